This is an optimization exercise on Yosys and OpenROAD, whose aim is small area, not a production implementation.
At most, simulation tests tie the RTL to the original design; equivalence was not proved.
Runs are listed by start time; runs that overlapped did not see each other's results, and the first one shown may already differ from the original design.
Not every run is shown, and edits may drop behaviour that the tests do not exercise.
The RTL of runs 4 and 5 was laid out without a check of its function.
No activity file was given, so power comes from the tool's default toggle rates.

### flow/run.sh
#!/bin/bash
# synth_recipe.tcl (not shown) runs the flow's synth.tcl, then flattens the netlist and writes it again
# the make line also repeats each setting of config.mk as NAME=value (left out here)
make -C /OpenROAD-flow-scripts/flow DESIGN_CONFIG=/design/flow/config.mk WORK_HOME=/design/flow/orfs CLKGATE_MAP_FILE= SYNTH_SCRIPT=/design/flow/synth_recipe.tcl finish
### flow/config.mk
export PLATFORM = sky130hd
export DESIGN_NAME = cache_top
export DESIGN_NICKNAME = cache_top
export VERILOG_FILES = /design/flow/design.v
export SDC_FILE = /design/flow/constraint.sdc
export NUM_CORES = 4
export LEC_CHECK = 0
export CAP_MARGIN = 20
export CORE_MARGIN = 2
export CORE_UTILIZATION = 40
export SLEW_MARGIN = 20
### flow/constraint.sdc
create_clock -name core_clock -period 5.0 [get_ports {clk}]
set_input_delay 1.0000 -clock core_clock [delete_from_list [all_inputs] [get_ports {clk}]]
set_output_delay 1.0000 -clock core_clock [all_outputs]
set_load 0.01 [all_outputs]
### flow/design.v
package cache_pkg;
    localparam int ADDR_WIDTH   = 16;
    localparam int DATA_WIDTH   = 32;
    localparam int BE_WIDTH     = DATA_WIDTH / 8;
    localparam int NUM_WAYS     = 2;
    localparam int NUM_SETS     = 8;
    localparam int INDEX_WIDTH  = 3;
    localparam int OFFSET_WIDTH = 2;
    localparam int TAG_WIDTH    = ADDR_WIDTH - INDEX_WIDTH - OFFSET_WIDTH;
    localparam int COUNT_WIDTH  = 32;
    typedef struct packed {
        logic [TAG_WIDTH-1:0]    tag;
        logic [INDEX_WIDTH-1:0]  index;
        logic [OFFSET_WIDTH-1:0] offset;
    } cache_addr_fields_t;
    typedef union packed {
        logic [ADDR_WIDTH-1:0] word;
        cache_addr_fields_t    fields;
    } cache_addr_t;
    typedef enum logic [2:0] {
        IDLE,
        LOOKUP,
        HIT_RESP,
        WB_REQ,
        WB_WAIT,
        FILL_REQ,
        FILL_WAIT,
        RESP
    } ctrl_state_t;
endpackage
`timescale 1ns/1ps
import cache_pkg::*;
module cache_store (
    input  logic                                clk,
    input  logic                                rst_n,
    input  logic                                lookup_i,
    input  cache_pkg::cache_addr_t              lookup_addr_i,
    input  logic                                write_i,
    input  logic                                write_way_i,
    input  logic [cache_pkg::BE_WIDTH-1:0]      write_be_i,
    input  logic [cache_pkg::DATA_WIDTH-1:0]    write_data_i,
    input  logic                                write_dirty_i,
    input  logic                                touch_i,
    input  logic                                touch_way_i,
    output logic                                hit_o,
    output logic                                hit_way_o,
    output logic [cache_pkg::DATA_WIDTH-1:0]    rdata_o,
    output logic                                victim_way_o,
    output logic                                victim_dirty_o,
    output logic [cache_pkg::TAG_WIDTH-1:0]     victim_tag_o,
    output logic [cache_pkg::DATA_WIDTH-1:0]    victim_data_o
);
    logic [TAG_WIDTH-1:0]   tag_mem  [NUM_WAYS][NUM_SETS];
    logic [DATA_WIDTH-1:0]  data_mem [NUM_WAYS][NUM_SETS];
    logic [NUM_WAYS-1:0]    valid_q  [NUM_SETS];
    logic [NUM_WAYS-1:0]    dirty_q  [NUM_SETS];
    logic [NUM_SETS-1:0]    mru_q;
    logic [INDEX_WIDTH-1:0] idx;
    logic [NUM_WAYS-1:0]    way_hit;
    logic                   vict_way;
    assign idx = lookup_addr_i.fields.index;
    always_comb
    begin
        for (int w = 0; w < NUM_WAYS; w++)
        begin
            way_hit[w] = valid_q[idx][w] && (tag_mem[w][idx] == lookup_addr_i.fields.tag);
        end
    end
    always_comb
    begin
        if (!valid_q[idx][0])
            vict_way = 1'b0;
        else if (!valid_q[idx][1])
            vict_way = 1'b1;
        else
            vict_way = ~mru_q[idx];
    end
    always_ff @(posedge clk)
    begin
        if (!rst_n)
        begin
            hit_o          <= 1'b0;
            hit_way_o      <= 1'b0;
            victim_way_o   <= 1'b0;
            victim_dirty_o <= 1'b0;
        end
        else if (lookup_i)
        begin
            hit_o          <= |way_hit;
            hit_way_o      <= way_hit[1];
            victim_way_o   <= vict_way;
            victim_dirty_o <= valid_q[idx][vict_way] && dirty_q[idx][vict_way];
        end
    end
    always_ff @(posedge clk)
    begin
        if (lookup_i)
        begin
            rdata_o       <= data_mem[way_hit[1]][idx];
            victim_tag_o  <= tag_mem[vict_way][idx];
            victim_data_o <= data_mem[vict_way][idx];
        end
    end
    always_ff @(posedge clk)
    begin
        if (!rst_n)
        begin
            for (int s = 0; s < NUM_SETS; s++)
            begin
                valid_q[s] <= '0;
                dirty_q[s] <= '0;
            end
            mru_q <= '0;
        end
        else
        begin
            if (write_i)
            begin
                valid_q[idx][write_way_i] <= 1'b1;
                dirty_q[idx][write_way_i] <= write_dirty_i;
            end
            if (touch_i)
                mru_q[idx] <= touch_way_i;
        end
    end
    always_ff @(posedge clk)
    begin
        if (write_i)
        begin
            tag_mem[write_way_i][idx] <= lookup_addr_i.fields.tag;
            for (int b = 0; b < BE_WIDTH; b++)
            begin
                if (write_be_i[b])
                    data_mem[write_way_i][idx][8*b +: 8] <= write_data_i[8*b +: 8];
            end
        end
    end
endmodule
`timescale 1ns/1ps
import cache_pkg::*;
module cache_counters (
    input  logic                                clk,
    input  logic                                rst_n,
    input  logic                                hit_i,
    input  logic                                miss_i,
    input  logic                                mem_txn_i,
    output logic [cache_pkg::COUNT_WIDTH-1:0]   hit_count_o,
    output logic [cache_pkg::COUNT_WIDTH-1:0]   miss_count_o,
    output logic [cache_pkg::COUNT_WIDTH-1:0]   mem_txn_count_o
);
    logic [2:0]             inc;
    logic [COUNT_WIDTH-1:0] count_q [3];
    assign inc = {mem_txn_i, miss_i, hit_i};
    always_ff @(posedge clk)
    begin
        if (!rst_n)
        begin
            for (int i = 0; i < 3; i++)
            begin
                count_q[i] <= '0;
            end
        end
        else
        begin
            for (int i = 0; i < 3; i++)
            begin
                if (inc[i] && count_q[i] != '1)
                    count_q[i] <= count_q[i] + 1'b1;
            end
        end
    end
    assign hit_count_o     = count_q[0];
    assign miss_count_o    = count_q[1];
    assign mem_txn_count_o = count_q[2];
endmodule
`timescale 1ns/1ps
import cache_pkg::*;
module cache_ctrl (
    input  logic                                clk,
    input  logic                                rst_n,
    input  logic                                proc_req_i,
    input  logic [cache_pkg::ADDR_WIDTH-1:0]    proc_addr_i,
    input  logic                                proc_we_i,
    input  logic [cache_pkg::BE_WIDTH-1:0]      proc_be_i,
    input  logic [cache_pkg::DATA_WIDTH-1:0]    proc_wdata_i,
    output logic                                proc_gnt_o,
    output logic                                proc_rvalid_o,
    output logic [cache_pkg::DATA_WIDTH-1:0]    proc_rdata_o,
    output logic                                mem_req_o,
    output logic [cache_pkg::ADDR_WIDTH-1:0]    mem_addr_o,
    output logic                                mem_we_o,
    output logic [cache_pkg::BE_WIDTH-1:0]      mem_be_o,
    output logic [cache_pkg::DATA_WIDTH-1:0]    mem_wdata_o,
    input  logic                                mem_gnt_i,
    input  logic                                mem_rvalid_i,
    input  logic [cache_pkg::DATA_WIDTH-1:0]    mem_rdata_i,
    output logic                                lookup_o,
    output cache_pkg::cache_addr_t              lookup_addr_o,
    output logic                                write_o,
    output logic                                write_way_o,
    output logic [cache_pkg::BE_WIDTH-1:0]      write_be_o,
    output logic [cache_pkg::DATA_WIDTH-1:0]    write_data_o,
    output logic                                write_dirty_o,
    output logic                                touch_o,
    output logic                                touch_way_o,
    input  logic                                hit_i,
    input  logic                                hit_way_i,
    input  logic [cache_pkg::DATA_WIDTH-1:0]    rdata_i,
    input  logic                                victim_way_i,
    input  logic                                victim_dirty_i,
    input  logic [cache_pkg::TAG_WIDTH-1:0]     victim_tag_i,
    input  logic [cache_pkg::DATA_WIDTH-1:0]    victim_data_i,
    output logic                                hit_o,
    output logic                                miss_o,
    output logic                                mem_txn_o
);
    cache_pkg::ctrl_state_t            state;
    cache_pkg::cache_addr_t            addr_q;
    logic                   we_q;
    logic [BE_WIDTH-1:0]    be_q;
    logic [DATA_WIDTH-1:0]  wdata_q;
    cache_pkg::cache_addr_t            fill_addr;
    cache_pkg::cache_addr_t            wb_addr;
    logic [DATA_WIDTH-1:0]  merged;
    assign lookup_o = (state == IDLE) && proc_req_i;
    always_comb
    begin
        if (state == IDLE)
            lookup_addr_o.word = proc_addr_i;
        else
            lookup_addr_o = addr_q;
    end
    always_comb
    begin
        fill_addr                = addr_q;
        fill_addr.fields.offset  = '0;
        wb_addr.fields.tag       = victim_tag_i;
        wb_addr.fields.index     = addr_q.fields.index;
        wb_addr.fields.offset    = '0;
    end
    always_comb
    begin
        for (int b = 0; b < BE_WIDTH; b++)
        begin
            if (we_q && be_q[b])
                merged[8*b +: 8] = wdata_q[8*b +: 8];
            else
                merged[8*b +: 8] = mem_rdata_i[8*b +: 8];
        end
    end
    always_comb
    begin
        write_o       = 1'b0;
        touch_o       = 1'b0;
        write_way_o   = victim_way_i;
        write_be_o    = '1;
        write_data_o  = merged;
        write_dirty_o = we_q;
        if (state == LOOKUP && hit_i)
        begin
            touch_o       = 1'b1;
            write_o       = we_q;
            write_way_o   = hit_way_i;
            write_be_o    = be_q;
            write_data_o  = wdata_q;
            write_dirty_o = 1'b1;
        end
        else if (state == FILL_WAIT && mem_rvalid_i)
        begin
            write_o = 1'b1;
            touch_o = 1'b1;
        end
    end
    assign touch_way_o = write_way_o;
    assign proc_gnt_o  = (state == HIT_RESP) || (state == RESP);
    assign mem_be_o    = '1;
    assign hit_o       = (state == LOOKUP) && hit_i;
    assign miss_o      = (state == LOOKUP) && !hit_i;
    assign mem_txn_o   = mem_req_o && mem_gnt_i;
    always_ff @(posedge clk)
    begin
        if (!rst_n)
        begin
            state         <= IDLE;
            mem_req_o     <= 1'b0;
            proc_rvalid_o <= 1'b0;
        end
        else
        begin
            proc_rvalid_o <= 1'b0;
            unique case (state)
                IDLE:
                begin
                    if (proc_req_i)
                        state <= LOOKUP;
                end
                LOOKUP:
                begin
                    if (hit_i)
                        state <= HIT_RESP;
                    else
                    begin
                        mem_req_o <= 1'b1;
                        state     <= victim_dirty_i ? WB_REQ : FILL_REQ;
                    end
                end
                HIT_RESP, RESP:
                begin
                    proc_rvalid_o <= 1'b1;
                    state         <= IDLE;
                end
                WB_REQ:
                begin
                    if (mem_gnt_i)
                    begin
                        mem_req_o <= 1'b0;
                        state     <= WB_WAIT;
                    end
                end
                WB_WAIT:
                begin
                    if (mem_rvalid_i)
                    begin
                        mem_req_o <= 1'b1;
                        state     <= FILL_REQ;
                    end
                end
                FILL_REQ:
                begin
                    if (mem_gnt_i)
                    begin
                        mem_req_o <= 1'b0;
                        state     <= FILL_WAIT;
                    end
                end
                FILL_WAIT:
                begin
                    if (mem_rvalid_i)
                        state <= RESP;
                end
            endcase
        end
    end
    always_ff @(posedge clk)
    begin
        if (state == IDLE && proc_req_i)
        begin
            addr_q.word <= proc_addr_i;
            we_q        <= proc_we_i;
            be_q        <= proc_be_i;
            wdata_q     <= proc_wdata_i;
        end
        if (state == LOOKUP && !hit_i)
        begin
            mem_addr_o  <= victim_dirty_i ? wb_addr.word : fill_addr.word;
            mem_we_o    <= victim_dirty_i;
            mem_wdata_o <= victim_data_i;
        end
        if (state == WB_WAIT && mem_rvalid_i)
        begin
            mem_addr_o <= fill_addr.word;
            mem_we_o   <= 1'b0;
        end
        if (state == FILL_WAIT && mem_rvalid_i)
            proc_rdata_o <= we_q ? '0 : mem_rdata_i;
        if (state == HIT_RESP)
            proc_rdata_o <= we_q ? '0 : rdata_i;
    end
endmodule
`timescale 1ns/1ps
import cache_pkg::*;
module cache_top (
    input  logic                                clk,
    input  logic                                rst_n,
    input  logic                                proc_req_i,
    input  logic [cache_pkg::ADDR_WIDTH-1:0]    proc_addr_i,
    input  logic                                proc_we_i,
    input  logic [cache_pkg::BE_WIDTH-1:0]      proc_be_i,
    input  logic [cache_pkg::DATA_WIDTH-1:0]    proc_wdata_i,
    output logic                                proc_gnt_o,
    output logic                                proc_rvalid_o,
    output logic [cache_pkg::DATA_WIDTH-1:0]    proc_rdata_o,
    output logic                                mem_req_o,
    output logic [cache_pkg::ADDR_WIDTH-1:0]    mem_addr_o,
    output logic                                mem_we_o,
    output logic [cache_pkg::BE_WIDTH-1:0]      mem_be_o,
    output logic [cache_pkg::DATA_WIDTH-1:0]    mem_wdata_o,
    input  logic                                mem_gnt_i,
    input  logic                                mem_rvalid_i,
    input  logic [cache_pkg::DATA_WIDTH-1:0]    mem_rdata_i,
    output logic [cache_pkg::COUNT_WIDTH-1:0]   hit_count_o,
    output logic [cache_pkg::COUNT_WIDTH-1:0]   miss_count_o,
    output logic [cache_pkg::COUNT_WIDTH-1:0]   mem_txn_count_o
);
    logic                   lookup;
    cache_pkg::cache_addr_t            lookup_addr;
    logic                   write;
    logic                   write_way;
    logic [BE_WIDTH-1:0]    write_be;
    logic [DATA_WIDTH-1:0]  write_data;
    logic                   write_dirty;
    logic                   touch;
    logic                   touch_way;
    logic                   hit;
    logic                   hit_way;
    logic [DATA_WIDTH-1:0]  rdata;
    logic                   victim_way;
    logic                   victim_dirty;
    logic [TAG_WIDTH-1:0]   victim_tag;
    logic [DATA_WIDTH-1:0]  victim_data;
    logic                   hit_evt;
    logic                   miss_evt;
    logic                   mem_txn_evt;
    cache_ctrl u_ctrl (
        .clk            (clk),
        .rst_n          (rst_n),
        .proc_req_i     (proc_req_i),
        .proc_addr_i    (proc_addr_i),
        .proc_we_i      (proc_we_i),
        .proc_be_i      (proc_be_i),
        .proc_wdata_i   (proc_wdata_i),
        .proc_gnt_o     (proc_gnt_o),
        .proc_rvalid_o  (proc_rvalid_o),
        .proc_rdata_o   (proc_rdata_o),
        .mem_req_o      (mem_req_o),
        .mem_addr_o     (mem_addr_o),
        .mem_we_o       (mem_we_o),
        .mem_be_o       (mem_be_o),
        .mem_wdata_o    (mem_wdata_o),
        .mem_gnt_i      (mem_gnt_i),
        .mem_rvalid_i   (mem_rvalid_i),
        .mem_rdata_i    (mem_rdata_i),
        .lookup_o       (lookup),
        .lookup_addr_o  (lookup_addr),
        .write_o        (write),
        .write_way_o    (write_way),
        .write_be_o     (write_be),
        .write_data_o   (write_data),
        .write_dirty_o  (write_dirty),
        .touch_o        (touch),
        .touch_way_o    (touch_way),
        .hit_i          (hit),
        .hit_way_i      (hit_way),
        .rdata_i        (rdata),
        .victim_way_i   (victim_way),
        .victim_dirty_i (victim_dirty),
        .victim_tag_i   (victim_tag),
        .victim_data_i  (victim_data),
        .hit_o          (hit_evt),
        .miss_o         (miss_evt),
        .mem_txn_o      (mem_txn_evt)
    );
    cache_store u_store (
        .clk            (clk),
        .rst_n          (rst_n),
        .lookup_i       (lookup),
        .lookup_addr_i  (lookup_addr),
        .write_i        (write),
        .write_way_i    (write_way),
        .write_be_i     (write_be),
        .write_data_i   (write_data),
        .write_dirty_i  (write_dirty),
        .touch_i        (touch),
        .touch_way_i    (touch_way),
        .hit_o          (hit),
        .hit_way_o      (hit_way),
        .rdata_o        (rdata),
        .victim_way_o   (victim_way),
        .victim_dirty_o (victim_dirty),
        .victim_tag_o   (victim_tag),
        .victim_data_o  (victim_data)
    );
    cache_counters u_counters (
        .clk             (clk),
        .rst_n           (rst_n),
        .hit_i           (hit_evt),
        .miss_i          (miss_evt),
        .mem_txn_i       (mem_txn_evt),
        .hit_count_o     (hit_count_o),
        .miss_count_o    (miss_count_o),
        .mem_txn_count_o (mem_txn_count_o)
    );
endmodule
==> impl_results.md, run 1 <==
- Status: finished clean
- Core Area: 0.102 sq mm
- Critical Path AT: 4.95 ns
- Pre-CTS setup slack: 0.00846 ns
- DIE HEIGHT: 324 um
- Number of global-route vias before repair: 25500
- Post-DRT Antenna Nets: 0
- Setup violations, final: 0
- Highest routed layer: met4
- Fmax: 226 MHz
- GRT Total Usage: 20.6%
- CTS buffer count: 105
- DR vias: 25600
- Die area: 0.105 sq mm
- RSZ-0062 raised after global routing: false
- CP max stage delay: 0.50 ns
- DP HPWL: 68700 um
- CP required: 5.52 ns
- Yosys reg bits: 1038
- Yosys warns: 4
- Post-DR wirelength/cell: 24.2 um
- Site Rows: 117
- CP Max Fanout: 26
- Die Wd: 324 um
- Max-cap violations: 0
- Hold Crit Depth: 0
- Layout Nets: 3216
- Commonest non-fill, non-tap cell in the layout: edfxtp_1
- Setup Crit Path Kind: in -> reg
- P per Cell Area: 445 mW/mm^2
- Area grow syn2layout: 20.6%
- Multi-input logic area: 0.0101 sq mm
- Number of flops mapped to enable cells by yosys: 924
- Post-CTS setup buffer count: 0
- Clock tree buffer depth: 3
- Drc violations: 0
- Unique masters post-synth: 70
- Num Clock Sinks: 1038
- Post-Route Setup TNS: 0 ns
- Crit path launch type: input pin
- Fraction of layout cells with a size suffix above 1: 12.0%
- Drt initial violations: 2460
- Starting Density: 40.2%
- Hold WC Path Type: reg -> reg
- Largest net degree at the start of global routing: 129
- Most used cell, CP: buf_4
- Skew final: 0.0349 ns
- Gp weighted congestion: 0.829
- CTS tree: done
- Cell count after synthesis: 2772
- Mapped Area: 0.0409 sq mm
- Top cells by area, synth: edfxtp_1 (68%), dfxtp_1 (5.6%), a22oi_1 (3.1%)
- Initial DRT Pass Iterations: 5
- Grt ovf: 0
- Async SR Flop Fraction: 0%
- CP Cell Sequence: clkdlybuf4s50_1, buf_4, nor4b_1, o21ai_0, a32o_1, a221o_1, xnor2_1, a2111oi_2, buf_4, nand4_1, nor4_4, buf_12, buf_4, mux2i_1
- Syn avg cell area: 14.7 sq um
- Worst slew margin: 25.0%
- Top Ports: 274
- Area share of the largest cell type after synthesis: 67.9%
- CP Capture Type: flip-flop
- Root buf cell: clkbuf_16
- Worst slew pin tran: 1.13 ns
- Post-Route WL: 111000 um
- H-Tree Depth: 3
- Skew-Pair Late Insertion Delay: 0.70 ns
- Quantity of I/O buffers inserted on ports: 265
- Met2 wire len: 53600 um
- Finished Core Util: 48.5%
- Top_reg_cell synth: edfxtp_1
- Tcrit/Tclk final: 88.5%
- Critical-path top delay cell: clkdlybuf4s50_1
- Most area-hungry cell type in the Yosys netlist: edfxtp_1
- Reg2reg path depth: 13
- DP Cell Count: 4378
- FF+latch area: 0.0300 sq mm
- First-pass GRT wire length: 162000 um
- Final setup margin: 0.576 ns
- Via density: 5.59
- Final-report hold violation count: 0
- Leakage power: 16.4 nW
- Min cycle time layout: 4.42 ns
- Max IR drop VDD: 0.000249 V
- Post-CTS Resized: 0
- WL met3: 8370 um
- Worst-path clk slew: 0.06 ns
- Metal-1 WL: 46600 um
- Sequential share of the synthesized area: 73.5%
- Initial antenna violation count: 2
- Final-report max-slew violation count: 0
- Hold bufs inserted after CTS: 0
- Fin cells: 4575
- Commonest non-fill, non-tap cells in the layout: edfxtp_1 (924), clkdlybuf4s50_1 (265), nand2_1 (233)
- Final total power: 22.0 mW
- Filler cells: 8624
==> where the power goes <==
group / internal [mW] / leakage [nW] / switching [mW]
Sequential: 10.1 / 9.34 / 0.132
Combinational: 1.28 / 5.32 / 2.22
Clock: 4.86 / 1.76 / 3.34
==> stage by stage <==
stage | hold WS, ns | area, sq um
global route | 0.422 | 49300
CTS | 0.420 | 49300
detailed placement | 0.405 | 45700
finish | 0.421 | 49300
global placement | 0.406 | 45700
floorplan | 0.400 | 40900
==> cells by family after synthesis <==
kind of cell | count (synthesis) | synth area share, %
compound gates | 502 | 8.84
xor+xnor | 96 | 2.06
fa+ha+maj | 8 | 0.245
buf+inv | 194 | 1.98
flops | 1038 | 73.5
mux | 169 | 4.44
other cells | 2 | 0.0184
simple gates | 763 | 8.97
==> synthesized netlist by cell type (4+ instances only) <==
| cell type | number |
|---|---|
| nor3_1 | 40 |
| a2111oi_0 | 5 |
| nor2_1 | 201 |
| nand4_1 | 44 |
| nand3_1 | 53 |
| or3_1 | 24 |
| nor2b_1 | 6 |
| o31ai_1 | 6 |
| buf_1 | 11 |
| nand3b_1 | 10 |
| and4_1 | 17 |
| xnor2_1 | 46 |
| edfxtp_1 | 924 |
| clkbuf_1 | 117 |
| inv_1 | 37 |
| nor3b_1 | 11 |
| o22ai_1 | 40 |
| and3_1 | 65 |
| and2_1 | 25 |
| nand2b_1 | 14 |
| nand2_1 | 237 |
| buf_4 | 9 |
| a211oi_1 | 4 |
| xor2_1 | 50 |
| a31oi_1 | 7 |
| a32o_1 | 4 |
| buf_2 | 13 |
| buf_6 | 4 |
| a22oi_1 | 171 |
| a22o_1 | 50 |
| mux2i_1 | 93 |
| a21oi_1 | 71 |
| ha_1 | 8 |
| dfxtp_1 | 114 |
| or2_2 | 5 |
| a32oi_1 | 5 |
| o221ai_1 | 7 |
| mux2_2 | 69 |
| o21ai_0 | 50 |
| a221oi_1 | 50 |
==> flip-flops by register name (all words and copies together) (netlist names), 16 cells and up <==
signal / count
u_counters.count_q: 96
u_ctrl.mem_wdata_o: 32
u_ctrl.proc_rdata_o: 32
u_ctrl.wdata_q: 32
u_store.data_mem: 512
u_store.dirty_q: 16
u_store.rdata_o: 32
u_store.tag_mem: 176
u_store.valid_q: 16
u_store.victim_data_o: 32
==> area by class of cell <==
cell class                      instances  area share (%)
Antenna cell                            2          0.0101
Clock buffer                          123            5.57
Clock inverter                         71            1.75
Inverter                               39           0.304
Multi-Input combinational cell       1544            20.6
Sequential cell                      1038            60.9
Tap cell                             1368            3.47
Timing Repair Buffer                  390            7.43
==> metal layers <==
metal  global-route usage [%]  vias up
li1                         -    11400
met1                     27.7    13000
met2                     34.2      987
met3                     3.82      144
met4                     5.97        0
met5                        0        -
==> worst paths after layout <==
path	startpoint	endpoint	slack [ns]
setup reg to reg	u_ctrl.state[2]$_SDFFE_PN0P_	u_store.rdata_o[16]$_DFFE_PP_	0.61
hold reg to reg	u_store.victim_data_o[9]$_DFFE_PP_	u_ctrl.mem_wdata_o[9]$_DFFE_PP_	0.42
hold / removal	u_store.victim_data_o[9]$_DFFE_PP_	u_ctrl.mem_wdata_o[9]$_DFFE_PP_	0.42
setup / recovery	proc_addr_i[2]	u_store.rdata_o[16]$_DFFE_PP_	0.58
==> worst max-delay path: cells and delay by family <==
kind	cells	cell delay [ns]
mux	1	0.22
compound gates	4	1.20
xor+xnor	1	0.15
buf+inv	5	1.54
simple gates	3	0.79
==> run 2, diff against run 1 <==
==> flow/design.v (replaced) <==
package cache_pkg;
    localparam int ADDR_WIDTH   = 16;
    localparam int DATA_WIDTH   = 32;
    localparam int BE_WIDTH     = DATA_WIDTH / 8;
    localparam int NUM_WAYS     = 2;
    localparam int NUM_SETS     = 8;
    localparam int INDEX_WIDTH  = 3;
    localparam int OFFSET_WIDTH = 2;
    localparam int TAG_WIDTH    = ADDR_WIDTH - INDEX_WIDTH - OFFSET_WIDTH;
    localparam int COUNT_WIDTH  = 32;
    typedef struct packed {
        logic [TAG_WIDTH-1:0]    tag;
        logic [INDEX_WIDTH-1:0]  index;
        logic [OFFSET_WIDTH-1:0] offset;
    } cache_addr_fields_t;
    typedef union packed {
        logic [ADDR_WIDTH-1:0] word;
        cache_addr_fields_t    fields;
    } cache_addr_t;
    typedef enum logic [2:0] {
        IDLE,
        LOOKUP,
        HIT_RESP,
        WB_REQ,
        WB_WAIT,
        FILL_REQ,
        FILL_WAIT,
        RESP
    } ctrl_state_t;
endpackage
`timescale 1ns/1ps
module cache_top (
    input  logic                                clk,
    input  logic                                rst_n,
    input  logic                                proc_req_i,
    input  logic [cache_pkg::ADDR_WIDTH-1:0]    proc_addr_i,
    input  logic                                proc_we_i,
    input  logic [cache_pkg::BE_WIDTH-1:0]      proc_be_i,
    input  logic [cache_pkg::DATA_WIDTH-1:0]    proc_wdata_i,
    output logic                                proc_gnt_o,
    output logic                                proc_rvalid_o,
    output logic [cache_pkg::DATA_WIDTH-1:0]    proc_rdata_o,
    output logic                                mem_req_o,
    output logic [cache_pkg::ADDR_WIDTH-1:0]    mem_addr_o,
    output logic                                mem_we_o,
    output logic [cache_pkg::BE_WIDTH-1:0]      mem_be_o,
    output logic [cache_pkg::DATA_WIDTH-1:0]    mem_wdata_o,
    input  logic                                mem_gnt_i,
    input  logic                                mem_rvalid_i,
    input  logic [cache_pkg::DATA_WIDTH-1:0]    mem_rdata_i,
    output logic [cache_pkg::COUNT_WIDTH-1:0]   hit_count_o,
    output logic [cache_pkg::COUNT_WIDTH-1:0]   miss_count_o,
    output logic [cache_pkg::COUNT_WIDTH-1:0]   mem_txn_count_o
);
    localparam int TW = 11;                  
    localparam int LW = TW + 32 + 2;         
    localparam int NL = 16;                  
    localparam int L_S   = 0;
    localparam int L_D   = 1;
    localparam int L_DAT = 2;
    localparam int L_TAG = 34;
    localparam logic [2:0] S_LOOK   = 3'd0;    
    localparam logic [2:0] S_CAPT   = 3'd1;    
    localparam logic [2:0] S_WBREQ  = 3'd2;
    localparam logic [2:0] S_WBWAIT = 3'd3;
    localparam logic [2:0] S_RDREQ  = 3'd4;
    localparam logic [2:0] S_RDWAIT = 3'd5;
    localparam logic [2:0] S_FILL   = 3'd6;    
    localparam logic [2:0] S_ACT1   = 3'd7;    
    logic [NL*LW-1:0]   ring;
    logic [3:0]         ph;
    logic               clr;
    logic [2:0]         st;
    logic               cnt;         
    logic               way;         
    logic               vdirty;
    logic [31:0]        buff;
    logic [TW-1:0]      vtag;
    logic               hit_e, miss_e, txn_e;
    logic [31:0]        hit_q, miss_q, txn_q;
    logic [LW-1:0]      hd;          
    logic [LW-1:0]      nx;          
    logic [LW-1:0]      ins;         
    logic [TW-1:0]      ptag;
    logic [2:0]         pidx;
    logic               at_set;
    logic               look;
    logic               hit0, hit1, hit;
    logic               vw;
    logic               act0;
    logic               fill_wr;
    logic               data_wr;
    logic               s_wr;
    logic               s_new;
    assign hd   = ring[NL*LW-1 -: LW];
    assign nx   = ring[(NL-1)*LW-1 -: LW];
    assign ptag = proc_addr_i[15:5];
    assign pidx = proc_addr_i[4:2];
    assign at_set = (ph == {pidx, 1'b0});
    assign look   = (st == S_LOOK) && proc_req_i && !clr && at_set;
    assign hit0 = (hd[L_S] | nx[L_S]) && (hd[L_TAG +: TW] == ptag);
    assign hit1 = nx[L_S] && (nx[L_TAG +: TW] == ptag);
    assign hit  = hit0 | hit1;
    assign vw   = hd[L_S] ^ nx[L_S];
    assign act0    = look && cnt;
    assign fill_wr = (st == S_FILL) && (ph == {pidx, way});
    assign data_wr = (act0 && !way) || (st == S_ACT1);
    assign s_wr    = act0 || (fill_wr && way);
    assign s_new   = way | !nx[L_S];
    always_comb
    begin
        ins = hd;
        if (fill_wr)
        begin
            ins[L_TAG +: TW] = ptag;
            ins[L_DAT +: 32] = buff;
            ins[L_D]         = 1'b0;
        end
        if (data_wr && proc_we_i)
        begin
            for (int b = 0; b < 4; b++)
                if (proc_be_i[b])
                    ins[L_DAT + 8*b +: 8] = proc_wdata_i[8*b +: 8];
            ins[L_D] = 1'b1;
        end
        if (s_wr)
            ins[L_S] = s_new;
        if (clr)
            ins[L_S] = 1'b0;
    end
    always_ff @(posedge clk)
        ring <= {ring[(NL-1)*LW-1:0], ins};
    always_ff @(posedge clk)
    begin
        if (!rst_n)
        begin
            ph     <= '0;
            clr    <= 1'b1;
            st     <= S_LOOK;
            cnt    <= 1'b0;
            hit_e  <= 1'b0;
            miss_e <= 1'b0;
            txn_e  <= 1'b0;
        end
        else
        begin
            ph     <= ph + 1'b1;
            if (ph == 4'd15)
                clr <= 1'b0;
            hit_e  <= look && !cnt && hit;
            miss_e <= look && !cnt && !hit;
            txn_e  <= mem_req_o && mem_gnt_i;
            case (st)
                S_LOOK:
                begin
                    if (look)
                    begin
                        if (!cnt)
                        begin
                            cnt <= 1'b1;
                            if (!hit)
                                st <= S_CAPT;
                        end
                        else if (way)
                            st <= S_ACT1;
                        else
                            cnt <= 1'b0;
                    end
                end
                S_CAPT:
                    st <= vdirty ? S_WBREQ : S_RDREQ;
                S_WBREQ:
                    if (mem_gnt_i)
                        st <= S_WBWAIT;
                S_WBWAIT:
                    if (mem_rvalid_i)
                        st <= S_RDREQ;
                S_RDREQ:
                    if (mem_gnt_i)
                        st <= S_RDWAIT;
                S_RDWAIT:
                    if (mem_rvalid_i)
                        st <= S_FILL;
                S_FILL:
                    if (fill_wr)
                        st <= S_LOOK;
                S_ACT1:
                begin
                    cnt <= 1'b0;
                    st  <= S_LOOK;
                end
            endcase
        end
    end
    always_ff @(posedge clk)
    begin
        if (look && !cnt)
        begin
            way    <= hit ? hit1 : vw;
            vdirty <= vw ? (nx[L_S] & nx[L_D]) : ((hd[L_S] | nx[L_S]) & hd[L_D]);
        end
        if ((look && !cnt && !hit && !vw) || (st == S_CAPT && way))
        begin
            buff <= hd[L_DAT +: 32];
            vtag <= hd[L_TAG +: TW];
        end
        if (st == S_RDWAIT && mem_rvalid_i)
            buff <= mem_rdata_i;
    end
    assign proc_gnt_o    = (act0 && !way) || (st == S_ACT1);
    assign proc_rvalid_o = proc_gnt_o;
    assign proc_rdata_o  = proc_we_i ? '0 : hd[L_DAT +: 32];
    assign mem_req_o   = (st == S_WBREQ) || (st == S_RDREQ);
    assign mem_we_o    = (st == S_WBREQ);
    assign mem_addr_o  = {mem_we_o ? vtag : ptag, pidx, 2'b00};
    assign mem_be_o    = '1;
    assign mem_wdata_o = buff;
    always_ff @(posedge clk)
    begin
        if (!rst_n)
        begin
            hit_q  <= '0;
            miss_q <= '0;
            txn_q  <= '0;
        end
        else
        begin
            if (hit_e && hit_q != '1)
                hit_q <= hit_q + 1'b1;
            if (miss_e && miss_q != '1)
                miss_q <= miss_q + 1'b1;
            if (txn_e && txn_q != '1)
                txn_q <= txn_q + 1'b1;
        end
    end
    assign hit_count_o     = hit_q;
    assign miss_count_o    = miss_q;
    assign mem_txn_count_o = txn_q;
endmodule
--- a/flow/config.mk
+++ b/flow/config.mk
@@ -7,2 +7,3 @@
 export LEC_CHECK = 0
+export ABC_AREA = 1
 export CAP_MARGIN = 20
==> run 2 against run 1 <==
Still clean. Clock-buffer cell count shrank 7. Fmax grew 6.7%. Clock power shrank about 20%. Clock skew shrank 0.0076 ns. Sequential cell count shrank 165. Synthesized cell count shrank 18%. Area after synthesis shrank 40%. Combinational power shrank 82%. Critical path type is now in -> out. Largest power group unchanged.
==> impl_results.md, run 2 <==
- Status: finished clean
- DIE HEIGHT: 251 um
- Post-Route Setup TNS: 0 ns
- CP Capture Type: output port
- Num Clock Sinks: 873
- Final setup margin: 0.854 ns
- RSZ-0062 raised after global routing: false
- Drt initial violations: 743
- Fraction of layout cells with a size suffix above 1: 7.62%
- Largest reg by FF count: ring
- GRT Total Usage: 15.7%
- CTS buffer count: 84
- Sequential share of the synthesized area: 73.5%
- Post-CTS setup buffer count: 0
- Number of flip-flops in the largest register: 720
- Cell count after synthesis: 2265
- Worst slew pin tran: 0.944 ns
- Commonest non-fill, non-tap cells in the layout: dfxtp_1 (828), nand2_1 (474), clkdlybuf4s50_1 (265)
- Most area-hungry cell type in the Yosys netlist: dfxtp_1
- CTS tree: done
- Post-DRT Antenna Nets: 0
- Critical Path AT: 3.15 ns
- Unique masters post-synth: 43
- Yosys reg bits: 873
- Min cycle time layout: 4.15 ns
- Hold WC Path Type: reg -> reg
- Post-Route WL: 50100 um
- Post-DR wirelength/cell: 14.7 um
- Setup Crit Path Kind: in -> out
- Mapped Area: 0.0244 sq mm
- Root buf cell: clkbuf_16
- Core Area: 0.0604 sq mm
- Layout Nets: 2652
- Clock tree buffer depth: 3
- Final-report hold violation count: 0
- DR vias: 15400
- Site Rows: 90
- Initial DRT Pass Iterations: 5
- Post-synth top cells: dfxtp_1 (828), nand2_1 (475), nor2_1 (207)
- Grt ovf: 0
- Via density: 4.53
- CP Max Fanout: 4
- Fmax: 241 MHz
- Dpl cell area: 0.0277 sq mm
- Number of flops mapped to enable cells by yosys: 45
- Initial antenna violation count: 1
- Tcrit/Tclk final: 82.9%
- Commonest non-fill, non-tap cell in the layout: dfxtp_1
- P per Cell Area: 468 mW/mm^2
- Filler cells: 5447
- Crit path launch type: input pin
- Area grow syn2layout: 25.8%
- FF+latch area: 0.0179 sq mm
- Die area: 0.0630 sq mm
- Largest net degree at the start of global routing: 50
- Hold bufs inserted after CTS: 0
- Setup violations, final: 0
- Most common cell in the netlist: dfxtp_1
- Drc violations: 0
- Number of global-route vias before repair: 14900
- CP required: 4.00 ns
- Design area: 0.0307 sq mm
- Quantity of I/O buffers inserted on ports: 265
- Yosys warns: 1
- Top Ports: 274
- Async SR Flop Fraction: 0%
- Worst slew margin: 36.7%
- Syn avg cell area: 10.8 sq um
- Pre-CTS setup slack: 0.864 ns
- First-pass GRT wire length: 78500 um
- Worst-path clk slew: 0.06 ns
- Gp weighted congestion: 0.861
- Area share of the largest cell type after synthesis: 67.9%
- Skew final: 0.0273 ns
- Final total power: 14.4 mW
- Top cells by area, synth: dfxtp_1 (68%), nand2_1 (7.3%), edfxtp_1 (5.5%)
- Multi-input logic area: 0.00547 sq mm
- Final-report max-slew violation count: 0
- Max IR drop VDD: 0.000282 V
- Top_reg_cell synth: dfxtp_1
- Starting Density: 40.4%
- Max-cap violations: 0
- H-Tree Depth: 3
- Skew-Pair Late Insertion Delay: 0.63 ns
- Die Wd: 251 um
- Post-CTS Resized: 0
- DP HPWL: 33600 um
- Leakage power: 11.8 nW
[run 2: layer usage]
layer / vias up / track usage, % / share of wire [%]
li1: 7765 / - / -
met4: 0 / 5.92 / 2.4
met1: 7201 / 20.7 / 47
met3: 85 / 3.69 / 5.6
met2: 369 / 25.0 / 45
met5: - / 0 / 0
[run 2: kinds of logic after synthesis]
logic type      synth area share [%]
xor+xnor                        2.15
simple gates                    14.8
buf+inv                         4.22
other cells                   0.0308
compound gates                  5.04
fa+ha+maj                      0.256
flops                           73.5
[run 2: path summary, 6_finish.rpt]
kind / startpoint / to / slack (ns) / cells past startpoint
setup / recovery: proc_addr_i[4] / proc_gnt_o / 0.85 / 9
hold / removal: ring[598]$_DFF_P_ / ring[643]$_DFF_P_ / 0.31 / 0
setup reg to reg: way$_DFFE_PP_ / ring[27]$_DFF_P_ / 2.37 / 10
hold reg to reg: ring[598]$_DFF_P_ / ring[643]$_DFF_P_ / 0.31 / 0
[run 2: cell type report]
cell class | instances | area share [%]
Clock inverter | 37 | 1.59
Multi-Input combinational cell | 1166 | 17.8
Antenna cell | 1 | 0.00815
Timing Repair Buffer | 272 | 8.89
Clock buffer | 116 | 8.16
Inverter | 160 | 1.96
Tap cell | 782 | 3.19
Sequential cell | 873 | 58.4
[run 2: worst max-delay path: stages]
cell and delay [ns]:
clkdlybuf4s50_1 0.55, xnor2_1 0.17, nand2_1 0.07, nor2_1 0.18, nand2_1 0.14, inv_2 0.08
nand3_2 0.08, nand2_2 0.21, clkdlybuf4s50_1 0.65
[run 2: metrics by stage]
| step | hold slack [ns] | std cells | util (%) |
|---|---|---|---|
| 5_1_grt | 0.309 | 3406 | 50.9 |
| 2_1_floorplan | 0.310 | 2269 | - |
| 4_1_cts | 0.308 | 3406 | 50.9 |
| 3_5_place_dp | 0.312 | 3253 | 45.9 |
| 6_report | 0.305 | 3407 | 50.9 |
| 3_3_place_gp | 0.309 | 3253 | 45.9 |
[run 2: power by group]
group	leakage (nW)	total (mW)	internal (mW)	switching, mW
Clock	1.48	6.55	3.88	2.67
Sequential	7.06	7.20	7.15	0.0470
Combinational	3.24	0.626	0.257	0.369
==> run 3, diff against run 2 <==
--- a/flow/design.v
+++ b/flow/design.v
@@ -30,2 +30,28 @@
 endpackage
+`timescale 1ns/1ps
+module sat_counter (
+    input  logic        clk,
+    input  logic        rst_n,
+    input  logic        inc_i,
+    output logic [31:0] count_o
+);
+    logic [32:0] c;
+    logic        lo_ones;
+    logic        full;
+    assign lo_ones = &count_o[15:0];
+    assign full    = lo_ones && (&count_o[31:16]);
+    assign c[0]  = inc_i && !full;
+    assign c[16] = c[0] && lo_ones;
+    for (genvar i = 0; i < 15; i++)
+        assign c[i+1] = c[i] && count_o[i];
+    for (genvar i = 16; i < 31; i++)
+        assign c[i+1] = c[i] && count_o[i];
+    always_ff @(posedge clk)
+    begin
+        if (!rst_n)
+            count_o <= '0;
+        else
+            count_o <= count_o ^ c[31:0];
+    end
+endmodule
 `timescale 1ns/1ps
@@ -217,20 +243,5 @@
     assign mem_wdata_o = buff;
-    always_ff @(posedge clk)
-    begin
-        if (!rst_n)
-        begin
-            hit_q  <= '0;
-            miss_q <= '0;
-            txn_q  <= '0;
-        end
-        else
-        begin
-            if (hit_e && hit_q != '1)
-                hit_q <= hit_q + 1'b1;
-            if (miss_e && miss_q != '1)
-                miss_q <= miss_q + 1'b1;
-            if (txn_e && txn_q != '1)
-                txn_q <= txn_q + 1'b1;
-        end
-    end
+    sat_counter u_hit  (.clk(clk), .rst_n(rst_n), .inc_i(hit_e),  .count_o(hit_q));
+    sat_counter u_miss (.clk(clk), .rst_n(rst_n), .inc_i(miss_e), .count_o(miss_q));
+    sat_counter u_txn  (.clk(clk), .rst_n(rst_n), .inc_i(txn_e),  .count_o(txn_q));
     assign hit_count_o     = hit_q;
==> flow/flow/run.sh (new file) <==
#!/bin/bash
# Own layout flow: the standard ORFS flow (standard.sh, unchanged synthesis)
# with two changes that only affect how the layout is built:
#  - every port still gets its own buffer, but a buf_1 instead of ORFS's
#    default pick (clkdlybuf4s50_1), which is plenty for the 10 fF port loads;
#  - clock tree built from clkbuf_8 with larger sink clusters and without
#    dummy balancing loads.
# Each tool's full output is in orfs/logs/ (ORFS writes one log per step);
# the make output itself goes to flow_make.log.
set -euo pipefail
export BUFFER_PORTS_ARGS="-buffer_cell sky130_fd_sc_hd__buf_1"
export CTS_ARGS="-sink_clustering_enable -repair_clock_nets -dont_use_dummy_load -buf_list {sky130_fd_sc_hd__clkbuf_8} -sink_clustering_size 20 -sink_clustering_max_diameter 60"
bash standard.sh finish > flow_make.log 2>&1
==> flow/standard.sh (new file) <==
#!/bin/bash
# synth_recipe.tcl (not shown) runs the flow's synth.tcl, then flattens the netlist and writes it again
# the make line also repeats each setting of config.mk as NAME=value (left out here)
make -C /OpenROAD-flow-scripts/flow DESIGN_CONFIG=/design/flow/config.mk WORK_HOME=/design/flow/orfs CLKGATE_MAP_FILE= SYNTH_SCRIPT=/design/flow/synth_recipe.tcl "${@:-finish}"
--- a/flow/config.mk
+++ b/flow/config.mk
@@ -10,3 +10,4 @@
 export CORE_MARGIN = 2
-export CORE_UTILIZATION = 40
+export CORE_UTILIZATION = 65
+export PLACE_DENSITY = 0.75
 export SLEW_MARGIN = 20
removed: flow/run.sh
==> run 3 against run 2 <==
Still clean on timing, DRC and antenna. Clock-buffer cell count down 65. Cell count is 25% lower. Worst setup slack lost 0.33 ns.
==> impl_results.md, run 3 <==
- Status: finished clean
- Grt ovf: 0
- Post-DR wirelength/cell: 14.1 um
- Setup violations, final: 0
- CTS buffer count: 51
- Num Clock Sinks: 873
- DR vias: 12100
- Async SR Flop Fraction: 0%
- Post-DRT Antenna Nets: 0
- Mapped Area: 0.0227 sq mm
- Max IR drop VDD: 0.000401 V
- CP Capture Type: flip-flop
- Pint: 8.31 mW
- Fraction of layout cells with a size suffix above 1: 3.74%
- Die Wd: 191 um
- Commonest non-fill, non-tap cell in the layout: dfxtp_1
- Top cells by area, synth: dfxtp_1 (73%), edfxtp_1 (5.9%), ha_1 (5.1%)
- Sw frac: 21.3%
- Commonest non-fill, non-tap cells in the layout: dfxtp_1 (828), nand2_1 (304), buf_1 (263)
- Finished Core Util: 72.0%
- Post-CTS setup buffer count: 0
- Hold Crit Depth: 0
- CP required: 5.49 ns
- Cell count after synthesis: 1808
- Number of flops mapped to enable cells by yosys: 45
- Largest net degree at the start of global routing: 66
- Syn avg cell area: 12.6 sq um
- Combinational share of power: 4.3%
- Most area-hungry cell type in the Yosys netlist: dfxtp_1
- RR Startpoint: u_hit.count_o[0]$_SDFF_PN0_
- Switching power of the nets: 2.25 mW
- CP Max Fanout: 3
- Quantity of I/O buffers inserted on ports: 265
- Drc violations: 0
- Unique masters post-synth: 34
- Hold EP: ring[539]$_DFF_P_
- Post-Route Setup TNS: 0 ns
- Worst slew pin tran: 0.886 ns
- Clock tree buffer depth: 3
- Antenna cells: 0
- Max-cap violations: 0
- Area share of the largest cell type after synthesis: 72.9%
- Skew-Pair Late Insertion Delay: 0.63 ns
- Final-report max-slew violation count: 0
- Min cycle time layout: 4.47 ns
- Worst-path clk slew: 0.12 ns
- DIE HEIGHT: 191 um
- Leakage power: 11.1 nW
- Hold WC Path Type: reg -> reg
- Drt initial violations: 573
- Number of global-route vias before repair: 11500
- Reg2reg path depth: 20
- Most common cell in the netlist: dfxtp_1
- Final total power: 10.6 mW
- Post-CTS Resized: 0
- RSZ-0062 raised after global routing: false
- Final-report hold violation count: 0
- Site Rows: 68
- Top Ports: 274
- Starting Density: 66.0%
- GRT Total Usage: 19.6%
- Initial DRT Pass Iterations: 5
- Die area: 0.0365 sq mm
- First-pass GRT wire length: 56100 um
- CTS tree: done
- Root buf cell: clkbuf_8
- Critical Path AT: 4.96 ns
- Gp weighted congestion: 0.835
- Initial antenna violation count: 1
- Worst slew margin: 41.0%
- Skew final: 0.0633 ns
- Sequential power share: 69.4%
- Yosys reg bits: 873
- Area grow syn2layout: 9.22%
- Fmax: 223 MHz
- Crit path launch type: flip-flop
- Sequential share of the synthesized area: 78.9%
- Register-to-register path setup slack: 0.53 ns
- DP HPWL: 24800 um
- Setup Crit Path Kind: reg -> reg
- Clock share of power: 26.3%
- Largest reg by FF count: ring
- Top_reg_cell synth: dfxtp_1
- P per Cell Area: 426 mW/mm^2
- H-Tree Depth: 2
- Yosys warns: 2
- Post-synth top cells: dfxtp_1 (828), nand2_1 (304), inv_1 (180)
- Via density: 4.76
- Layout Nets: 2271
- Tcrit/Tclk final: 89.5%
- Number of flip-flops in the largest register: 720
- Core Area: 0.0345 sq mm
- Hold path start: ring[494]$_DFF_P_
- Hold bufs inserted after CTS: 0
- Reg2reg end: u_hit.count_o[15]$_SDFF_PN0_
- Post-Route WL: 36000 um
==> run 3: final cells by class <==
cell class | count | area (sq um)
Clock buffer | 51 | 702
Multi-Input combinational cell | 707 | 3880
Sequential cell | 873 | 17900
Inverter | 186 | 698
Timing Repair Buffer | 270 | 1050
Fill cell | 2462 | 9640
Tap cell | 455 | 569
==> run 3: critical path, stage by stage, from the launching register on <==
cell and delay [ns]:
dfxtp_1 0.38, nand4_1 0.12, nor4_1 0.54, a21boi_0 0.25
ha_1 0.25, ha_1 0.17, ha_1 0.18, ha_1 0.18
ha_1 0.18, ha_1 0.18, ha_1 0.18, ha_1 0.20
ha_1 0.21, ha_1 0.20, ha_1 0.19, ha_1 0.18
ha_1 0.17, ha_1 0.18, ha_1 0.19, xnor2_1 0.17
nor2_1 0.06
==> run 3: routing by layer <==
layer / up-vias / global-route usage [%] / share of wire [%]
met2: 331 / 31.3 / 45
li1: 6128 / - / -
met3: 82 / 3.95 / 5.7
met4: 2 / 7.22 / 3.0
met5: - / 0 / 0.036
met1: 5545 / 26.5 / 46
==> run 3: power by group through the flow <==
stage	Sequential (mW)	Combinational, mW	Clock (mW)
after floorplan	7.48	0.279	0
after global placement	7.48	0.440	0
after detailed placement	7.49	0.453	0
after CTS	7.34	0.454	2.88
after global routing	7.36	0.507	3.12
final	7.33	0.456	2.77
==> run 3: cell families after synthesis <==
group | Yosys count | share of synthesized area, %
AOI/OAI and AO/OA | 139 | 3.14
xor gates and xnor gates | 9 | 0.347
DFF | 873 | 78.9
buffers and inverters | 232 | 4.17
and+or+nand+nor | 461 | 8.37
adders and majority gates | 92 | 5.06
other | 2 | 0.0330
==> run 3: worst max-delay path by stage <==
stage | cells after the start | slack (ns) | end | start
after floorplan | 22 | 1.08 | u_miss.count_o[31]$_SDFF_PN0_ | u_miss.count_o[12]$_SDFF_PN0_
after global routing | 22 | 0.27 | u_hit.count_o[31]$_SDFF_PN0_ | u_hit.count_o[0]$_SDFF_PN0_
after detailed placement | 20 | 0.51 | u_hit.count_o[15]$_SDFF_PN0_ | u_hit.count_o[0]$_SDFF_PN0_
final | 20 | 0.53 | u_hit.count_o[15]$_SDFF_PN0_ | u_hit.count_o[0]$_SDFF_PN0_
after global placement | 22 | 0.69 | u_hit.count_o[31]$_SDFF_PN0_ | u_hit.count_o[0]$_SDFF_PN0_
after CTS | 20 | 0.47 | u_hit.count_o[15]$_SDFF_PN0_ | u_hit.count_o[0]$_SDFF_PN0_
==> run 3: through the flow <==
step	hold WS (ns)	setup WS [ns]	cell area (sq um)	instances
after floorplan	0.310	1.08	22700	1812
after global placement	0.310	0.689	24100	2490
after detailed placement	0.312	0.508	24100	2490
after CTS	0.262	0.470	24800	2541
after global routing	0.294	0.268	24800	2542
final	0.275	0.525	24800	2542
==> run 4, diff against run 3 <==
--- a/flow/design.v
+++ b/flow/design.v
@@ -87,10 +87,12 @@
     localparam int L_TAG = 34;
-    localparam logic [2:0] S_LOOK   = 3'd0;    
-    localparam logic [2:0] S_CAPT   = 3'd1;    
-    localparam logic [2:0] S_WBREQ  = 3'd2;
-    localparam logic [2:0] S_WBWAIT = 3'd3;
-    localparam logic [2:0] S_RDREQ  = 3'd4;
-    localparam logic [2:0] S_RDWAIT = 3'd5;
-    localparam logic [2:0] S_FILL   = 3'd6;    
-    localparam logic [2:0] S_ACT1   = 3'd7;    
+    localparam logic [3:0] S_LOOK   = 4'd0;    
+    localparam logic [3:0] S_LOOK2  = 4'd1;    
+    localparam logic [3:0] S_ACT1   = 4'd2;    
+    localparam logic [3:0] S_CAPT   = 4'd3;    
+    localparam logic [3:0] S_TAGW   = 4'd4;    
+    localparam logic [3:0] S_FILL   = 4'd5;    
+    localparam logic [3:0] S_RDWAIT = 4'd6;
+    localparam logic [3:0] S_WBWAIT = 4'd7;
+    localparam logic [3:0] S_RDREQ  = 4'd8;
+    localparam logic [3:0] S_WBREQ  = 4'd9;
     logic [NL*LW-1:0]   ring;
@@ -98,3 +100,3 @@
     logic               clr;
-    logic [2:0]         st;
+    logic [3:0]         st;
     logic               cnt;         
@@ -102,4 +104,5 @@
     logic               vdirty;
+    logic               h0;          
     logic [31:0]        buff;
-    logic [TW-1:0]      vtag;
+    logic [TW-1:0]      vtag;        
     logic               hit_e, miss_e, txn_e;
@@ -112,6 +115,9 @@
     logic               at_set;
+    logic               at_line;
     logic               look;
-    logic               hit0, hit1, hit;
-    logic               vw;
+    logic               tag_eq;
+    logic               hit1;
+    logic               hit;
     logic               act0;
+    logic               tag_wr;
     logic               fill_wr;
@@ -120,2 +126,4 @@
     logic               s_new;
+    logic               buf_hd;
+    logic               buf_mem;
     assign hd   = ring[NL*LW-1 -: LW];
@@ -124,10 +132,11 @@
     assign pidx = proc_addr_i[4:2];
-    assign at_set = (ph == {pidx, 1'b0});
-    assign look   = (st == S_LOOK) && proc_req_i && !clr && at_set;
-    assign hit0 = (hd[L_S] | nx[L_S]) && (hd[L_TAG +: TW] == ptag);
-    assign hit1 = nx[L_S] && (nx[L_TAG +: TW] == ptag);
-    assign hit  = hit0 | hit1;
-    assign vw   = hd[L_S] ^ nx[L_S];
+    assign at_set  = (ph == {pidx, 1'b0});
+    assign at_line = (ph == {pidx, way});
+    assign look    = (st == S_LOOK) && proc_req_i && !clr && at_set;
+    assign tag_eq = (hd[L_TAG +: TW] == ptag);
+    assign hit1   = hd[L_S] && tag_eq;
+    assign hit    = h0 || hit1;
     assign act0    = look && cnt;
-    assign fill_wr = (st == S_FILL) && (ph == {pidx, way});
+    assign tag_wr  = (st == S_TAGW) && at_line;
+    assign fill_wr = (st == S_FILL) && at_line;
     assign data_wr = (act0 && !way) || (st == S_ACT1);
@@ -138,5 +147,6 @@
         ins = hd;
+        if (tag_wr)
+            ins[L_TAG +: TW] = ptag;
         if (fill_wr)
         begin
-            ins[L_TAG +: TW] = ptag;
             ins[L_DAT +: 32] = buff;
@@ -175,4 +185,4 @@
                 clr <= 1'b0;
-            hit_e  <= look && !cnt && hit;
-            miss_e <= look && !cnt && !hit;
+            hit_e  <= (st == S_LOOK2) && hit;
+            miss_e <= (st == S_LOOK2) && !hit;
             txn_e  <= mem_req_o && mem_gnt_i;
@@ -184,7 +194,3 @@
                         if (!cnt)
-                        begin
-                            cnt <= 1'b1;
-                            if (!hit)
-                                st <= S_CAPT;
-                        end
+                            st <= S_LOOK2;
                         else if (way)
@@ -195,4 +201,20 @@
                 end
+                S_LOOK2:
+                begin
+                    cnt <= 1'b1;
+                    if (hit)
+                        st <= S_LOOK;
+                    else if (vdirty)
+                        st <= S_CAPT;
+                    else
+                        st <= S_TAGW;
+                end
+                S_ACT1:
+                begin
+                    cnt <= 1'b0;
+                    st  <= S_LOOK;
+                end
                 S_CAPT:
-                    st <= vdirty ? S_WBREQ : S_RDREQ;
+                    if (at_line)
+                        st <= S_WBREQ;
                 S_WBREQ:
@@ -202,2 +224,5 @@
                     if (mem_rvalid_i)
+                        st <= S_TAGW;
+                S_TAGW:
+                    if (at_line)
                         st <= S_RDREQ;
@@ -212,7 +237,4 @@
                         st <= S_LOOK;
-                S_ACT1:
-                begin
-                    cnt <= 1'b0;
-                    st  <= S_LOOK;
-                end
+                default:
+                    st <= S_LOOK;
             endcase
@@ -224,13 +246,17 @@
         begin
-            way    <= hit ? hit1 : vw;
-            vdirty <= vw ? (nx[L_S] & nx[L_D]) : ((hd[L_S] | nx[L_S]) & hd[L_D]);
-        end
-        if ((look && !cnt && !hit && !vw) || (st == S_CAPT && way))
-        begin
-            buff <= hd[L_DAT +: 32];
-            vtag <= hd[L_TAG +: TW];
-        end
-        if (st == S_RDWAIT && mem_rvalid_i)
-            buff <= mem_rdata_i;
-    end
+            h0     <= (hd[L_S] | nx[L_S]) && tag_eq;
+            way    <= hd[L_S] ^ nx[L_S];
+            vdirty <= (hd[L_S] ^ nx[L_S]) ? (nx[L_S] & nx[L_D])
+                                          : ((hd[L_S] | nx[L_S]) & hd[L_D]);
+        end
+        if (st == S_LOOK2 && hit)
+            way <= hit1;
+        if ((st == S_CAPT || st == S_TAGW) && at_line)
+            vtag <= ins[L_TAG +: TW];
+    end
+    assign buf_hd  = (st == S_CAPT) && at_line;
+    assign buf_mem = (st == S_RDWAIT) && mem_rvalid_i;
+    always_ff @(posedge clk)
+        buff <= ({32{buf_hd}} & hd[L_DAT +: 32]) | ({32{buf_mem}} & mem_rdata_i)
+              | ({32{!buf_hd && !buf_mem}} & buff);
     assign proc_gnt_o    = (act0 && !way) || (st == S_ACT1);
@@ -240,3 +266,3 @@
     assign mem_we_o    = (st == S_WBREQ);
-    assign mem_addr_o  = {mem_we_o ? vtag : ptag, pidx, 2'b00};
+    assign mem_addr_o  = {vtag, pidx, 2'b00};
     assign mem_be_o    = '1;
==> run 4 against run 3 <==
First-iteration DRC count is 4.0% higher. Fmax is 3.8% higher. Synthesized cell count is 2.8% higher. Via count is 3.6% higher. Largest cell class unchanged. Utilization is 0.18 points lower.
==> impl_results.md, run 4 <==
- CP max stage delay: 0.43 ns
- Xor and xnor area share after synthesis: 0.576%
- P per Cell Area: 418 mW/mm^2
- Site Rows: 68
- Mapped Area: 0.0228 sq mm
- Post-DR wirelength/cell: 14.8 um
- CTS tree: done
- Compound-Gate Fraction of Synth Area: 2.51%
- Filler cells: 2447
- Grt ovf: 0
- CTS buffer count: 52
- Critical-path top delay cell: nor4_1
- GRT Total Usage: 21.0%
- Hold bufs inserted after CTS: 0
- Fraction of layout cells with a size suffix above 1: 3.80%
- Layout Nets: 2313
- Leakage power: 11.5 nW
- Skew-Pair Late Insertion Delay: 0.67 ns
- Number of flip-flops in the largest register: 720
- Most common cell in the netlist: dfxtp_1
- Initial DRT Pass Iterations: 5
- Commonest non-fill, non-tap cell in the layout: dfxtp_1
- Antenna cells: 0
- DP HPWL: 25900 um
- First-pass GRT wire length: 59600 um
- Via density: 4.85
- Root buf cell: clkbuf_8
- Met2 Usage GRT: 33.9%
- Post-synthesis simple-gate area fraction: 9.96%
- Post-synthesis adder-cell area fraction: 5.05%
- Worst slew pin tran: 1.03 ns
- Crit path launch type: flip-flop
- Post-CTS Resized: 0
- Busiest metal layer after global routing: met2
- Grt met1 use: 28.3%
- Setup Crit Path Kind: reg -> reg
- Post-Route Setup TNS: 0 ns
- DIE HEIGHT: 191 um
- Clock tree buffer depth: 3
- Min cycle time layout: 4.31 ns
- Die Wd: 191 um
- Skew final: 0.0733 ns
- Yosys reg bits: 875
- Crit-path leading delay family: adder cells
- Post-DRT Antenna Nets: 0
- Worst slew margin: 31.2%
- Largest net degree at the start of global routing: 62
- Num Clock Sinks: 875
- Initial antenna violation count: 0
- CP Cell Sequence: nand4_1, nor4_1, a21boi_0, nand2_1, inv_1, ha_1, ha_1, ha_1, ha_1, ha_1, ha_1, ha_1, ha_1, ha_1, ha_1, ha_1, ha_1, ha_1, ha_1, ha_1, xnor2_1, nor2_1
- Starting Density: 66.0%
- CP required: 5.49 ns
- Area grow syn2layout: 8.89%
- Die area: 0.0366 sq mm
- Largest reg by FF count: ring
- Worst-path clk slew: 0.11 ns
- Max-cap violations: 0
- Worst path bufs/invs: 1
- Hold WC Path Type: reg -> reg
- Most area-hungry cell type in the Yosys netlist: dfxtp_1
- DR vias: 12500
- Hold path start: ring[422]$_DFF_P_
- Drc violations: 0
- Top_reg_cell synth: dfxtp_1
- RR Startpoint: u_txn.count_o[0]$_SDFF_PN0_
- Post-Route WL: 38200 um
- Top cells by area, synth: dfxtp_1 (76%), nand2_1 (6.7%), ha_1 (5.0%)
- Quantity of I/O buffers inserted on ports: 265
- Area share of the largest cell type after synthesis: 75.6%
- Tcrit/Tclk final: 86.3%
- Async SR Flop Fraction: 0%
- Multiplexer share of the synthesized area: 0.247%
- RSZ-0062 raised after global routing: false
- Core Area: 0.0345 sq mm
- Cell count after synthesis: 1858
- Most used cell, CP: ha_1
- Final-report max-slew violation count: 0
- Setup violations, final: 0
- Drt initial violations: 596
- Post-synth top cells: dfxtp_1 (861), nand2_1 (405), inv_1 (165)
- CP Max Fanout: 3
- Post-CTS setup buffer count: 0
- Sequential share of the synthesized area: 77.5%
- Commonest non-fill, non-tap cells in the layout: dfxtp_1 (861), nand2_1 (405), buf_1 (262)
- Met3 Usage GRT: 4.19%
- Syn avg cell area: 12.3 sq um
- Top Ports: 274
- Gp weighted congestion: 0.857
- Final-report hold violation count: 0
- Final total power: 10.4 mW
- Max IR drop VDD: 0.000353 V
- Unique masters post-synth: 40
- Yosys warns: 2
- Number of global-route vias before repair: 11900
- Status: finished clean
- H-Tree Depth: 2
- Critical Path AT: 4.80 ns
- Largest family of logic cells by synthesized area: simple AND/OR/NAND/NOR gates
- Number of flops mapped to enable cells by yosys: 14
- Worst setup path startpoint: u_txn.count_o[0]$_SDFF_PN0_
- Fmax: 232 MHz
- CP Capture Type: flip-flop
[run 4: routing by layer]
metal	wire, um	vias up
li1	-	6271
met1	17700	5847
met2	17600	328
met3	1930	77
met4	995	0
met5	0	-
[run 4: per-stage QoR]
stage / cell area (sq um) / hold WS, ns / setup slack, ns / cells / utilization (%)
after floorplan: 22800 / 0.310 / 1.06 / 1862 / -
after global placement: 24100 / 0.310 / 0.762 / 2532 / 69.8
after detailed placement: 24100 / 0.312 / 0.682 / 2532 / 69.8
after CTS: 24800 / 0.272 / 0.624 / 2584 / 71.9
after global routing: 24800 / 0.266 / 0.297 / 2584 / 71.9
final: 24800 / 0.266 / 0.687 / 2584 / 71.9
[run 4: cell families after synthesis]
family	count (synthesis)
AOI/OAI and AO/OA	93
other	2
DFF	875
muxes	5
adders and majority gates	92
and+or+nand+nor	551
buffers and inverters	225
xor gates and xnor gates	15
[run 4: report_power, final]
part / switching (mW) / internal (mW)
Clock: 1.87 / 0.938
Sequential: 0.0761 / 7.21
Combinational: 0.206 / 0.0943
[run 4: worst register-to-register path: cells and delay by family (launching register included)]
family | cells | cell delay [ns]
compound gates | 1 | 0.20
xor+xnor | 1 | 0.13
fa+ha+maj | 15 | 2.76
buf+inv | 1 | 0.04
flops | 1 | 0.38
simple gates | 4 | 0.68
[run 4: final timing paths]
check | end | slack (ns) | depth (start not counted)
worst max register to register | u_txn.count_o[31]$_SDFF_PN0_ | 0.69 | 22
worst min-delay path | ring[467]$_DFF_P_ | 0.27 | 0
worst min register to register | ring[467]$_DFF_P_ | 0.27 | 0
worst max-delay path | u_txn.count_o[31]$_SDFF_PN0_ | 0.69 | 22
[run 4: cell type report]
type	count	area, sq um	share of cell area, %
flip-flops and latches	875	17700	71.1
clock buffers	52	716	2.88
multi-input cells	762	4210	16.9
well taps	455	569	2.29
repair buffers	270	1040	4.17
inverters	170	639	2.58
==> run 5, diff against run 4 <==
--- a/flow/design.v
+++ b/flow/design.v
@@ -31,19 +31,25 @@
 `timescale 1ns/1ps
-module sat_counter (
+module cache_counters (
     input  logic        clk,
     input  logic        rst_n,
-    input  logic        inc_i,
-    output logic [31:0] count_o
+    input  logic        mark_i,
+    input  logic        ev_i,         
+    input  logic        hit_i,        
+    input  logic        dirty_i,      
+    output logic        busy_o,
+    output logic [31:0] hit_count_o,
+    output logic [31:0] miss_count_o,
+    output logic [31:0] mem_txn_count_o
 );
-    logic [32:0] c;
-    logic        lo_ones;
-    logic        full;
-    assign lo_ones = &count_o[15:0];
-    assign full    = lo_ones && (&count_o[31:16]);
-    assign c[0]  = inc_i && !full;
-    assign c[16] = c[0] && lo_ones;
-    for (genvar i = 0; i < 15; i++)
-        assign c[i+1] = c[i] && count_o[i];
-    for (genvar i = 16; i < 31; i++)
-        assign c[i+1] = c[i] && count_o[i];
+    logic       rot;         
+    logic       half;        
+    logic [2:0] carry;       
+    logic       carry2;      
+    logic       first;       
+    logic [2:0] hi;          
+    logic [2:0] full;
+    logic       two;
+    logic [31:0] q [3];
+    assign busy_o = rot;
+    assign two    = dirty_i && !hi[2];
     always_ff @(posedge clk)
@@ -51,6 +57,54 @@
         if (!rst_n)
-            count_o <= '0;
-        else
-            count_o <= count_o ^ c[31:0];
+        begin
+            rot    <= 1'b0;
+            half   <= 1'b0;
+            carry  <= '0;
+            carry2 <= 1'b0;
+            first  <= 1'b0;
+            hi     <= '0;
+        end
+        else if (ev_i)
+        begin
+            first    <= 1'b1;
+            hi       <= '1;
+            rot      <= 1'b1;
+            half     <= 1'b0;
+            carry[0] <= hit_i && !full[0];
+            carry[1] <= !hit_i && !full[1];
+            carry[2] <= !hit_i && !full[2] && !two;
+            carry2   <= !hit_i && two;
+        end
+        else if (rot)
+        begin
+            carry[0] <= carry[0] & q[0][0];
+            carry[1] <= carry[1] & q[1][0];
+            carry[2] <= (carry[2] & q[2][0]) | carry2;
+            carry2   <= 1'b0;
+            first    <= 1'b0;
+            if (!first)
+                for (int k = 0; k < 3; k++)
+                    hi[k] <= hi[k] & (q[k][0] ^ carry[k]);
+            if (mark_i)
+            begin
+                half <= 1'b1;
+                if (half)
+                    rot <= 1'b0;
+            end
+        end
+    end
+    for (genvar k = 0; k < 3; k++)
+    begin : g_cnt
+        logic sh;    
+        logic hl;    
+        logic [31:0] nxt;
+        assign full[k] = hi[k] && q[k][0];
+        assign sh  = rot && rst_n;
+        assign hl  = !rot && rst_n;
+        assign nxt = {q[k][0] ^ carry[k], q[k][31:1]};
+        always_ff @(posedge clk)
+            q[k] <= ({32{sh}} & nxt) | ({32{hl}} & q[k]);
     end
+    assign hit_count_o     = q[0];
+    assign miss_count_o    = q[1];
+    assign mem_txn_count_o = q[2];
 endmodule
@@ -97,2 +151,3 @@
     localparam logic [3:0] S_WBREQ  = 4'd9;
+    localparam logic [3:0] S_RESP   = 4'd10;   
     logic [NL*LW-1:0]   ring;
@@ -107,4 +162,3 @@
     logic [TW-1:0]      vtag;        
-    logic               hit_e, miss_e, txn_e;
-    logic [31:0]        hit_q, miss_q, txn_q;
+    logic               cnt_busy;
     logic [LW-1:0]      hd;          
@@ -128,2 +182,5 @@
     logic               buf_mem;
+    logic               buf_hl;
+    logic [3:0]         sel_w;
+    logic [3:0]         sel_h;
     assign hd   = ring[NL*LW-1 -: LW];
@@ -138,3 +195,3 @@
     assign hit    = h0 || hit1;
-    assign act0    = look && cnt;
+    assign act0    = look && cnt && !cnt_busy;
     assign tag_wr  = (st == S_TAGW) && at_line;
@@ -144,2 +201,4 @@
     assign s_new   = way | !nx[L_S];
+    assign sel_w = {4{data_wr && proc_we_i}} & proc_be_i;
+    assign sel_h = ~sel_w & {4{!fill_wr}};
     always_comb
@@ -149,14 +208,10 @@
             ins[L_TAG +: TW] = ptag;
+        for (int b = 0; b < 4; b++)
+            ins[L_DAT + 8*b +: 8] = ({8{sel_w[b]}} & proc_wdata_i[8*b +: 8])
+                                  | ({8{fill_wr}} & buff[8*b +: 8])
+                                  | ({8{sel_h[b]}} & hd[L_DAT + 8*b +: 8]);
         if (fill_wr)
-        begin
-            ins[L_DAT +: 32] = buff;
-            ins[L_D]         = 1'b0;
-        end
+            ins[L_D] = 1'b0;
         if (data_wr && proc_we_i)
-        begin
-            for (int b = 0; b < 4; b++)
-                if (proc_be_i[b])
-                    ins[L_DAT + 8*b +: 8] = proc_wdata_i[8*b +: 8];
             ins[L_D] = 1'b1;
-        end
         if (s_wr)
@@ -176,5 +231,2 @@
             cnt    <= 1'b0;
-            hit_e  <= 1'b0;
-            miss_e <= 1'b0;
-            txn_e  <= 1'b0;
         end
@@ -185,5 +237,2 @@
                 clr <= 1'b0;
-            hit_e  <= (st == S_LOOK2) && hit;
-            miss_e <= (st == S_LOOK2) && !hit;
-            txn_e  <= mem_req_o && mem_gnt_i;
             case (st)
@@ -191,11 +240,6 @@
                 begin
-                    if (look)
-                    begin
-                        if (!cnt)
-                            st <= S_LOOK2;
-                        else if (way)
-                            st <= S_ACT1;
-                        else
-                            cnt <= 1'b0;
-                    end
+                    if (look && !cnt)
+                        st <= S_LOOK2;
+                    else if (act0)
+                        st <= way ? S_ACT1 : S_RESP;
                 end
@@ -212,2 +256,4 @@
                 S_ACT1:
+                    st <= S_RESP;
+                S_RESP:
                 begin
@@ -256,10 +302,11 @@
     end
-    assign buf_hd  = (st == S_CAPT) && at_line;
+    assign buf_hd  = ((st == S_CAPT) && at_line) || (data_wr && !proc_we_i);
     assign buf_mem = (st == S_RDWAIT) && mem_rvalid_i;
+    assign buf_hl  = !buf_hd && !buf_mem && !data_wr;
     always_ff @(posedge clk)
         buff <= ({32{buf_hd}} & hd[L_DAT +: 32]) | ({32{buf_mem}} & mem_rdata_i)
-              | ({32{!buf_hd && !buf_mem}} & buff);
-    assign proc_gnt_o    = (act0 && !way) || (st == S_ACT1);
+              | ({32{buf_hl}} & buff);
+    assign proc_gnt_o    = (st == S_RESP);
     assign proc_rvalid_o = proc_gnt_o;
-    assign proc_rdata_o  = proc_we_i ? '0 : hd[L_DAT +: 32];
+    assign proc_rdata_o  = buff;
     assign mem_req_o   = (st == S_WBREQ) || (st == S_RDREQ);
@@ -269,8 +316,14 @@
     assign mem_wdata_o = buff;
-    sat_counter u_hit  (.clk(clk), .rst_n(rst_n), .inc_i(hit_e),  .count_o(hit_q));
-    sat_counter u_miss (.clk(clk), .rst_n(rst_n), .inc_i(miss_e), .count_o(miss_q));
-    sat_counter u_txn  (.clk(clk), .rst_n(rst_n), .inc_i(txn_e),  .count_o(txn_q));
-    assign hit_count_o     = hit_q;
-    assign miss_count_o    = miss_q;
-    assign mem_txn_count_o = txn_q;
+    cache_counters u_counters (
+        .clk             (clk),
+        .rst_n           (rst_n),
+        .mark_i          (ph == {pidx, 1'b1}),
+        .ev_i            (st == S_LOOK2),
+        .hit_i           (hit),
+        .dirty_i         (vdirty),
+        .busy_o          (cnt_busy),
+        .hit_count_o     (hit_count_o),
+        .miss_count_o    (miss_count_o),
+        .mem_txn_count_o (mem_txn_count_o)
+    );
 endmodule
--- a/flow/flow/run.sh
+++ b/flow/flow/run.sh
@@ -5,2 +5,3 @@
 #    default pick (clkdlybuf4s50_1), which is plenty for the 10 fF port loads;
+#  - after global routing, non-critical gates are downsized (RECOVER_POWER);
 #  - clock tree built from clkbuf_8 with larger sink clusters and without
@@ -12,2 +13,3 @@
 export CTS_ARGS="-sink_clustering_enable -repair_clock_nets -dont_use_dummy_load -buf_list {sky130_fd_sc_hd__clkbuf_8} -sink_clustering_size 20 -sink_clustering_max_diameter 60"
+export RECOVER_POWER=100
 bash standard.sh finish > flow_make.log 2>&1
==> run 5 against run 4 <==
Now fails the layout checks on max-capacitance violations, max-slew violations. Sequential cell count rose by 7. Utilization down 1.1 points. Global-route usage shrank 0.41 points. Clock power about the same. Synthesized cell count fell by 9.5%. Non-clock buffer count shrank 1. Fmax is 15% higher. Register-to-register slack better by 0.93 ns. Clock-buffer cell count is 2 lower. First-iteration DRC count increased by 11%. Sequential power rose by 8.5%. Cell count is 8.6% lower.
==> impl_results.md, run 5 <==
- Status: failed layout checks
- Failed Checks: max-capacitance violations, max-slew violations
- Area grow syn2layout: 7.95%
- Top_reg_cell synth: dfxtp_1
- Drt initial violations: 663
- Starting Density: 65.5%
- Fin cells: 2363
- Cell count after synthesis: 1682
- Root buf cell: clkbuf_8
- Crit-path leading delay family: buffers and inverters
- Die Wd: 187 um
- Most common cell in the netlist: dfxtp_1
- Mapped Area: 0.0218 sq mm
- Post-CTS setup buffer count: 0
- DP HPWL: 23400 um
- Initial DRT Pass Iterations: 5
- Post-CTS Resized: 0
- CTS tree: done
- Drc violations: 0
- Die area: 0.0350 sq mm
- P per Cell Area: 473 mW/mm^2
- Post-DRT Antenna Nets: 0
- Critical Path AT: 4.16 ns
- Tcrit/Tclk final: 74.9%
- Most used cell, CP: clkbuf_1
- Yosys reg bits: 882
- DIE HEIGHT: 187 um
- Commonest non-fill, non-tap cells in the layout: dfxtp_1 (868), buf_1 (263), nand2_1 (179)
- Sequential share of the synthesized area: 81.6%
- CP Cell Sequence: clkbuf_1, nand2_1, clkbuf_1, o21ai_0
- Grt ovf: 0
- CP required: 5.41 ns
- Area share of the largest cell type after synthesis: 79.7%
- RSZ-0062 raised after global routing: false
- DP Cell Count: 2309
- Setup Crit Path Kind: in -> reg
- Post-synth top cells: dfxtp_1 (868), nand2_1 (177), nand3_1 (149)
- Fraction of layout cells with a size suffix above 1: 3.87%
- Fmax: 267 MHz
- Largest reg by FF count: ring
- Max-cap violations: 5
- Num Clock Sinks: 882
- Hold WC Path Type: reg -> reg
- Layout Nets: 2008
- Post-Route Setup TNS: 0 ns
- CP Capture Type: flip-flop
- Top Ports: 274
- Syn avg cell area: 13.0 sq um
- CP Max Fanout: 54
- Final-report hold violation count: 0
- Commonest non-fill, non-tap cell in the layout: dfxtp_1
- Max IR drop VDD: 0.000333 V
- Largest registers: ring x720, u_counters.q x96, buff x32
- Largest net degree at the start of global routing: 78
- Quantity of I/O buffers inserted on ports: 265
- Leakage power: 9.15 nW
- Critical-path top delay cell: clkbuf_1
- Crit path launch type: input pin
- Core Area: 0.0333 sq mm
- Skew final: 0.0792 ns
- Via density: 4.98
- Min cycle time layout: 3.75 ns
- H-Tree Depth: 2
- Setup violations, final: 0
- CTS buffer count: 50
- Final-report max-slew violation count: 200
- Worst path bufs/invs: 2
- Unique masters post-synth: 38
- Most area-hungry cell type in the Yosys netlist: dfxtp_1
- Initial antenna violation count: 3
- Post-Route WL: 36400 um
- CP max stage delay: 1.32 ns
- Number of flops mapped to enable cells by yosys: 14
- Number of global-route vias before repair: 11100
- Worst slew pin tran: 2.02 ns
- Hold bufs inserted after CTS: 0
- Register-to-register path setup slack: 1.62 ns
- Worst-path clk slew: 0.11 ns
- Clock tree buffer depth: 3
- Post-DR wirelength/cell: 15.4 um
- Number of flip-flops in the largest register: 720
- DR vias: 11800
- Gp weighted congestion: 0.810
- Async SR Flop Fraction: 0%
- Skew-Pair Late Insertion Delay: 0.66 ns
- Yosys warns: 3
- Top cells by area, synth: dfxtp_1 (80%), nand3_1 (3.4%), nand2_1 (3.0%)
- GRT Total Usage: 20.6%
- First-pass GRT wire length: 56900 um
- Worst slew margin: -34.8%
- Site Rows: 67
run 5: cell count changes in the layout (fill, tap and decap cells not counted), moves of 8 or more:
cell      before  now
o22ai_1        0   91
inv_1        165  137
o211ai_1      28    1
nand4_1       26   34
o21ai_1       20    0
a21oi_1        6   17
nor2_1        58   27
nand2_1      405  179
ha_1          92    5
nand3_1       40  149
run 5: cells by family after synthesis:
group	after synthesis	share of synthesized area [%]
flops	882	81.6
other cells	2	0.0344
xor+xnor	6	0.241
mux	5	0.258
compound gates	139	3.82
fa+ha+maj	5	0.287
buf+inv	237	4.96
simple gates	406	8.80
run 5: worst paths after layout:
kind	startpoint	cells past startpoint	end
worst min register to register	ring[413]$_DFF_P_	0	ring[458]$_DFF_P_
worst max register to register	u_counters.rot$_SDFF_PN0_	3	u_counters.q[1][0]$_DFF_P_
worst min-delay path	ring[413]$_DFF_P_	0	ring[458]$_DFF_P_
worst max-delay path	rst_n	4	u_counters.q[1][0]$_DFF_P_
run 5: metrics by stage:
| stage | power, mW | hold slack (ns) | utilization, % | worst slack, ns | instance area [sq um] |
|---|---|---|---|---|---|
| finish | 11.1 | 0.265 | 70.7 | 1.25 | 23500 |
| global placement | 8.49 | 0.310 | 68.7 | 1.79 | 22900 |
| global route | 11.6 | 0.289 | 70.7 | 0.985 | 23500 |
| floorplan | 8.34 | 0.310 | - | 2.69 | 21800 |
| CTS | 11.2 | 0.273 | 70.8 | 1.76 | 23600 |
| detailed placement | 8.53 | 0.312 | 68.7 | 1.59 | 22900 |
run 5: cell type report:
type	count	area, sq um
antenna	4	10.0
clock buffer	50	688
fill	2371	9740
inverter	143	539
multi-input combinational	567	2930
sequential	882	17800
tap	448	561
timing repair buffer	269	1020
run 5: per-layer routing:
layer,vias to the layer above,GRT usage [%],wire length [um],share of wire [%]
met4,0,8.85,1140,3.1
li1,5794,-,-,-
met3,83,3.45,1970,5.4
met5,-,0,0,0
met1,5499,29.3,17300,48
met2,382,31.6,16000,44
run 5: where the power goes:
| part | switching (mW) | internal, mW |
|---|---|---|
| Clock | 1.87 | 0.905 |
| Sequential | 0.227 | 7.67 |
| Combinational | 0.323 | 0.147 |
| Total | 2.42 | 8.72 |

==> separate check: timing with driven ports <==
The flow's constraints put no driver on any port. The routed layouts listed below were extracted and timed again, unchanged, in two steps. Step 1 sets driving cells, clkbuf_16 on the clock port and buf_2 on the other inputs (assumed; they add their load-dependent delay and slew). Step 2 adds t to the input delays and takes it off the output delays; t is the mean of the earliest and latest rising clock arrival at the registers after step 1. Input paths then give back, and output paths get back, about the clock's delay inside the block. Three values: ideal ports, drivers, drivers and shift; two values: the first two.
run | shift t [ns] | slack for setup (ns) | clock arrival spread, ns | slew at the worst register clock pin (ns) | cell pins on the clock port's net
run 1 | 0.753 | 0.576 / 0.612 / -0.132 | 0.038 / 0.038 | 0.07 / 0.07 | 1
run 2 | 0.674 | 0.854 / 0.825 / 0.825 | 0.032 / 0.033 | 0.07 / 0.07 | 1
run 3 | 0.653 | 0.525 / 0.525 / 0.525 | 0.063 / 0.063 | 0.12 / 0.12 | 1
run 4 | 0.686 | 0.687 / 0.687 / 0.687 | 0.074 / 0.075 | 0.11 / 0.11 | 1
run 5 | 0.667 | 1.253 / 1.272 / 0.605 | 0.080 / 0.080 | 0.12 / 0.12 | 1
Met with ideal ports but missed after step 2: setup timing in run 1. The setup slack of run 1, which loses most, moves by +0.036 ns with the drivers and by -0.708 ns with both steps.
